What follows belongs to an exercise in optimizing a design on an open flow for a short achievable clock period and few clock cycles; a production flow would make more cautious choices. Only simulation tests tie the RTL to the original design; equivalence was not proved. The runs stand in the order in which they began. Some may have run side by side, so a run need not build on the results above it, and the first need not be the original design. Not every run is shown, and edits may drop behaviour that the tests do not exercise.

## flow/config.mk

```make
export PLATFORM = sky130hd
export DESIGN_NAME = rvPipeline
export DESIGN_NICKNAME = rvPipeline
export VERILOG_FILES = /design/flow/design.v
export SDC_FILE = /design/flow/constraint.sdc
export NUM_CORES = 4
export LEC_CHECK = 0
export ABC_CLOCK_PERIOD_IN_PS = 2500
export CAP_MARGIN = 20
export CORE_MARGIN = 2
export CORE_UTILIZATION = 40
export SETUP_SLACK_MARGIN = 5
export SLEW_MARGIN = 20
export TNS_END_PERCENT = 100
```

## flow/constraint.sdc

```tcl
create_clock -name core_clock -period 8.0 [get_ports {clk}]
set_input_delay 1.6000 -clock core_clock [delete_from_list [all_inputs] [get_ports {clk}]]
set_output_delay 1.6000 -clock core_clock [all_outputs]
set_load 0.01 [all_outputs]
```

## flow/design.v

```verilog
package rvPkg;
    typedef logic [31:0] word_t;
    typedef logic [4:0]  regAddr_t;
    localparam logic [6:0] opOp    = 7'b0110011;
    localparam logic [6:0] opOpImm = 7'b0010011;
    localparam logic [6:0] opLoad  = 7'b0000011;
    localparam logic [6:0] opStore = 7'b0100011;
    localparam logic [2:0] f3Word  = 3'b010;
    localparam int aluAdd  = 0;
    localparam int aluSub  = 1;
    localparam int aluAnd  = 2;
    localparam int aluOr   = 3;
    localparam int aluXor  = 4;
    localparam int aluSll  = 5;
    localparam int aluSrl  = 6;
    localparam int aluSra  = 7;
    localparam int aluSlt  = 8;
    localparam int aluSltu = 9;
    localparam int aluOps  = 10;
endpackage
`timescale 1ns/1ns
module fetchDecode (
    input  logic        clk,
    input  logic        rst,
    input  logic        run,
    input  logic        progWrite,
    input  logic [5:0]  progAddr,
    input  logic [31:0] progData,
    input  logic        stall,
    output logic        dValid,
    output logic [4:0]  dRs1,
    output logic [4:0]  dRs2,
    output logic [4:0]  dRd,
    output logic        dWr,
    output logic        dLoad,
    output logic        dStore,
    output logic        dUseImm,
    output logic [31:0] dImm,
    output logic [9:0]  dAluOp
);
    logic        pwQ;
    logic [5:0]  paQ;
    logic [31:0] pdQ;
    logic [63:0][31:0] imem;
    always_ff @(posedge clk) begin
        pwQ <= progWrite && !run;
        paQ <= progAddr;
        pdQ <= progData;
    end
    genvar gi;
    generate
        for (gi = 0; gi < 64; gi++) begin : gImem
            always_ff @(posedge clk) begin
                if (pwQ && paQ == gi) imem[gi] <= pdQ;
            end
        end
    endgenerate
    logic       fetchOn;
    logic [5:0] pc;
    logic       f1Valid;
    logic [2:0] f1Hi;
    logic [7:0][31:0] f1Cand, cand;
    always_ff @(posedge clk) begin
        fetchOn <= run && !rst;
        if (!run) begin
            pc <= '0;
        end else if (fetchOn && !stall) begin
            pc <= pc + 1'b1;
        end
    end
    generate
        for (gi = 0; gi < 8; gi++) begin : gCand
            assign cand[gi] = imem[{3'(gi), pc[2:0]}];
        end
    endgenerate
    always_ff @(posedge clk) begin
        if (rst) begin
            f1Valid <= 1'b0;
        end else if (!stall) begin
            f1Valid <= fetchOn;
        end
    end
    always_ff @(posedge clk) begin
        if (!stall) begin
            f1Cand <= cand;
            f1Hi   <= pc[5:3];
        end
    end
    logic [31:0] ins;
    logic [6:0]  opcode;
    logic [2:0]  f3;
    logic isOp, isOpImm, alt;
    assign ins     = f1Cand[f1Hi];
    assign opcode  = ins[6:0];
    assign f3      = ins[14:12];
    assign isOp    = opcode == rvPkg::opOp;
    assign isOpImm = opcode == rvPkg::opOpImm;
    assign dLoad   = opcode == rvPkg::opLoad  && f3 == rvPkg::f3Word;
    assign dStore  = opcode == rvPkg::opStore && f3 == rvPkg::f3Word;
    assign dValid  = f1Valid;
    assign dRd     = ins[11:7];
    assign dWr     = (isOp || isOpImm || dLoad) && ins[11:7] != 5'd0;
    assign dRs1    = (isOp || isOpImm || dLoad || dStore) ? ins[19:15] : 5'd0;
    assign dRs2    = (isOp || dStore) ? ins[24:20] : 5'd0;
    assign dUseImm = !isOp;
    assign dImm    = dStore ? {{20{ins[31]}}, ins[31:25], ins[11:7]}
                            : {{20{ins[31]}}, ins[31:20]};
    assign alt     = ins[30] && (isOp || f3 == 3'b101);
    always_comb begin
        dAluOp = '0;
        if (isOp || isOpImm) begin
            case (f3)
                3'b000: dAluOp[alt ? rvPkg::aluSub : rvPkg::aluAdd] = 1'b1;
                3'b001: dAluOp[rvPkg::aluSll]  = 1'b1;
                3'b010: dAluOp[rvPkg::aluSlt]  = 1'b1;
                3'b011: dAluOp[rvPkg::aluSltu] = 1'b1;
                3'b100: dAluOp[rvPkg::aluXor]  = 1'b1;
                3'b101: dAluOp[alt ? rvPkg::aluSra : rvPkg::aluSrl] = 1'b1;
                3'b110: dAluOp[rvPkg::aluOr]   = 1'b1;
                default: dAluOp[rvPkg::aluAnd] = 1'b1;
            endcase
        end else begin
            dAluOp[rvPkg::aluAdd] = 1'b1;
        end
    end
endmodule
`timescale 1ns/1ns
module hazardForward (
    input  logic [4:0] rs,
    input  logic       eWr,
    input  logic [4:0] eRd,
    input  logic       mWr,
    input  logic [4:0] mRd,
    input  logic       wWr,
    input  logic [4:0] wRd,
    output logic       fromE,
    output logic       fromM,
    output logic       fromW
);
    assign fromE = eWr && eRd == rs;
    assign fromM = !fromE && mWr && mRd == rs;
    assign fromW = !fromE && !fromM && wWr && wRd == rs;
endmodule
`timescale 1ns/1ns
module aluExecute (
    input  logic [31:0] a,
    input  logic [31:0] b,
    input  logic [9:0]  op,
    output logic [31:0] sum,
    output logic [31:0] res
);
    logic [32:0] diff;
    logic [4:0]  shamt;
    logic [31:0] sll, sr;
    logic lt, ltu;
    assign shamt = b[4:0];
    assign sum   = a + b;
    assign diff  = {1'b0, a} - {1'b0, b};
    assign ltu   = diff[32];
    assign lt    = (a[31] != b[31]) ? a[31] : diff[31];
    assign sll   = a << shamt;
    assign sr    = 32'($signed({op[rvPkg::aluSra] & a[31], a}) >>> shamt);
    assign res = ({32{op[rvPkg::aluAdd]}}  & sum)
               | ({32{op[rvPkg::aluSub]}}  & diff[31:0])
               | ({32{op[rvPkg::aluAnd]}}  & (a & b))
               | ({32{op[rvPkg::aluOr]}}   & (a | b))
               | ({32{op[rvPkg::aluXor]}}  & (a ^ b))
               | ({32{op[rvPkg::aluSll]}}  & sll)
               | ({32{op[rvPkg::aluSrl] | op[rvPkg::aluSra]}} & sr)
               | {31'b0, (op[rvPkg::aluSlt] & lt) | (op[rvPkg::aluSltu] & ltu)};
endmodule
`timescale 1ns/1ns
module memWriteback (
    input  logic        clk,
    input  logic [5:0]  addr,
    input  logic        we,
    input  logic [31:0] wdata,
    output logic [31:0] rdata
);
    logic [63:0][31:0] dmem;
    genvar gi;
    generate
        for (gi = 0; gi < 64; gi++) begin : gDmem
            always_ff @(posedge clk) begin
                if (we && addr == gi) dmem[gi] <= wdata;
            end
        end
    endgenerate
    assign rdata = dmem[addr];
endmodule
`timescale 1ns/1ns
module rvPipeline #(
    parameter int imemAddrBits = 6,
    parameter int dmemAddrBits = 6
) (
    input  logic                    clk,
    input  logic                    rst,
    input  logic                    run,
    input  logic                    progWrite,
    input  logic [imemAddrBits-1:0] progAddr,
    input  rvPkg::word_t            progData,
    output logic                    wbValid,
    output rvPkg::regAddr_t         wbReg,
    output rvPkg::word_t            wbData
);
    logic        stall;
    logic        dValid, dWr, dLoad, dStore, dUseImm;
    logic [4:0]  dRs1, dRs2, dRd;
    logic [31:0] dImm;
    logic [9:0]  dAluOp;
    fetchDecode fetchDecodeInst (
        .clk(clk), .rst(rst), .run(run),
        .progWrite(progWrite), .progAddr(progAddr), .progData(progData),
        .stall(stall),
        .dValid(dValid), .dRs1(dRs1), .dRs2(dRs2), .dRd(dRd), .dWr(dWr),
        .dLoad(dLoad), .dStore(dStore), .dUseImm(dUseImm), .dImm(dImm),
        .dAluOp(dAluOp)
    );
    logic        rValid, rWr, rLoad, rStore, rUseImm;
    logic [4:0]  rRs1, rRs2, rRd;
    logic [31:0] rImm;
    logic [9:0]  rAluOp;
    logic        eValid, eWr, eLoad, eStore;
    logic [4:0]  eRd;
    logic [9:0]  eAluOp;
    logic [31:0] eOpA, eOpB, eOpS;
    logic        eFwdA, eFwdB, eFwdS;
    logic        mValid, mWr, mLoad, mStore;
    logic [4:0]  mRd;
    logic [31:0] mResult, mStoreData;
    logic [5:0]  mAddr;
    logic        wValid;
    logic [4:0]  wRd;
    logic [31:0] wValue;
    logic [31:1] wEn;
    logic loadUse;
    assign loadUse = dValid && rValid && rLoad && rWr &&
                     (dRs1 == rRd || dRs2 == rRd);
    always_ff @(posedge clk) begin
        if (rst) stall <= 1'b0;
        else     stall <= loadUse && !stall;
    end
    always_ff @(posedge clk) begin
        if (rst) begin
            rValid <= 1'b0;
        end else if (!stall) begin
            rValid <= dValid;
        end
    end
    always_ff @(posedge clk) begin
        if (!stall) begin
            rWr     <= dWr;
            rLoad   <= dLoad;
            rStore  <= dStore;
            rUseImm <= dUseImm;
            rRs1    <= dRs1;
            rRs2    <= dRs2;
            rRd     <= dRd;
            rImm    <= dImm;
            rAluOp  <= dAluOp;
        end
    end
    logic [31:1][31:0] regs;
    logic [31:0][31:0] rfView;
    logic [31:0] rf1, rf2, mValue;
    logic aE, aM, aW, bE, bM, bW;
    logic eWrV, mWrV;
    assign rfView = {regs, 32'h0};
    assign rf1 = rfView[rRs1];
    assign rf2 = rfView[rRs2];
    assign eWrV = eValid && eWr;
    assign mWrV = mValid && mWr;
    hazardForward hazA (
        .rs(rRs1), .eWr(eWrV), .eRd(eRd), .mWr(mWrV), .mRd(mRd),
        .wWr(wValid), .wRd(wRd),
        .fromE(aE), .fromM(aM), .fromW(aW)
    );
    hazardForward hazB (
        .rs(rRs2), .eWr(eWrV), .eRd(eRd), .mWr(mWrV), .mRd(mRd),
        .wWr(wValid), .wRd(wRd),
        .fromE(bE), .fromM(bM), .fromW(bW)
    );
    logic [31:0] valA, valB;
    assign valA = aM ? mValue : aW ? wValue : rf1;
    assign valB = bM ? mValue : bW ? wValue : rf2;
    always_ff @(posedge clk) begin
        if (rst) begin
            eValid <= 1'b0;
        end else begin
            eValid <= rValid && !stall;
        end
    end
    always_ff @(posedge clk) begin
        eWr    <= rWr;
        eLoad  <= rLoad;
        eStore <= rStore;
        eRd    <= rRd;
        eAluOp <= rAluOp;
        eOpA   <= valA;
        eOpB   <= rUseImm ? rImm : valB;
        eOpS   <= valB;
        eFwdA  <= aE;
        eFwdB  <= bE && !rUseImm;
        eFwdS  <= bE;
    end
    logic [31:0] opA, opB, aluSum, aluRes;
    assign opA = eFwdA ? mResult : eOpA;
    assign opB = eFwdB ? mResult : eOpB;
    aluExecute aluExecuteInst (
        .a(opA), .b(opB), .op(eAluOp), .sum(aluSum), .res(aluRes)
    );
    always_ff @(posedge clk) begin
        if (rst) begin
            mValid <= 1'b0;
        end else begin
            mValid <= eValid;
        end
    end
    always_ff @(posedge clk) begin
        mWr        <= eWr;
        mLoad      <= eLoad;
        mStore     <= eStore;
        mRd        <= eRd;
        mResult    <= aluRes;
        mAddr      <= aluSum[7:2];
        mStoreData <= eFwdS ? mResult : eOpS;
    end
    logic [31:0] loadWord;
    memWriteback memWritebackInst (
        .clk(clk), .addr(mAddr), .we(mValid && mStore),
        .wdata(mStoreData), .rdata(loadWord)
    );
    assign mValue = mLoad ? loadWord : mResult;
    always_ff @(posedge clk) begin
        if (rst) begin
            wbValid <= 1'b0;
        end else begin
            wbValid <= mWrV;
        end
    end
    always_ff @(posedge clk) begin
        wbReg  <= mRd;
        wbData <= mValue;
    end
    assign wValid = wbValid;
    always_ff @(posedge clk) begin
        if (mWrV) begin
            wRd    <= mRd;
            wValue <= mValue;
        end
    end
    genvar gi;
    generate
        for (gi = 1; gi < 32; gi++) begin : gWen
            always_ff @(posedge clk) begin
                if (rst) wEn[gi] <= 1'b0;
                else     wEn[gi] <= mWrV && mRd == gi;
            end
            always_ff @(posedge clk) begin
                if (wEn[gi]) regs[gi] <= wValue;
            end
        end
    endgenerate
endmodule
```

## flow/run.sh

```bash
#!/bin/bash
# synth_recipe.tcl (not shown) runs the flow's synth.tcl, then flattens the netlist and writes it again
# the make line also repeats each setting of config.mk as NAME=value (left out here)
make -C /OpenROAD-flow-scripts/flow DESIGN_CONFIG=/design/flow/config.mk WORK_HOME=/design/flow/orfs CLKGATE_MAP_FILE= SYNTH_SCRIPT=/design/flow/synth_recipe.tcl finish
```

==> notes.md, run 1 <==
- Counting every instance in the synthesized netlist gives 10703.
- During I/O placement, the number of pins put on the boundary was 80.
- The total clock sinks is 5740.
- The synthesized net count is 10846.
- The root buffer cell chosen for the clock tree is sky130_fd_sc_hd__clkbuf_16.
- Setup repair after global routing could not meet its margin everywhere.
- Dividing the detail-routed wire length by the instance count gives 34.0 um.
- The highest achievable clock rate is 218 MHz.
- The number of global-route vias before repair came to 119713.
- The largest fanout on the critical path is 7.
- The total CTS buffers is 599.
- Buffers placed on the I/O ports in this run total 79.
- The initial antenna violation count came to 38.
- The final-report hold violation count is 0.
- The half-perimeter wire length after detailed placement is 344000 um.
- The worst pin sits at a relative slew slack of 0.202.
- The global-route usage over all layers is 0.223.
- The count of flip-flops with a built-in enable after synthesis is 5425.
- After synthesis the cells add up to 0.231 mm2.
- The critical path launch point type is a register.
- The core region is 0.574 mm2.
- The max-slew violation count is 0.
- In the final layout, flip-flops and latches occupy 0.170 mm2.
- In this run, the number of DRC markers left after iteration 0 of detailed routing was 15375.
- The share of synthesized area in the top cell type comes to 0.707.
- The setup clock skew after layout is 74.3 ps.
- Counting flops with an async set or reset pin after synthesis yields a share of 0.
- The global placement routability congestion is 0.903.
- Synthesis inferred 5740 register bits.
- The synthesized area divided by synthesized cell count is 21.5 um2.
- Entering global routing, the biggest net connects 126 pins.
- The filler cell count in the final layout is 46323.
- The proportion of layout cells with a drive suffix above 1 is 0.377.
- The leading area contributor after synthesis is sky130_fd_sc_hd__edfxtp_1.
- The initialized floorplan defines 278 standard-cell rows.
- The first-pass GRT wire length is 924000 um.
- The multi-input combinational cells in the finished layout cover a total of 0.0620 mm2.
- The final route contains 117994 vias.
- The net count of the finished layout is 11605.
- The most used flip-flop cell after synthesis is sky130_fd_sc_hd__edfxtp_1.
- In the global route stage, met3 resource usage came out at 0.0354.
- The number of warnings printed during yosys synthesis is 3.
- The length of the first detailed-routing pass in iterations is 8.
- The worst setup path is captured at a register.
- The most utilized layer in the global route result is met2.
- The horizontal die dimension is 763 um.
- Leaving out fill and tap cells, the most frequent cell in the layout is sky130_fd_sc_hd__edfxtp_1.
- The growth of design area from synthesis to finish is 17.5%.
- The worst hold-check path type is reg -> reg.
- The flow ran to the end and the layout has no timing, DRC or antenna violations.
- The clock tree from TritonCTS is done.
- The hold slack is 341 ps.
- The chip height is 763 um.
- The detail route stage leaves a number of antenna-violating nets equal to 0.
- The number of remaining DRC errors is 0.
- For met2 alone, demand over resource in global routing was 0.354.
- For met1 alone, demand over resource in global routing was 0.318.
- The max-capacitance violation count is 0.
- Wires add up to 664000 um.
- The library cells used most frequently in the layout, excluding fill and tap cells, are 5425 x sky130_fd_sc_hd__edfxtp_1, 1817 x sky130_fd_sc_hd__mux4_2, 619 x sky130_fd_sc_hd__clkbuf_16, 377 x sky130_fd_sc_hd__mux2_2, 367 x sky130_fd_sc_hd__buf_4.
- For the worst setup path, the data arrival time is 5480 ps.
- The initial utilization of the core area, before any placement, comes to 0.402.
- The H-tree depth is 6.
- Clock-pin slew was measured on the worst setup and hold paths at 60 ps.
- The number of hold buffers added after CTS was 0.
- Subtracting the final worst setup slack from the clock period gives 4580 ps.
- The worst setup path is of the reg -> reg kind.
- The die covers 0.582 mm2.
- Using the TritonRoute via totals, the vias-per-cell ratio works out to 6.04.
- The sequential element share of the synthesized area is 0.734.
- For this run the aggregate overflow at the end of global routing stands at 0.
- The transition time of the tightest slew-check pin is 1180 ps.
- STA puts the critical path data required time at 8900 ps.
- The final setup TNS is 0 ps.
- The number of failing setup endpoints in the final timing report is 0.
- Clock latency on the worst-skew pair, taken at its later pin, is 1090 ps.
- The number of buffers on the longest clock path is 4.
- Sorting the synthesized cells by area gives the leading types as sky130_fd_sc_hd__edfxtp_1 71%, sky130_fd_sc_hd__mux4_2 18%, sky130_fd_sc_hd__dfxtp_1 2.7%.
- Of the available clock period, the critical path in the final layout requires 0.573.
- The synthesized netlist contains 74 unique library cells.
[area by class of cell]
type / instances / area share
Sequential cell: 5740 / 0.626
Multi-Input combinational cell: 4210 / 0.229
Clock buffer: 794 / 0.0605
Timing Repair Buffer: 793 / 0.0383
Tap cell: 7560 / 0.0349
Clock inverter: 294 / 0.00934
Inverter: 117 / 0.00169
Antenna cell: 23 / 0.000213
Timing Repair inverter: 1 / 0.0000185
[repair_timing]
item                       4_1_cts  5_1_grt
gates resized for setup        916      205
setup endpoints to repair     2385      367
setup buffers                  233       58
cloned                          86        3
pin swaps                       71       72
[stage by stage]
| step | instance area [um2] | setup slack, ps | utilization | instances |
|---|---|---|---|---|
| finish | 271000 | 3420 | 0.472 | 19532 |
| global route | 271000 | 3290 | 0.472 | 19522 |
| CTS | 269000 | 3490 | 0.469 | 19436 |
| detailed placement | 242000 | 2170 | 0.423 | 18029 |
| global placement | 242000 | 1970 | 0.423 | 18026 |
| floorplan | 232000 | 2760 | - | 10703 |
[flip-flops by register name, indices dropped and copies added, names as in the netlist, 256 cells and up]
signal / count
fetchDecodeInst.imem: 2048
regs: 992
fetchDecodeInst.f1Cand: 256
memWritebackInst.dmem: 2048
[worst paths after layout]
kind,start,end,slack (ps),cells after the start
worst max-delay path,eFwdA,mResult[31],3420,20
worst min-delay path,rAluOp[3],eAluOp[3],340,0
worst max register to register,eFwdA,mResult[31],3420,20
worst min register to register,rAluOp[3],eAluOp[3],340,0
[critical path: stages, from the launching register on]
cell	delay, ps
sky130_fd_sc_hd__dfxtp_4	430
sky130_fd_sc_hd__buf_6	130
sky130_fd_sc_hd__mux2i_4	250
sky130_fd_sc_hd__buf_6	130
sky130_fd_sc_hd__ha_4	210
sky130_fd_sc_hd__or2_4	280
sky130_fd_sc_hd__a221oi_4	350
sky130_fd_sc_hd__o41ai_4	90
sky130_fd_sc_hd__buf_4	180
sky130_fd_sc_hd__a211oi_4	390
sky130_fd_sc_hd__a221oi_4	130
sky130_fd_sc_hd__o21ba_4	230
sky130_fd_sc_hd__o22ai_4	150
sky130_fd_sc_hd__a221oi_4	110
sky130_fd_sc_hd__o21bai_2	220
sky130_fd_sc_hd__a21o_1	160
sky130_fd_sc_hd__fa_1	430
sky130_fd_sc_hd__a2bb2oi_2	170
sky130_fd_sc_hd__o2111ai_2	120
sky130_fd_sc_hd__a21oi_2	160
sky130_fd_sc_hd__o311ai_1	110
[synthesized netlist by cell type, types with 47 or more instances]
library cell and count:
sky130_fd_sc_hd__a21oi_1 246, sky130_fd_sc_hd__a22o_1 64, sky130_fd_sc_hd__buf_1 154, sky130_fd_sc_hd__buf_2 47, sky130_fd_sc_hd__clkbuf_1 411, sky130_fd_sc_hd__dfxtp_1 315, sky130_fd_sc_hd__edfxtp_1 5425, sky130_fd_sc_hd__ha_1 98
sky130_fd_sc_hd__inv_1 116, sky130_fd_sc_hd__mux2_2 470, sky130_fd_sc_hd__mux2i_1 193, sky130_fd_sc_hd__mux4_2 1817, sky130_fd_sc_hd__nand2_1 249, sky130_fd_sc_hd__nor2_1 383, sky130_fd_sc_hd__o21ai_0 157
[kinds of logic (layout without fill, tap and decap cells)]
| group | Yosys count | count (layout) | synth area share |
|---|---|---|---|
| flops | 5740 | 5740 | 0.734 |
| mux | 2480 | 2481 | 0.209 |
| simple gates | 839 | 839 | 0.0158 |
| buf+inv | 754 | 1999 | 0.0130 |
| compound gates | 728 | 728 | 0.0204 |
| fa+ha+maj | 101 | 101 | 0.00558 |
| xor+xnor | 61 | 61 | 0.00232 |
| other cells | 0 | 23 | 0 |
[layer usage]
metal / up-vias / wire, um
li1: 46734 / -
met1: 64231 / 271000
met2: 5940 / 313000
met3: 1079 / 55100
met4: 10 / 25300
met5: - / 67
Testbench counts, summed over its fixed seeds: cycles 30,734.
Power of run 1 is not shown: the default activity estimate is doubtful for this run.
==> inputs of run 2 (changes only) <==
==> flow/design.v (replaced) <==
package rvPkg;
    typedef logic [31:0] word_t;
    typedef logic [4:0]  regAddr_t;
    localparam logic [6:0] opOp    = 7'b0110011;
    localparam logic [6:0] opOpImm = 7'b0010011;
    localparam logic [6:0] opLoad  = 7'b0000011;
    localparam logic [6:0] opStore = 7'b0100011;
    localparam logic [2:0] f3Word  = 3'b010;
    localparam int aluAdd  = 0;
    localparam int aluSub  = 1;
    localparam int aluAnd  = 2;
    localparam int aluOr   = 3;
    localparam int aluXor  = 4;
    localparam int aluSll  = 5;
    localparam int aluSrl  = 6;
    localparam int aluSra  = 7;
    localparam int aluSlt  = 8;
    localparam int aluSltu = 9;
    localparam int aluOps  = 10;
endpackage
`timescale 1ns/1ns
module fetchDecode (
    input  logic        clk,
    input  logic        rst,
    input  logic        run,
    input  logic        progWrite,
    input  logic [5:0]  progAddr,
    input  logic [31:0] progData,
    input  logic        stall,
    output logic        sValid,
    output logic [4:0]  sRs1,
    output logic [4:0]  sRs2,
    output logic [7:0]  sImm,
    output logic        xValid,
    output logic [4:0]  xRs1,
    output logic [4:0]  xRs2,
    output logic [4:0]  xRd,
    output logic        xLoad,
    output logic        xUseImm,
    output logic [31:0] xImm,
    output logic [9:0]  xAluOp
);
    logic        pwQ;
    logic [5:0]  paQ;
    logic [31:0] pdQ;
    logic [63:0][31:0] imem;
    always_ff @(posedge clk) begin
        pwQ <= progWrite && !run;
        paQ <= progAddr;
        pdQ <= progData;
    end
    genvar gi;
    generate
        for (gi = 0; gi < 64; gi++) begin : gImem
            always_ff @(posedge clk) begin
                if (pwQ && paQ == gi) imem[gi] <= pdQ;
            end
        end
    endgenerate
    logic       fetchOn;
    logic [4:0] fp;           
    logic       f1Valid;
    logic [1:0] f1Hi;
    logic [3:0][63:0] f1Cand, cand;
    logic [7:0] qV;           
    logic       launch;
    generate
        for (gi = 0; gi < 4; gi++) begin : gCand
            assign cand[gi] = {imem[{2'(gi), fp[2:0], 1'b1}], imem[{2'(gi), fp[2:0], 1'b0}]};
        end
    endgenerate
    assign launch = fetchOn && (f1Valid ? !qV[4] : !qV[6]);
    always_ff @(posedge clk) begin
        fetchOn <= run && !rst;
        if (rst || !run) begin
            fp      <= '0;
            f1Valid <= 1'b0;
        end else begin
            f1Valid <= launch;
            if (launch) fp <= fp + 1'b1;
        end
    end
    always_ff @(posedge clk) begin
        f1Cand <= cand;
        f1Hi   <= fp[4:3];
    end
    logic [7:0][31:0] qIns;
    logic [7:0]       qS, qW, qL;    
    logic [63:0] newPair;
    logic [1:0]  newS, newW, newL;
    function automatic logic [2:0] classify(input logic [31:0] w);
        logic st, wr, ld;
        st = w[6:0] == rvPkg::opStore && w[14:12] == rvPkg::f3Word;
        ld = w[6:0] == rvPkg::opLoad  && w[14:12] == rvPkg::f3Word;
        wr = (w[6:0] == rvPkg::opOp || w[6:0] == rvPkg::opOpImm || ld) && w[11:7] != 5'd0;
        classify = {st, wr, ld && wr};
    endfunction
    assign newPair = f1Cand[f1Hi];
    assign {newS[0], newW[0], newL[0]} = classify(newPair[31:0]);
    assign {newS[1], newW[1], newL[1]} = classify(newPair[63:32]);
    logic [31:0] i0, i1;
    logic have0, have2;
    logic n0, fold;        
    logic sFrom1, xFrom1;
    logic [1:0] take;
    assign i0    = qIns[0];
    assign i1    = qIns[1];
    assign have0 = qV[0];
    assign have2 = qV[1];
    assign n0    = !qS[0] && !qW[0];
    assign fold   = have2 && (n0 || (qS[0] && !qS[1] && !qL[1]));
    assign sFrom1 = n0;
    assign xFrom1 = fold && !(n0 && qS[1]);
    assign sValid = stall ? 1'b0 : fold ? (n0 ? qS[1] : 1'b1) : (have0 && qS[0]);
    assign xValid = stall ? 1'b0 : fold ? (xFrom1 && qW[1]) : (have0 && qW[0]);
    assign take   = stall ? 2'd0 : fold ? 2'd2 : {1'b0, have0};
    logic [31:0] sIns, xIns;
    assign sIns = sFrom1 ? i1 : i0;
    assign xIns = xFrom1 ? i1 : i0;
    assign sRs1 = sIns[19:15];
    assign sRs2 = sIns[24:20];
    assign sImm = {sIns[27:25], sIns[11:7]};
    logic [6:0] xOpc;
    logic [2:0] f3;
    logic isOp, alt;
    assign xOpc    = xIns[6:0];
    assign f3      = xIns[14:12];
    assign isOp    = xOpc == rvPkg::opOp;
    assign xLoad   = xOpc == rvPkg::opLoad;
    assign xRs1    = xIns[19:15];
    assign xRs2    = xIns[24:20];
    assign xRd     = xIns[11:7];
    assign xUseImm = !isOp;
    assign xImm    = {{20{xIns[31]}}, xIns[31:20]};
    assign alt     = xIns[30] && (isOp || f3 == 3'b101);
    always_comb begin
        xAluOp = '0;
        if (xLoad) begin
            xAluOp[rvPkg::aluAdd] = 1'b1;
        end else begin
            case (f3)
                3'b000: xAluOp[alt ? rvPkg::aluSub : rvPkg::aluAdd] = 1'b1;
                3'b001: xAluOp[rvPkg::aluSll]  = 1'b1;
                3'b010: xAluOp[rvPkg::aluSlt]  = 1'b1;
                3'b011: xAluOp[rvPkg::aluSltu] = 1'b1;
                3'b100: xAluOp[rvPkg::aluXor]  = 1'b1;
                3'b101: xAluOp[alt ? rvPkg::aluSra : rvPkg::aluSrl] = 1'b1;
                3'b110: xAluOp[rvPkg::aluOr]   = 1'b1;
                default: xAluOp[rvPkg::aluAnd] = 1'b1;
            endcase
        end
    end
    logic [2:0][7:0] selOld, selNew0, selNew1;
    genvar ti;
    generate
        for (ti = 0; ti < 3; ti++) begin : gTake
            for (gi = 0; gi < 8; gi++) begin : gEnt
                localparam int j = gi + ti;
                logic vj, vj1, vj2;
                assign vj  = (j < 8) ? qV[j % 8] : 1'b0;
                assign vj1 = (j == 0) ? 1'b1 : (j - 1 < 8) ? qV[(j + 7) % 8] : 1'b0;
                assign vj2 = (j <= 1) ? 1'b1 : (j - 2 < 8) ? qV[(j + 6) % 8] : 1'b0;
                assign selOld[ti][gi]  = vj;
                assign selNew0[ti][gi] = !vj && vj1;
                assign selNew1[ti][gi] = (j >= 1) && !vj && !vj1 && vj2;
            end
        end
    endgenerate
    logic [7:0] useOld, useNew0, useNew1;
    always_comb begin
        case (take)
            2'd1:    begin useOld = selOld[1]; useNew0 = selNew0[1]; useNew1 = selNew1[1]; end
            2'd2:    begin useOld = selOld[2]; useNew0 = selNew0[2]; useNew1 = selNew1[2]; end
            default: begin useOld = selOld[0]; useNew0 = selNew0[0]; useNew1 = selNew1[0]; end
        endcase
    end
    always_ff @(posedge clk) begin
        if (rst || !run) begin
            qV <= '0;
        end else begin
            qV <= useOld | ({8{f1Valid}} & (useNew0 | useNew1));
        end
    end
    generate
        for (gi = 0; gi < 8; gi++) begin : gQueue
            always_ff @(posedge clk) begin
                if (useOld[gi]) begin
                    if (take == 2'd2) begin
                        qIns[gi] <= qIns[(gi + 2) % 8];
                        qS[gi]   <= qS[(gi + 2) % 8];
                        qW[gi]   <= qW[(gi + 2) % 8];
                        qL[gi]   <= qL[(gi + 2) % 8];
                    end else if (take == 2'd1) begin
                        qIns[gi] <= qIns[(gi + 1) % 8];
                        qS[gi]   <= qS[(gi + 1) % 8];
                        qW[gi]   <= qW[(gi + 1) % 8];
                        qL[gi]   <= qL[(gi + 1) % 8];
                    end
                end else if (useNew0[gi]) begin
                    qIns[gi] <= newPair[31:0];
                    qS[gi]   <= newS[0];
                    qW[gi]   <= newW[0];
                    qL[gi]   <= newL[0];
                end else if (useNew1[gi]) begin
                    qIns[gi] <= newPair[63:32];
                    qS[gi]   <= newS[1];
                    qW[gi]   <= newW[1];
                    qL[gi]   <= newL[1];
                end
            end
        end
    endgenerate
endmodule
`timescale 1ns/1ns
module hazardForward (
    input  logic [4:0] rs,
    input  logic       eWr,
    input  logic [4:0] eRd,
    input  logic       wWr,
    input  logic [4:0] wRd,
    output logic       fromE,
    output logic       fromW
);
    assign fromE = eWr && eRd == rs;
    assign fromW = wWr && wRd == rs;
endmodule
`timescale 1ns/1ns
module aluExecute (
    input  logic [31:0] a,
    input  logic [31:0] b,
    input  logic [9:0]  op,
    output logic [31:0] res
);
    logic sub;
    logic [31:0] bx, g0, p0, s;
    logic [31:0] gk [6];
    logic [31:0] pk [6];
    logic [32:0] c;
    logic [4:0]  shamt;
    logic [31:0] sll, sr;
    logic lt, ltu;
    assign sub = op[rvPkg::aluSub] | op[rvPkg::aluSlt] | op[rvPkg::aluSltu];
    assign bx  = b ^ {32{sub}};
    assign g0  = a & bx;
    assign p0  = a ^ bx;
    assign gk[0] = g0;
    assign pk[0] = p0;
    genvar l, i;
    generate
        for (l = 0; l < 5; l++) begin : gLvl
            for (i = 0; i < 32; i++) begin : gBit
                if (i >= (1 << l)) begin : gComb
                    assign gk[l+1][i] = gk[l][i] | (pk[l][i] & gk[l][i - (1 << l)]);
                    assign pk[l+1][i] = pk[l][i] & pk[l][i - (1 << l)];
                end else begin : gPass
                    assign gk[l+1][i] = gk[l][i];
                    assign pk[l+1][i] = pk[l][i];
                end
            end
        end
    endgenerate
    assign c[0] = sub;
    generate
        for (i = 0; i < 32; i++) begin : gC
            assign c[i+1] = gk[5][i] | (pk[5][i] & sub);
        end
    endgenerate
    assign s   = p0 ^ c[31:0];
    assign ltu = !c[32];
    assign lt  = (a[31] != b[31]) ? a[31] : s[31];
    assign shamt = b[4:0];
    assign sll = a << shamt;
    assign sr  = 32'($signed({op[rvPkg::aluSra] & a[31], a}) >>> shamt);
    assign res = ({32{op[rvPkg::aluAdd] | op[rvPkg::aluSub]}} & s)
               | ({32{op[rvPkg::aluAnd]}}  & (a & b))
               | ({32{op[rvPkg::aluOr]}}   & (a | b))
               | ({32{op[rvPkg::aluXor]}}  & (a ^ b))
               | ({32{op[rvPkg::aluSll]}}  & sll)
               | ({32{op[rvPkg::aluSrl] | op[rvPkg::aluSra]}} & sr)
               | {31'b0, (op[rvPkg::aluSlt] & lt) | (op[rvPkg::aluSltu] & ltu)};
endmodule
module ksAdd8 (
    input  logic [7:0] a,
    input  logic [7:0] b,
    output logic [7:0] s
);
    logic [7:0] gk [4];
    logic [7:0] pk [4];
    assign gk[0] = a & b;
    assign pk[0] = a ^ b;
    genvar l, i;
    generate
        for (l = 0; l < 3; l++) begin : gLvl
            for (i = 0; i < 8; i++) begin : gBit
                if (i >= (1 << l)) begin : gComb
                    assign gk[l+1][i] = gk[l][i] | (pk[l][i] & gk[l][i - (1 << l)]);
                    assign pk[l+1][i] = pk[l][i] & pk[l][i - (1 << l)];
                end else begin : gPass
                    assign gk[l+1][i] = gk[l][i];
                    assign pk[l+1][i] = pk[l][i];
                end
            end
        end
    endgenerate
    assign s = pk[0] ^ {gk[3][6:0], 1'b0};
endmodule
`timescale 1ns/1ns
module memWriteback (
    input  logic        clk,
    input  logic [5:0]  waddr,
    input  logic        we,
    input  logic [31:0] wdata,
    input  logic [5:0]  raddr,
    output logic [31:0] rdata
);
    logic [63:0][31:0] dmem;
    genvar gi;
    generate
        for (gi = 0; gi < 64; gi++) begin : gDmem
            always_ff @(posedge clk) begin
                if (we && waddr == gi) dmem[gi] <= wdata;
            end
        end
    endgenerate
    assign rdata = dmem[raddr];
endmodule
`timescale 1ns/1ns
module rvPipeline #(
    parameter int imemAddrBits = 6,
    parameter int dmemAddrBits = 6
) (
    input  logic                    clk,
    input  logic                    rst,
    input  logic                    run,
    input  logic                    progWrite,
    input  logic [imemAddrBits-1:0] progAddr,
    input  rvPkg::word_t            progData,
    output logic                    wbValid,
    output rvPkg::regAddr_t         wbReg,
    output rvPkg::word_t            wbData
);
    logic        dSValid, dXValid, dXLoad, dXUseImm;
    logic [4:0]  dSRs1, dSRs2, dXRs1, dXRs2, dXRd;
    logic [7:0]  dSImm;
    logic [31:0] dXImm;
    logic [9:0]  dXAluOp;
    fetchDecode fetchDecodeInst (
        .clk(clk), .rst(rst), .run(run),
        .progWrite(progWrite), .progAddr(progAddr), .progData(progData),
        .stall(stall),
        .sValid(dSValid), .sRs1(dSRs1), .sRs2(dSRs2), .sImm(dSImm),
        .xValid(dXValid), .xRs1(dXRs1), .xRs2(dXRs2), .xRd(dXRd),
        .xLoad(dXLoad), .xUseImm(dXUseImm), .xImm(dXImm), .xAluOp(dXAluOp)
    );
    logic        stall, addrUse;
    logic        rSValid, rXValid, rXLoad, rXUseImm;
    logic [4:0]  rSRs1, rSRs2, rXRs1, rXRs2, rXRd;
    logic [7:0]  rSImm;
    logic [31:0] rXImm;
    logic [9:0]  rXAluOp;
    assign addrUse = dXValid && dXLoad && rXValid && rXRd == dXRs1;
    always_ff @(posedge clk) begin
        if (rst) stall <= 1'b0;
        else     stall <= addrUse && !stall;
    end
    always_ff @(posedge clk) begin
        if (rst) begin
            rSValid <= 1'b0;
            rXValid <= 1'b0;
        end else if (!stall) begin
            rSValid <= dSValid;
            rXValid <= dXValid;
        end
    end
    always_ff @(posedge clk) if (!stall) begin
        rSRs1    <= dSRs1;
        rSRs2    <= dSRs2;
        rSImm    <= dSImm;
        rXRs1    <= dXRs1;
        rXRs2    <= dXRs2;
        rXRd     <= dXRd;
        rXLoad   <= dXLoad;
        rXUseImm <= dXUseImm;
        rXImm    <= dXImm;
        rXAluOp  <= dXAluOp;
    end
    logic        eSValid, eXValid, eXLoad;
    logic [4:0]  eXRd;
    logic [9:0]  eXAluOp;
    logic [31:0] eXA, eXB, eSA, eSD;
    logic [7:0]  eSImm;
    logic [5:0]  eXAddr;
    logic        eXFwdA, eXFwdB, eSFwdA, eSFwdD;
    logic        wValid;
    logic [4:0]  wRd;
    logic [31:0] wLoop, wValue;
    logic [31:1] wEn;
    logic [31:1][31:0] regs;
    logic [31:0][31:0] rfView;
    assign rfView = {regs, 32'h0};
    assign wValid = wbValid;
    logic xaE, xaW, xbE, xbW, saE, saW, sdE, sdW;
    hazardForward hazXA (.rs(rXRs1), .eWr(eXValid), .eRd(eXRd), .wWr(wValid), .wRd(wRd),
                         .fromE(xaE), .fromW(xaW));
    hazardForward hazXB (.rs(rXRs2), .eWr(eXValid), .eRd(eXRd), .wWr(wValid), .wRd(wRd),
                         .fromE(xbE), .fromW(xbW));
    hazardForward hazSA (.rs(rSRs1), .eWr(eXValid), .eRd(eXRd), .wWr(wValid), .wRd(wRd),
                         .fromE(saE), .fromW(saW));
    hazardForward hazSD (.rs(rSRs2), .eWr(eXValid), .eRd(eXRd), .wWr(wValid), .wRd(wRd),
                         .fromE(sdE), .fromW(sdW));
    logic [31:0] xaVal, xbVal, saVal, sdVal;
    assign xaVal = xaW ? wValue : rfView[rXRs1];
    assign xbVal = xbW ? wValue : rfView[rXRs2];
    assign saVal = saW ? wValue : rfView[rSRs1];
    assign sdVal = sdW ? wValue : rfView[rSRs2];
    logic [7:0] rXAddr;
    ksAdd8 rAddrInst (.a(xaVal[7:0]), .b(rXImm[7:0]), .s(rXAddr));
    always_ff @(posedge clk) begin
        if (rst) begin
            eSValid <= 1'b0;
            eXValid <= 1'b0;
        end else begin
            eSValid <= rSValid && !stall;
            eXValid <= rXValid && !stall;
        end
    end
    always_ff @(posedge clk) begin
        eXLoad  <= rXLoad;
        eXRd    <= rXRd;
        eXAluOp <= rXAluOp;
        eXA     <= xaVal;
        eXAddr  <= rXAddr[7:2];
        eXB     <= rXUseImm ? rXImm : xbVal;
        eXFwdA  <= xaE;
        eXFwdB  <= xbE && !rXUseImm;
        eSA     <= saVal;
        eSD     <= sdVal;
        eSImm   <= rSImm;
        eSFwdA  <= saE;
        eSFwdD  <= sdE;
    end
    logic [31:0] xA, xB, sA, sD, aluRes, loadWord, xRes;
    logic [7:0]  sAddr;
    assign xA = eXFwdA ? wLoop : eXA;
    assign xB = eXFwdB ? wLoop : eXB;
    assign sA = eSFwdA ? wLoop : eSA;
    assign sD = eSFwdD ? wLoop : eSD;
    aluExecute aluExecuteInst (
        .a(xA), .b(xB), .op(eXAluOp), .res(aluRes)
    );
    ksAdd8 sAddrInst (.a(sA[7:0]), .b(eSImm), .s(sAddr));
    memWriteback memWritebackInst (
        .clk(clk), .waddr(sAddr[7:2]), .we(eSValid), .wdata(sD),
        .raddr(eXAddr), .rdata(loadWord)
    );
    assign xRes = eXLoad ? loadWord : aluRes;
    always_ff @(posedge clk) begin
        if (rst) begin
            wbValid <= 1'b0;
        end else begin
            wbValid <= eXValid;
        end
    end
    always_ff @(posedge clk) begin
        wbReg  <= eXRd;
        wbData <= xRes;
    end
    always_ff @(posedge clk) begin
        if (eXValid) begin
            wLoop <= xRes;
        end
    end
    always_ff @(posedge clk) begin
        if (rst) begin
            wRd    <= '0;
            wValue <= '0;
        end else if (eXValid) begin
            wRd    <= eXRd;
            wValue <= xRes;
        end
    end
    genvar gi;
    generate
        for (gi = 1; gi < 32; gi++) begin : gWen
            always_ff @(posedge clk) begin
                if (rst) wEn[gi] <= 1'b0;
                else     wEn[gi] <= eXValid && eXRd == gi;
            end
            always_ff @(posedge clk) begin
                if (wEn[gi]) regs[gi] <= wValue;
            end
        end
    endgenerate
endmodule
==> notes.md, run 2 <==
- The flow ran to the end and the layout has no timing, DRC or antenna violations.
- The number of remaining DRC errors is 0.
- Wire segments on met2 add up to 390000 um in the final route.
- After floorplanning, the core was divided into 293 placement rows.
- The leading area contributor after synthesis is sky130_fd_sc_hd__edfxtp_1.
- The effective utilization at floorplan is 0.402.
- For this run, the register share of the synthesized area comes to 0.683.
- The synthesized area divided by synthesized cell count is 19.1 um2.
- The post-synthesis share of cell area spent on xor and xnor gates is 0.00393.
- The global placement routability congestion is 0.963.
- Ranked by total cell area, the synthesized netlist is headed by sky130_fd_sc_hd__edfxtp_1 64%, sky130_fd_sc_hd__mux4_2 19%, sky130_fd_sc_hd__dfxtp_1 4.4%.
- The data required time of the worst path is 8960 ps.
- The number of distinct library cells after synthesis is 90.
- The root buffer cell is sky130_fd_sc_hd__clkbuf_16.
- For the worst setup path, the data arrival time is 4810 ps.
- The initial antenna violation count came to 40.
- Dividing the detail-routed wire length by the instance count gives 36.3 um.
- In this run, the number of DRC markers left after iteration 0 of detailed routing was 22242.
- The most used flip-flop cell after synthesis is sky130_fd_sc_hd__edfxtp_1.
- The synthesized-area fraction occupied by adder cells is 0.00571.
- The combined area of all synthesized cells is 0.256 mm2.
- The wire length on met3 is 95300 um.
- The critical path in this run is classified as reg -> reg.
- The portion of synthesized cell area occupied by the leading cell type is 0.639.
- The layout has 50883 filler cells.
- TritonCTS built the clock tree.
- For this run, asynchronously set or reset flops after synthesis account for 0.
- The fraction of the mapped netlist area in compound gates was 0.0359.
- The cell with the most instances after synthesis is sky130_fd_sc_hd__edfxtp_1.
- After technology mapping, the gate count stands at 13437.
- Across every metal layer, demand over resource in global routing totals 0.253.
- After global routing the overflow that remains totals 0.
- The category of the worst setup path capture point is a register.
- The die covers 0.647 mm2.
- The max-capacitance violation count is 0.
- The sequential cells in the finished layout cover a total of 0.175 mm2.
- Entering global routing, the biggest net connects 110 pins.
- At the end of the flow, the number of nets in the layout was 14836.
- The clock tree synthesis step divided the H-tree into 6 levels.
- The sum of routed wire length over all layers is 857000 um.
- Based on the critical path, the design can be clocked at up to 260 MHz.
- The number of nets handed over by synthesis was 13596.
- The max-slew violation count is 0.
- The commonest cells after synthesis are 5452 x sky130_fd_sc_hd__edfxtp_1, 2145 x sky130_fd_sc_hd__mux4_2, 753 x sky130_fd_sc_hd__nand2_1, 577 x sky130_fd_sc_hd__clkbuf_1, 561 x sky130_fd_sc_hd__dfxtp_1.
- For the pin with the worst max-slew slack, the measured transition is 1240 ps.
- The synthesized design contains 5452 enable-type register cells.
- The area occupied by multi-input gates is 0.0827 mm2.
- The first-pass GRT wire length is 1160000 um.
- Measured against the total synthesized area, the mux share comes to 0.224.
- The growth of design area from synthesis to finish is 22.0%.
- The number of global-route vias before repair was 143017.
- The number of buffers on the longest clock path is 4.
- The worst-skew pair later-pin latency is 1110 ps.
- For the finished layout, the period the worst path requires is 3850 ps.
- For this run, the number of Yosys warnings is 9.
- The worst max-slew margin expressed relative to the limit is 0.175.
- The register clock-pin slew on the reported worst setup and hold paths is 60 ps.
- The post-detailed-route count of antenna-violating nets is 0.
- By area, the combinational part of the netlist is dominated by multiplexers.
- The first TritonRoute pass finished after 7 iterations.
- The total via count in the routed design is 148853.
- The worst hold-check path type is reg -> reg.
- The floorplan step set the die width to 804 um.
- In the final layout, the share of cells above drive strength 1 is 0.384.
- Setup repair after global routing could not meet its margin everywhere.
- Of the total synthesized cell area, the portion taken by AND, OR, NAND and NOR gates is 0.0313.
- The met1 layer wirelength in the final routing is 331000 um.
- Setup total negative slack on the finished layout was measured at 0 ps.
- The worst setup path is launched from a register.
- TritonCTS created 629 clock buffers.
- For this design, the sink count on the clock tree is 6013.
- The period utilization is 0.481.
- Detailed placement ended at an HPWL of 425000 um.
- The number of failing setup endpoints in the final timing report is 0.
- The library cell used most frequently in the layout, excluding fill and tap cells, is sky130_fd_sc_hd__edfxtp_1.
- In the final layout, the registers with the most flip-flops are fetchDecodeInst.imem (2048), memWritebackInst.dmem (2048), regs (992).
- The number of I/O pins is 80.
- The top cell types in the final layout, fill and taps aside, are 5452 x sky130_fd_sc_hd__edfxtp_1, 2145 x sky130_fd_sc_hd__mux4_2, 713 x sky130_fd_sc_hd__nand2_1, 697 x sky130_fd_sc_hd__clkbuf_16, 570 x sky130_fd_sc_hd__buf_4.
- The floorplan step set the die height to 804 um.
- The uppermost layer routed is met5.
- Synthesis inferred 6013 register bits.
- In this run the worst path has a maximum fanout of 9.
- Input and output buffers added on the ports amount to 79.
- The final-report hold violation count is 0.
- The core outline area is 0.638 mm2.
- Dividing the detail-routed via count by the number of cells gives 6.30.
- The setup clock skew after layout is 71.9 ps.
[run 2: cell count changes in the layout (fill, tap and decap cells not counted), moves of 66 or more]
cell	delta
sky130_fd_sc_hd__a211oi_1	+243
sky130_fd_sc_hd__a31oi_1	+221
sky130_fd_sc_hd__buf_12	+216
sky130_fd_sc_hd__buf_16	+193
sky130_fd_sc_hd__buf_4	+203
sky130_fd_sc_hd__buf_6	+66
sky130_fd_sc_hd__clkbuf_16	+78
sky130_fd_sc_hd__dfxtp_1	+268
sky130_fd_sc_hd__mux2_4	-79
sky130_fd_sc_hd__mux2i_1	+138
sky130_fd_sc_hd__mux4_2	+328
sky130_fd_sc_hd__nand2_1	+472
sky130_fd_sc_hd__nor2b_1	+278
[run 2: kinds of logic (layout without fill, tap and decap cells)]
logic type / Yosys count / in the layout
XOR/XNOR: 115 / 115
AO/OA/AOI/OAI: 1397 / 1398
flip-flops: 6013 / 6013
buffers and inverters: 1045 / 2788
AND/OR/NAND/NOR: 1767 / 1780
other: 0 / 14
multiplexers: 2983 / 2987
adder cells (fa/ha/maj): 117 / 117
[run 2: stage by stage]
stage / cell area (um2) / setup slack [ps] / utilization / std cells / hold WS (ps)
finish: 313000 / 4150 / 0.490 / 23619 / 320
CTS: 308000 / 4290 / 0.483 / 23357 / 327
detailed placement: 269000 / 2590 / 0.423 / 21420 / 329
global route: 313000 / 4140 / 0.490 / 23607 / 333
floorplan: 259000 / 4130 / - / 13437 / 323
global placement: 269000 / 2440 / 0.423 / 21420 / 326
[run 2: worst paths after layout]
check | end | depth (start not counted) | start | slack, ps
min reg2reg | eSImm[7] | 0 | rSImm[7] | 320
min | eSImm[7] | 0 | rSImm[7] | 320
max reg2reg | wLoop[30] | 14 | eXFwdA | 4150
max | wLoop[30] | 14 | eXFwdA | 4150
[run 2: worst max-delay path, stage by stage (launching register included)]
cell                       delay, ps
sky130_fd_sc_hd__dfxtp_4         460
sky130_fd_sc_hd__buf_4           170
sky130_fd_sc_hd__buf_4           120
sky130_fd_sc_hd__mux2i_4         280
sky130_fd_sc_hd__inv_1           190
sky130_fd_sc_hd__ha_1            340
sky130_fd_sc_hd__a21oi_1         330
sky130_fd_sc_hd__nor2_1          120
sky130_fd_sc_hd__a21oi_2         340
sky130_fd_sc_hd__nand2_2         150
sky130_fd_sc_hd__a31oi_4         370
sky130_fd_sc_hd__o22ai_2         150
sky130_fd_sc_hd__mux2_4          340
sky130_fd_sc_hd__o221ai_4        180
sky130_fd_sc_hd__and2_4          190
[run 2: final cells by class]
class / instances / area share
Multi-Input combinational cell: 6397 / 0.265
Timing Repair Buffer: 1529 / 0.0753
Clock inverter: 287 / 0.00861
Sequential cell: 6013 / 0.561
Timing Repair inverter: 4 / 0.000128
Tap cell: 8407 / 0.0336
Inverter: 103 / 0.00160
Antenna cell: 14 / 0.000112
Clock buffer: 865 / 0.0555
[run 2: routing by layer]
layer | up-vias | track usage
li1 | 58471 | -
met1 | 79103 | 0.355
met2 | 9413 | 0.389
met3 | 1848 | 0.0558
met4 | 18 | 0.0944
met5 | - | 0
[run 2: repair_timing]
| item | CTS | global route |
|---|---|---|
| hold buffers | 0 | 0 |
| setup buffers | 524 | 182 |
| pin swaps | 183 | 142 |
| cloned | 261 | 65 |
| gates resized for setup | 1616 | 345 |
| setup endpoints to repair | 2952 | 2875 |
Testbench counts for the RTL of run 2, summed over its fixed seeds: cycles 27,031.
Power of run 2 is not shown: the default activity estimate is doubtful for this run.
==> inputs of run 3 (changes only) <==
==> flow/design.v (replaced) <==
package rvPkg;
    typedef logic [31:0] word_t;
    typedef logic [4:0]  regAddr_t;
    localparam logic [6:0] opOp    = 7'b0110011;
    localparam logic [6:0] opOpImm = 7'b0010011;
    localparam logic [6:0] opLoad  = 7'b0000011;
    localparam logic [6:0] opStore = 7'b0100011;
    localparam logic [2:0] f3Word  = 3'b010;
    localparam int aluAdd  = 0;
    localparam int aluSub  = 1;
    localparam int aluAnd  = 2;
    localparam int aluOr   = 3;
    localparam int aluXor  = 4;
    localparam int aluSll  = 5;
    localparam int aluSrl  = 6;
    localparam int aluSra  = 7;
    localparam int aluSlt  = 8;
    localparam int aluSltu = 9;
    localparam int aluOps  = 10;
endpackage
`timescale 1ns/1ns
module fetchDecode (
    input  logic        clk,
    input  logic        rst,
    input  logic        run,
    input  logic        progWrite,
    input  logic [5:0]  progAddr,
    input  logic [31:0] progData,
    input  logic        stall,
    output logic        sValid,
    output logic [4:0]  sRs1,
    output logic [4:0]  sRs2,
    output logic [7:0]  sImm,
    output logic        uValid,
    output logic [4:0]  uRs1,
    output logic [4:0]  uRs2,
    output logic [7:0]  uImm,
    output logic        xValid,
    output logic [4:0]  xRs1,
    output logic [4:0]  xRs2,
    output logic [4:0]  xRd,
    output logic        xLoad,
    output logic        xUseImm,
    output logic [31:0] xImm,
    output logic [9:0]  xAluOp
);
    logic        pwQ;
    logic [5:0]  paQ;
    logic [31:0] pdQ;
    logic [63:0][31:0] imem;
    always_ff @(posedge clk) begin
        pwQ <= progWrite && !run;
        paQ <= progAddr;
        pdQ <= progData;
    end
    genvar gi;
    generate
        for (gi = 0; gi < 64; gi++) begin : gImem
            always_ff @(posedge clk) begin
                if (pwQ && paQ == gi) imem[gi] <= pdQ;
            end
        end
    endgenerate
    logic       fetchOn;
    logic [4:0] fp;           
    logic       f1Valid;
    logic [1:0] f1Hi;
    logic [3:0][63:0] f1Cand, cand;
    logic [7:0] qV;           
    logic       launch;
    generate
        for (gi = 0; gi < 4; gi++) begin : gCand
            assign cand[gi] = {imem[{2'(gi), fp[2:0], 1'b1}], imem[{2'(gi), fp[2:0], 1'b0}]};
        end
    endgenerate
    assign launch = fetchOn && (f1Valid ? !qV[4] : !qV[6]);
    always_ff @(posedge clk) begin
        fetchOn <= run && !rst;
        if (rst || !run) begin
            fp      <= '0;
            f1Valid <= 1'b0;
        end else begin
            f1Valid <= launch;
            if (launch) fp <= fp + 1'b1;
        end
    end
    always_ff @(posedge clk) begin
        f1Cand <= cand;
        f1Hi   <= fp[4:3];
    end
    localparam int EW = 45;
    logic [7:0][EW-1:0] q;
    logic [EW-1:0]      new0, new1;
    logic [63:0]  newPair;
    assign newPair = f1Cand[f1Hi];
    preDecode pre0 (.w(newPair[31:0]),  .aluOp(new0[41:32]), .st(new0[42]), .wr(new0[43]), .ld(new0[44]));
    preDecode pre1 (.w(newPair[63:32]), .aluOp(new1[41:32]), .st(new1[42]), .wr(new1[43]), .ld(new1[44]));
    assign new0[31:0] = newPair[31:0];
    assign new1[31:0] = newPair[63:32];
    logic [EW-1:0] e0, e1, e2, xEnt;
    logic w0, w1, w2, s0, s1;
    logic xAt1, xAt2;
    logic take1, take2, take3;
    assign e0 = q[0];
    assign e1 = q[1];
    assign e2 = q[2];
    assign s0 = e0[42];
    assign s1 = e1[42];
    assign w0 = qV[0] && e0[43];
    assign w1 = qV[1] && e1[43];
    assign w2 = qV[2] && e2[43];
    assign xAt1 = qV[0] && !e0[43] && w1;
    assign xAt2 = qV[0] && !e0[43] && qV[1] && !e1[43] && w2;
    assign take3 = !stall && xAt2;
    assign take2 = !stall && !xAt2 && qV[0] && !e0[43] && qV[1];
    assign take1 = !stall && qV[0] && (e0[43] || !qV[1]);
    assign sValid = !stall && qV[0] && s0;
    assign uValid = !stall && !w0 && qV[1] && s1 && !e1[43];
    assign xValid = !stall && (w0 || xAt1 || xAt2);
    assign xEnt = xAt2 ? e2 : xAt1 ? e1 : e0;
    assign sRs1    = e0[19:15];
    assign sRs2    = e0[24:20];
    assign sImm    = {e0[27:25], e0[11:7]};
    assign uRs1    = e1[19:15];
    assign uRs2    = e1[24:20];
    assign uImm    = {e1[27:25], e1[11:7]};
    assign xLoad   = xEnt[44];
    assign xRs1    = xEnt[19:15];
    assign xRs2    = xEnt[24:20];
    assign xRd     = xEnt[11:7];
    assign xUseImm = xEnt[6:0] != rvPkg::opOp;
    assign xImm    = {{20{xEnt[31]}}, xEnt[31:20]};
    assign xAluOp  = xEnt[41:32];
    logic [3:0][7:0][EW-1:0] nxt;
    logic   [3:0][7:0] nxtV;
    genvar ti;
    generate
        for (ti = 0; ti < 4; ti++) begin : gTake
            for (gi = 0; gi < 8; gi++) begin : gEnt
                localparam int j = gi + ti;
                logic vj, vj1, vj2;
                assign vj  = (j < 8) ? qV[j % 8] : 1'b0;
                assign vj1 = (j == 0) ? 1'b1 : (j - 1 < 8) ? qV[(j + 7) % 8] : 1'b0;
                assign vj2 = (j <= 1) ? 1'b1 : (j - 2 < 8) ? qV[(j + 6) % 8] : 1'b0;
                assign nxt[ti][gi]  = vj ? q[j % 8] : (!vj1 && j >= 1) ? new1 : new0;
                assign nxtV[ti][gi] = vj || (f1Valid && (vj1 || (j >= 1 && vj2)));
            end
        end
    endgenerate
    always_ff @(posedge clk) begin
        if (rst || !run) begin
            qV <= '0;
        end else begin
            qV <= take3 ? nxtV[3] : take2 ? nxtV[2] : take1 ? nxtV[1] : nxtV[0];
        end
    end
    always_ff @(posedge clk) begin
        q <= take3 ? nxt[3] : take2 ? nxt[2] : take1 ? nxt[1] : nxt[0];
    end
endmodule
module preDecode (
    input  logic [31:0] w,
    output logic [9:0]  aluOp,
    output logic        st,      
    output logic        wr,      
    output logic        ld       
);
    logic isOp, isImm, isLd, alt;
    logic [2:0] f3;
    assign f3    = w[14:12];
    assign isOp  = w[6:0] == rvPkg::opOp;
    assign isImm = w[6:0] == rvPkg::opOpImm;
    assign isLd  = w[6:0] == rvPkg::opLoad  && f3 == rvPkg::f3Word;
    assign st    = w[6:0] == rvPkg::opStore && f3 == rvPkg::f3Word;
    assign wr    = (isOp || isImm || isLd) && w[11:7] != 5'd0;
    assign ld    = isLd && w[11:7] != 5'd0;
    assign alt   = w[30] && (isOp || f3 == 3'b101);
    always_comb begin
        aluOp = '0;
        if (isOp || isImm) begin
            case (f3)
                3'b000: aluOp[alt ? rvPkg::aluSub : rvPkg::aluAdd] = 1'b1;
                3'b001: aluOp[rvPkg::aluSll]  = 1'b1;
                3'b010: aluOp[rvPkg::aluSlt]  = 1'b1;
                3'b011: aluOp[rvPkg::aluSltu] = 1'b1;
                3'b100: aluOp[rvPkg::aluXor]  = 1'b1;
                3'b101: aluOp[alt ? rvPkg::aluSra : rvPkg::aluSrl] = 1'b1;
                3'b110: aluOp[rvPkg::aluOr]   = 1'b1;
                default: aluOp[rvPkg::aluAnd] = 1'b1;
            endcase
        end
    end
endmodule
`timescale 1ns/1ns
module hazardForward (
    input  logic [4:0] rs,
    input  logic       eWr,
    input  logic [4:0] eRd,
    input  logic       wWr,
    input  logic [4:0] wRd,
    output logic       fromE,
    output logic       fromW
);
    assign fromE = eWr && eRd == rs;
    assign fromW = wWr && wRd == rs;
endmodule
`timescale 1ns/1ns
module aluExecute (
    input  logic [31:0] a,
    input  logic [31:0] b,
    input  logic [31:0] bx,     
    input  logic        sub,    
    input  logic [4:0]  sh,     
    input  logic [9:0]  op,
    output logic [31:0] res
);
    logic [31:0] g0, p0, s;
    logic [31:0] gk [6];
    logic [31:0] pk [6];
    logic [32:0] c;
    logic [4:0]  shamt;
    logic [31:0] sll, sr;
    logic lt, ltu;
    assign g0  = a & bx;
    assign p0  = a ^ bx;
    assign gk[0] = g0;
    assign pk[0] = p0;
    genvar l, i;
    generate
        for (l = 0; l < 5; l++) begin : gLvl
            for (i = 0; i < 32; i++) begin : gBit
                if (i >= (1 << l)) begin : gComb
                    assign gk[l+1][i] = gk[l][i] | (pk[l][i] & gk[l][i - (1 << l)]);
                    assign pk[l+1][i] = pk[l][i] & pk[l][i - (1 << l)];
                end else begin : gPass
                    assign gk[l+1][i] = gk[l][i];
                    assign pk[l+1][i] = pk[l][i];
                end
            end
        end
    endgenerate
    assign c[0] = sub;
    generate
        for (i = 0; i < 32; i++) begin : gC
            assign c[i+1] = gk[5][i] | (pk[5][i] & sub);
        end
    endgenerate
    assign s   = p0 ^ c[31:0];
    assign ltu = !c[32];
    assign lt  = (a[31] != b[31]) ? a[31] : s[31];
    assign shamt = sh;
    assign sll = a << shamt;
    assign sr  = 32'($signed({op[rvPkg::aluSra] & a[31], a}) >>> shamt);
    assign res = ({32{op[rvPkg::aluAdd] | op[rvPkg::aluSub]}} & s)
               | ({32{op[rvPkg::aluAnd]}}  & (a & b))
               | ({32{op[rvPkg::aluOr]}}   & (a | b))
               | ({32{op[rvPkg::aluXor]}}  & (a ^ b))
               | ({32{op[rvPkg::aluSll]}}  & sll)
               | ({32{op[rvPkg::aluSrl] | op[rvPkg::aluSra]}} & sr)
               | {31'b0, (op[rvPkg::aluSlt] & lt) | (op[rvPkg::aluSltu] & ltu)};
endmodule
module ksAdd8 (
    input  logic [7:0] a,
    input  logic [7:0] b,
    output logic [7:0] s
);
    logic [7:0] gk [4];
    logic [7:0] pk [4];
    assign gk[0] = a & b;
    assign pk[0] = a ^ b;
    genvar l, i;
    generate
        for (l = 0; l < 3; l++) begin : gLvl
            for (i = 0; i < 8; i++) begin : gBit
                if (i >= (1 << l)) begin : gComb
                    assign gk[l+1][i] = gk[l][i] | (pk[l][i] & gk[l][i - (1 << l)]);
                    assign pk[l+1][i] = pk[l][i] & pk[l][i - (1 << l)];
                end else begin : gPass
                    assign gk[l+1][i] = gk[l][i];
                    assign pk[l+1][i] = pk[l][i];
                end
            end
        end
    endgenerate
    assign s = pk[0] ^ {gk[3][6:0], 1'b0};
endmodule
`timescale 1ns/1ns
module memWriteback (
    input  logic        clk,
    input  logic [63:0] wsel,
    input  logic        we,
    input  logic [31:0] wdata,
    input  logic [63:0] wsel2,
    input  logic        we2,
    input  logic [31:0] wdata2,
    input  logic [63:0] rsel,
    output logic [31:0] rdata
);
    logic [63:0][31:0] dmem;
    genvar gi;
    generate
        for (gi = 0; gi < 64; gi++) begin : gDmem
            always_ff @(posedge clk) begin
                if (we2 && wsel2[gi])     dmem[gi] <= wdata2;
                else if (we && wsel[gi])  dmem[gi] <= wdata;
            end
        end
    endgenerate
    always_comb begin
        rdata = '0;
        for (int i = 0; i < 64; i++) begin
            rdata = rdata | ({32{rsel[i]}} & dmem[i]);
        end
    end
endmodule
`timescale 1ns/1ns
module rvPipeline #(
    parameter int imemAddrBits = 6,
    parameter int dmemAddrBits = 6
) (
    input  logic                    clk,
    input  logic                    rst,
    input  logic                    run,
    input  logic                    progWrite,
    input  logic [imemAddrBits-1:0] progAddr,
    input  rvPkg::word_t            progData,
    output logic                    wbValid,
    output rvPkg::regAddr_t         wbReg,
    output rvPkg::word_t            wbData
);
    logic        dSValid, dUValid, dXValid, dXLoad, dXUseImm;
    logic [4:0]  dSRs1, dSRs2, dURs1, dURs2, dXRs1, dXRs2, dXRd;
    logic [7:0]  dSImm, dUImm;
    logic [31:0] dXImm;
    logic [9:0]  dXAluOp;
    fetchDecode fetchDecodeInst (
        .clk(clk), .rst(rst), .run(run),
        .progWrite(progWrite), .progAddr(progAddr), .progData(progData),
        .stall(stall),
        .sValid(dSValid), .sRs1(dSRs1), .sRs2(dSRs2), .sImm(dSImm),
        .uValid(dUValid), .uRs1(dURs1), .uRs2(dURs2), .uImm(dUImm),
        .xValid(dXValid), .xRs1(dXRs1), .xRs2(dXRs2), .xRd(dXRd),
        .xLoad(dXLoad), .xUseImm(dXUseImm), .xImm(dXImm), .xAluOp(dXAluOp)
    );
    logic        stall, addrUse;
    logic        rSValid, rUValid, rXValid, rXLoad, rXUseImm;
    logic [4:0]  rSRs1, rSRs2, rURs1, rURs2, rXRs1, rXRs2, rXRd;
    logic [7:0]  rSImm, rUImm;
    logic [31:0] rXImm;
    logic [9:0]  rXAluOp;
    logic        tSValid, tUValid, tXValid, tXLoad, tXUseImm;
    logic [4:0]  tSRs1, tSRs2, tURs1, tURs2, tXRs1, tXRs2, tXRd;
    logic [7:0]  tSImm, tUImm;
    logic [31:0] tXImm;
    logic [9:0]  tXAluOp;
    assign addrUse = tXValid && ((rXValid && rXLoad && tXRd == rXRs1) ||
                                 (rSValid && tXRd == rSRs1) ||
                                 (rUValid && tXRd == rURs1));
    always_ff @(posedge clk) begin
        if (rst) stall <= 1'b0;
        else     stall <= addrUse && !stall;
    end
    always_ff @(posedge clk) begin
        if (rst) begin
            rSValid <= 1'b0;
            rUValid <= 1'b0;
            rXValid <= 1'b0;
        end else if (!stall) begin
            rSValid <= dSValid;
            rUValid <= dUValid;
            rXValid <= dXValid;
        end
    end
    always_ff @(posedge clk) if (!stall) begin
        rSRs1    <= dSRs1;
        rSRs2    <= dSRs2;
        rSImm    <= dSImm;
        rURs1    <= dURs1;
        rURs2    <= dURs2;
        rUImm    <= dUImm;
        rXRs1    <= dXRs1;
        rXRs2    <= dXRs2;
        rXRd     <= dXRd;
        rXLoad   <= dXLoad;
        rXUseImm <= dXUseImm;
        rXImm    <= dXImm;
        rXAluOp  <= dXAluOp;
    end
    logic        eSValid, eUValid, eXValid, eXLoad;
    logic [4:0]  eXRd;
    logic [9:0]  eXAluOp;
    logic [31:0] eXA, eXB, eXBx, eSD, eUD;
    logic        eXSub;
    logic [4:0]  eXSh;
    logic [5:0]  eSAddr, eUAddr;
    logic [63:0] eSSel, eUSel;
    logic [5:0]  eXAddr;
    logic [63:0] eXSel;
    logic        wValid;
    logic [4:0]  wRd;
    logic [31:0] wValue;
    logic [31:1] wEn;
    logic [31:1][31:0] regs;
    logic [31:0][31:0] rfView;
    assign rfView = {regs, 32'h0};
    assign wValid = wbValid;
    logic [31:0] tXAv, tXBv, tSAv, tSDv, tUAv, tUDv;
    always_ff @(posedge clk) begin
        if (rst) begin
            tSValid <= 1'b0;
            tUValid <= 1'b0;
            tXValid <= 1'b0;
        end else if (!stall) begin
            tSValid <= rSValid;
            tUValid <= rUValid;
            tXValid <= rXValid;
        end
    end
    always_ff @(posedge clk) if (!stall) begin
        tSRs1    <= rSRs1;
        tSRs2    <= rSRs2;
        tSImm    <= rSImm;
        tURs1    <= rURs1;
        tURs2    <= rURs2;
        tUImm    <= rUImm;
        tXRs1    <= rXRs1;
        tXRs2    <= rXRs2;
        tXRd     <= rXRd;
        tXLoad   <= rXLoad;
        tXUseImm <= rXUseImm;
        tXImm    <= rXImm;
        tXAluOp  <= rXAluOp;
        tXAv     <= (wValid && wRd == rXRs1) ? wValue : rfView[rXRs1];
        tXBv     <= (wValid && wRd == rXRs2) ? wValue : rfView[rXRs2];
        tSAv     <= (wValid && wRd == rSRs1) ? wValue : rfView[rSRs1];
        tSDv     <= (wValid && wRd == rSRs2) ? wValue : rfView[rSRs2];
        tUAv     <= (wValid && wRd == rURs1) ? wValue : rfView[rURs1];
        tUDv     <= (wValid && wRd == rURs2) ? wValue : rfView[rURs2];
    end else begin
        tXAv     <= xaVal;
        tXBv     <= xbVal;
        tSAv     <= saVal;
        tSDv     <= sdVal;
        tUAv     <= uaVal;
        tUDv     <= udVal;
    end
    logic xaE, xaW, xbE, xbW, saE, saW, sdE, sdW, uaE, uaW, udE, udW;
    hazardForward hazXA (.rs(tXRs1), .eWr(eXValid), .eRd(eXRd), .wWr(wValid), .wRd(wRd),
                         .fromE(xaE), .fromW(xaW));
    hazardForward hazXB (.rs(tXRs2), .eWr(eXValid), .eRd(eXRd), .wWr(wValid), .wRd(wRd),
                         .fromE(xbE), .fromW(xbW));
    hazardForward hazSA (.rs(tSRs1), .eWr(eXValid), .eRd(eXRd), .wWr(wValid), .wRd(wRd),
                         .fromE(saE), .fromW(saW));
    hazardForward hazSD (.rs(tSRs2), .eWr(eXValid), .eRd(eXRd), .wWr(wValid), .wRd(wRd),
                         .fromE(sdE), .fromW(sdW));
    hazardForward hazUA (.rs(tURs1), .eWr(eXValid), .eRd(eXRd), .wWr(wValid), .wRd(wRd),
                         .fromE(uaE), .fromW(uaW));
    hazardForward hazUD (.rs(tURs2), .eWr(eXValid), .eRd(eXRd), .wWr(wValid), .wRd(wRd),
                         .fromE(udE), .fromW(udW));
    logic [31:0] xaVal, xbVal, saVal, sdVal, uaVal, udVal;
    assign xaVal = xaW ? wValue : tXAv;
    assign xbVal = xbW ? wValue : tXBv;
    assign saVal = saW ? wValue : tSAv;
    assign sdVal = sdW ? wValue : tSDv;
    assign uaVal = uaW ? wValue : tUAv;
    assign udVal = udW ? wValue : tUDv;
    logic [7:0] tXAddr, addrR, addrW;
    ksAdd8 rAddrInst (.a(tXAv[7:0]),   .b(tXImm[7:0]), .s(addrR));
    ksAdd8 wAddrInst (.a(wValue[7:0]), .b(tXImm[7:0]), .s(addrW));
    assign tXAddr = xaW ? addrW : addrR;
    logic [7:0] tSAddr, sAddrR, sAddrW, tUAddr, uAddrR, uAddrW;
    ksAdd8 sAddrRInst (.a(tSAv[7:0]),   .b(tSImm), .s(sAddrR));
    ksAdd8 sAddrWInst (.a(wValue[7:0]), .b(tSImm), .s(sAddrW));
    ksAdd8 uAddrRInst (.a(tUAv[7:0]),   .b(tUImm), .s(uAddrR));
    ksAdd8 uAddrWInst (.a(wValue[7:0]), .b(tUImm), .s(uAddrW));
    assign tSAddr = saW ? sAddrW : sAddrR;
    assign tUAddr = uaW ? uAddrW : uAddrR;
    always_ff @(posedge clk) begin
        if (rst) begin
            eSValid <= 1'b0;
            eUValid <= 1'b0;
            eXValid <= 1'b0;
        end else begin
            eSValid <= tSValid && !stall;
            eUValid <= tUValid && !stall;
            eXValid <= tXValid && !stall;
        end
    end
    logic        tXSub, tXShift;
    logic [31:0] xRes;
    assign tXSub = tXAluOp[rvPkg::aluSub] | tXAluOp[rvPkg::aluSlt] | tXAluOp[rvPkg::aluSltu];
    assign tXShift = tXAluOp[rvPkg::aluSll] | tXAluOp[rvPkg::aluSrl] | tXAluOp[rvPkg::aluSra];
    always_ff @(posedge clk) begin
        eXLoad  <= tXLoad;
        eXRd    <= tXRd;
        eXAluOp <= tXAluOp;
        eXSub   <= tXSub;
        eXAddr  <= tXAddr[7:2];
        for (int i = 0; i < 64; i++) eXSel[i] <= tXLoad && tXAddr[7:2] == i;
        eSAddr  <= tSAddr[7:2];
        eUAddr  <= tUAddr[7:2];
        for (int i = 0; i < 64; i++) begin
            eUSel[i] <= tUValid && tUAddr[7:2] == i;
            eSSel[i] <= tSValid && tSAddr[7:2] == i && !(tUValid && tUAddr[7:2] == i);
        end
        eXA     <= xaE ? xRes : xaVal;
        eXB     <= tXUseImm ? tXImm : xbE ? xRes : xbVal;
        eXSh    <= !tXShift ? 5'd0 : tXUseImm ? tXImm[4:0] : xbE ? xRes[4:0] : xbVal[4:0];
        eXBx    <= tXUseImm ? tXImm ^ {32{tXSub}} :
                   xbE ? xRes ^ {32{tXSub}} : xbVal ^ {32{tXSub}};
        eSD     <= sdE ? xRes : sdVal;
        eUD     <= udE ? xRes : udVal;
    end
    logic [31:0] aluRes, memWord, loadWord;
    aluExecute aluExecuteInst (
        .a(eXA), .b(eXB), .bx(eXBx), .sub(eXSub), .sh(eXSh), .op(eXAluOp), .res(aluRes)
    );
    memWriteback memWritebackInst (
        .clk(clk), .wsel(eSSel), .we(eSValid), .wdata(eSD),
        .wsel2(eUSel), .we2(eUValid), .wdata2(eUD),
        .rsel(eXSel), .rdata(memWord)
    );
    logic hitU, hitS;
    assign hitU     = eXLoad && eUValid && eUAddr == eXAddr;
    assign hitS     = eXLoad && eSValid && eSAddr == eXAddr && !hitU;
    assign loadWord = ({32{hitU}} & eUD) | ({32{hitS}} & eSD) |
                      ({32{!hitU && !hitS}} & memWord);
    assign xRes     = loadWord | aluRes;
    always_ff @(posedge clk) begin
        if (rst) begin
            wbValid <= 1'b0;
        end else begin
            wbValid <= eXValid;
        end
    end
    always_ff @(posedge clk) begin
        wbReg  <= eXRd;
        wbData <= xRes;
    end
    always_ff @(posedge clk) begin
        if (rst) begin
            wRd    <= '0;
            wValue <= '0;
        end else if (eXValid) begin
            wRd    <= eXRd;
            wValue <= xRes;
        end
    end
    genvar gi;
    generate
        for (gi = 1; gi < 32; gi++) begin : gWen
            always_ff @(posedge clk) begin
                if (rst) wEn[gi] <= 1'b0;
                else     wEn[gi] <= eXValid && eXRd == gi;
            end
            always_ff @(posedge clk) begin
                if (wEn[gi]) regs[gi] <= wValue;
            end
        end
    endgenerate
endmodule
==> notes.md, run 3 <==
- The period utilization is 0.455.
- The worst reg2reg path startpoint is eXSel[30].
- STA classifies the critical path endpoint as a register.
- The instance count of the mapped netlist is 20200.
- The iteration-0 DRC count of the detailed router is 39118.
- Buffers inserted during clock tree synthesis total 697.
- In the routed layout, each cell is associated on average with a via count of 6.97.
- The number of nets handed over by synthesis was 20376.
- The most common cell in the synthesized netlist is sky130_fd_sc_hd__edfxtp_1.
- The synthesized netlist occupies a cell area of 0.308 mm2.
- The count of flip-flops with a built-in enable after synthesis is 5286.
- The final critical-path required period is 3640 ps.
- The worst hold path endpoint is eXAluOp[4].
- TritonCTS built the clock tree.
- The root buffer cell is sky130_fd_sc_hd__clkbuf_16.
- The placement row count is 322.
- The tool flagged a number of max-cap violations equal to 0.
- After synthesis, the most frequently instantiated cells are 5286 x sky130_fd_sc_hd__edfxtp_1, 2480 x sky130_fd_sc_hd__mux2_2, 1934 x sky130_fd_sc_hd__mux4_2, 1430 x sky130_fd_sc_hd__clkbuf_1, 1242 x sky130_fd_sc_hd__dfxtp_1.
- The largest family of logic cells by synthesized area is multiplexers.
- The sum of routed wire length over all layers is 1310000 um.
- In the final layout, the share of cells above drive strength 1 is 0.409.
- The run finished with no timing, DRC or antenna violations.
- Along the worst path, the maximum fanout reaches 3.
- The total via count in the routed design is 218305.
- At the end of routability-driven placement, the weighted congestion stood at 0.955.
- The portion of synthesized cell area occupied by the leading cell type is 0.516.
- Compared with the post-synthesis result, the final layout area differs by 18.8%.
- The startpoint identified for the worst hold timing path is tXAluOp[4].
- The critical path launch point type is a register.
- The worst hold-check path type is reg -> reg.
- The share of synthesized registers carrying an async set or reset is 0.
- In the post-synthesis netlist, the biggest area contributors are sky130_fd_sc_hd__edfxtp_1 52%, sky130_fd_sc_hd__mux4_2 14%, sky130_fd_sc_hd__mux2_2 9.1%.
- Buffers placed on the I/O ports in this run total 79.
- The library cells used most frequently in the layout, excluding fill and tap cells, are 5286 x sky130_fd_sc_hd__edfxtp_1, 2469 x sky130_fd_sc_hd__mux2_2, 1935 x sky130_fd_sc_hd__mux4_2, 973 x sky130_fd_sc_hd__nand2_1, 955 x sky130_fd_sc_hd__dfxtp_1.
- In this run the number of H-tree levels came out at 6.
- The region available for standard cell placement spans 0.767 mm2.
- The total clock sinks is 6528.
- The final-report hold violation count came to 0.
- In the final timing run, aggregate negative setup slack is 0 ps.
- Setup violations remaining at the end of the flow were counted as 0.
- In the global route stage, overall resource usage came out at 0.321.
- The synthesized area divided by synthesized cell count is 15.2 um2.
- Counting the fill cells in the layout gives 64636.
- The die is 881 um tall.
- The mux cell area share after synthesis is 0.248.
- The simple-gate area share of the yosys netlist is 0.0391.
- For this run, the leading register cell type out of synthesis is sky130_fd_sc_hd__edfxtp_1.
- Based on the critical path, the design can be clocked at up to 275 MHz.
- The worst-case register-to-register setup slack is 4360 ps.
- The fraction of the mapped netlist area in compound gates was 0.0780.
- The initial antenna violation count is 108.
- The register clock-pin slew on the reported worst setup and hold paths is 60 ps.
- The final-stage net count is 20586.
- The largest registers in the layout are fetchDecodeInst.imem (2048), memWritebackInst.dmem (2048), regs (992).
- The max-slew violation count is 0.
- The slowest cell on the critical path is sky130_fd_sc_hd__or4_4.
- In this run the tightest slew margin relative to its limit is 0.0558.
- The transition time of the tightest slew-check pin is 1420 ps.
- The first-pass GRT wire length is 1730000 um.
- The count of hold-fix buffers inserted at cts is 0.
- The first TritonRoute pass finished after 10 iterations.
- Dividing the detail-routed wire length by the instance count gives 41.8 um.
- The number of global-route vias before repair was 199981.
- Counting distinct cell types in the post-synthesis netlist gives 91.
- The maximum number of pins on one net before global-route repair is 186.
- The sequential element share of the synthesized area is 0.597.
- Global routing finished with a remaining overflow of 0.
- For this run, the number of Yosys warnings is 10.
- Setup repair after global routing could not meet its margin everywhere.
- The number of cells traversed by the worst register-to-register path is 14.
- Traced cell by cell, the critical path runs through buf_12 -> buf_4 -> buf_6 -> buf_12 -> a22o_4 -> a221oi_4 -> nand4_1 -> or4_4 -> a221oi_2 -> o2111ai_1 -> buf_4 -> o21ai_2 -> nand2_2 -> xnor2_1.
- The critical path is of the reg -> reg type.
- For the worst setup path, the data required time is 9010 ps.
- The overall die area is 0.776 mm2.
- Along the worst hold path, the cell count comes to 0.
- The worst register-to-register path ends at eXBx[6].
- The half-perimeter wire length after detailed placement is 694000 um.
- For the final database, setup skew stands at 167 ps.
- The post-synthesis share of cell area spent on xor and xnor gates is 0.00530.
- The count of state elements after synthesis is 6528.
- The biggest cell delay along the critical path is 700 ps.
- The floorplan step set the die width to 881 um.
- The most common cell after layout, fill and taps aside is sky130_fd_sc_hd__edfxtp_1.
- The effective utilization at floorplan is 0.401.
- The arrival time at the worst endpoint is 4650 ps.
- The post-detailed-route count of antenna-violating nets is 0.
- The worst-skew pair later-pin latency is 1270 ps.
- The number of I/O pins is 80.
- Of the total synthesized cell area, the portion taken by full adders, half adders and majority gates is 0.00547.
- The clock passes through at most 4 buffers.
- The number of remaining DRC errors is 0.
- The biggest area contributor in the post-synthesis netlist is sky130_fd_sc_hd__edfxtp_1.
run 3: changes by cell type in the layout (fill, tap and decap cells not counted), sizes merged, moves of 139 or more:
cell	before	now
nor2b	303	102
dfxtp	561	1242
mux2	442	2481
mux4	2145	1940
a31oi	235	21
nor2	444	935
nand2	760	1178
edfxtp	5452	5286
a22o	73	626
a21oi	288	754
o22ai	28	167
o21ai	206	752
a221oi	8	521
run 3: logic make-up (layout without fill, tap and decap cells):
family | Yosys count | count (layout)
flip-flops | 6528 | 6528
multiplexers | 4907 | 4913
AO/OA/AOI/OAI | 3490 | 3490
AND/OR/NAND/NOR | 2773 | 2791
buffers and inverters | 2182 | 2962
XOR/XNOR | 186 | 186
adder cells (fa/ha/maj) | 134 | 134
other | 0 | 102
run 3: worst max-delay path by stage:
stage                              to  slack, ps  depth (start not counted)                     from
2_1_floorplan  fetchDecodeInst.q[358]       4800                         11  fetchDecodeInst.f1Hi[0]
3_3_place_gp   fetchDecodeInst.q[212]       3220                          9  fetchDecodeInst.f1Hi[0]
3_5_place_dp   fetchDecodeInst.q[213]       3150                         10  fetchDecodeInst.f1Hi[0]
4_1_cts         fetchDecodeInst.q[44]       4520                         10  fetchDecodeInst.f1Hi[0]
5_1_grt        fetchDecodeInst.q[223]       4440                         11  fetchDecodeInst.f1Hi[0]
6_report                      eXBx[6]       4360                         14                eXSel[30]
run 3: layout make-up:
class,instances,area (um2),share of cell area
clock inverter,335,3600,0.00986
clock buffer,958,19400,0.0531
inverter,145,583,0.00160
antenna,102,255,0.000699
sequential,6528,184000,0.505
multi-input combinational,11514,126000,0.345
tap,10206,12800,0.0349
timing repair buffer,1524,18500,0.0507
run 3: per-layer routing:
layer	global-route usage	part of all wire
met1	0.408	0.35
met2	0.455	0.41
met3	0.130	0.15
met4	0.207	0.084
met5	0.00867	0.0012
run 3: metrics by stage:
step | instances | util | hold slack, ps | instance area (um2) | setup slack [ps]
after floorplan | 20200 | - | 323 | 308000 | 4800
after global placement | 29093 | 0.418 | 326 | 321000 | 3220
after detailed placement | 29096 | 0.418 | 328 | 321000 | 3150
after CTS | 31001 | 0.468 | 342 | 359000 | 4520
after global routing | 31227 | 0.476 | 361 | 365000 | 4440
final | 31312 | 0.476 | 341 | 365000 | 4360
run 3: timing repair:
action | in CTS | in global routing
gates cloned | 77 | 44
hold endpoints to repair | 0 | 0
gates resized for setup | 1892 | 728
pin swaps | 298 | 310
endpoints found under the setup margin | 3485 | 1071
setup buffers | 535 | 165
run 3: worst max-delay path, delay by kind of cell (launching register included):
kind / cells / cell delay [ps]
DFF: 1 / 330
xor gates and xnor gates: 1 / 130
buffers and inverters: 5 / 720
and+or+nand+nor: 3 / 1030
AOI/OAI and AO/OA: 5 / 1160
Testbench counts for the RTL of run 3, summed over its fixed seeds: cycles 26,141.
Power of run 3 is not shown: the default activity estimate is doubtful for this run.
==> inputs of run 4 (changes only) <==
--- a/flow/design.v
+++ b/flow/design.v
@@ -88,13 +88,14 @@
         f1Cand <= cand;
         f1Hi   <= fp[4:3];
     end
-    localparam int EW = 45;
+    localparam int EW = 35;
     logic [7:0][EW-1:0] q;
     logic [EW-1:0]      new0, new1;
     logic [63:0]  newPair;
     assign newPair = f1Cand[f1Hi];
-    preDecode pre0 (.w(newPair[31:0]),  .aluOp(new0[41:32]), .st(new0[42]), .wr(new0[43]), .ld(new0[44]));
-    preDecode pre1 (.w(newPair[63:32]), .aluOp(new1[41:32]), .st(new1[42]), .wr(new1[43]), .ld(new1[44]));
+    logic [9:0] newOp0, newOp1;    
+    preDecode pre0 (.w(newPair[31:0]),  .aluOp(newOp0), .st(new0[32]), .wr(new0[33]), .ld(new0[34]));
+    preDecode pre1 (.w(newPair[63:32]), .aluOp(newOp1), .st(new1[32]), .wr(new1[33]), .ld(new1[34]));
     assign new0[31:0] = newPair[31:0];
     assign new1[31:0] = newPair[63:32];
     logic [EW-1:0] e0, e1, e2, xEnt;
@@ -104,18 +105,18 @@
     assign e0 = q[0];
     assign e1 = q[1];
     assign e2 = q[2];
-    assign s0 = e0[42];
-    assign s1 = e1[42];
-    assign w0 = qV[0] && e0[43];
-    assign w1 = qV[1] && e1[43];
-    assign w2 = qV[2] && e2[43];
-    assign xAt1 = qV[0] && !e0[43] && w1;
-    assign xAt2 = qV[0] && !e0[43] && qV[1] && !e1[43] && w2;
+    assign s0 = e0[32];
+    assign s1 = e1[32];
+    assign w0 = qV[0] && e0[33];
+    assign w1 = qV[1] && e1[33];
+    assign w2 = qV[2] && e2[33];
+    assign xAt1 = qV[0] && !e0[33] && w1;
+    assign xAt2 = qV[0] && !e0[33] && qV[1] && !e1[33] && w2;
     assign take3 = !stall && xAt2;
-    assign take2 = !stall && !xAt2 && qV[0] && !e0[43] && qV[1];
-    assign take1 = !stall && qV[0] && (e0[43] || !qV[1]);
+    assign take2 = !stall && !xAt2 && qV[0] && !e0[33] && qV[1];
+    assign take1 = !stall && qV[0] && (e0[33] || !qV[1]);
     assign sValid = !stall && qV[0] && s0;
-    assign uValid = !stall && !w0 && qV[1] && s1 && !e1[43];
+    assign uValid = !stall && !w0 && qV[1] && s1 && !e1[33];
     assign xValid = !stall && (w0 || xAt1 || xAt2);
     assign xEnt = xAt2 ? e2 : xAt1 ? e1 : e0;
     assign sRs1    = e0[19:15];
@@ -124,13 +125,18 @@
     assign uRs1    = e1[19:15];
     assign uRs2    = e1[24:20];
     assign uImm    = {e1[27:25], e1[11:7]};
-    assign xLoad   = xEnt[44];
+    assign xLoad   = xEnt[34];
     assign xRs1    = xEnt[19:15];
     assign xRs2    = xEnt[24:20];
     assign xRd     = xEnt[11:7];
     assign xUseImm = xEnt[6:0] != rvPkg::opOp;
     assign xImm    = {{20{xEnt[31]}}, xEnt[31:20]};
-    assign xAluOp  = xEnt[41:32];
+    logic [9:0] op0, op1, op2;
+    logic       dst0, dwr0, dld0, dst1, dwr1, dld1, dst2, dwr2, dld2;
+    preDecode dec0 (.w(e0[31:0]), .aluOp(op0), .st(dst0), .wr(dwr0), .ld(dld0));
+    preDecode dec1 (.w(e1[31:0]), .aluOp(op1), .st(dst1), .wr(dwr1), .ld(dld1));
+    preDecode dec2 (.w(e2[31:0]), .aluOp(op2), .st(dst2), .wr(dwr2), .ld(dld2));
+    assign xAluOp  = xAt2 ? op2 : xAt1 ? op1 : op0;
     logic [3:0][7:0][EW-1:0] nxt;
     logic   [3:0][7:0] nxtV;
     genvar ti;
@@ -293,8 +299,8 @@
     input  logic [63:0] wsel2,
     input  logic        we2,
     input  logic [31:0] wdata2,
-    input  logic [63:0] rsel,
-    output logic [31:0] rdata
+    input  logic [7:0]  rsel,
+    output logic [7:0][31:0] rpart
 );
     logic [63:0][31:0] dmem;
     genvar gi;
@@ -307,9 +313,11 @@
         end
     endgenerate
     always_comb begin
-        rdata = '0;
-        for (int i = 0; i < 64; i++) begin
-            rdata = rdata | ({32{rsel[i]}} & dmem[i]);
+        for (int g = 0; g < 8; g++) begin
+            rpart[g] = '0;
+            for (int j = 0; j < 8; j++) begin
+                rpart[g] = rpart[g] | ({32{rsel[j]}} & dmem[g * 8 + j]);
+            end
         end
     end
 endmodule
@@ -395,7 +403,8 @@
     logic [5:0]  eSAddr, eUAddr;
     logic [63:0] eSSel, eUSel;
     logic [5:0]  eXAddr;
-    logic [63:0] eXSel;
+    logic [7:0]  eXGrp;
+    logic [7:0][31:0] ePart, part;
     logic        wValid;
     logic [4:0]  wRd;
     logic [31:0] wValue;
@@ -496,7 +505,8 @@
         eXAluOp <= tXAluOp;
         eXSub   <= tXSub;
         eXAddr  <= tXAddr[7:2];
-        for (int i = 0; i < 64; i++) eXSel[i] <= tXLoad && tXAddr[7:2] == i;
+        for (int i = 0; i < 8; i++) eXGrp[i] <= tXLoad && tXAddr[7:5] == i;
+        ePart   <= part;
         eSAddr  <= tSAddr[7:2];
         eUAddr  <= tUAddr[7:2];
         for (int i = 0; i < 64; i++) begin
@@ -512,19 +522,49 @@
         eUD     <= udE ? xRes : udVal;
     end
     logic [31:0] aluRes, memWord, loadWord;
+    logic [7:0]  rowSel;
+    always_comb begin
+        for (int i = 0; i < 8; i++) rowSel[i] = tXAddr[4:2] == i;
+    end
+    always_comb begin
+        memWord = '0;
+        for (int i = 0; i < 8; i++) memWord = memWord | ({32{eXGrp[i]}} & ePart[i]);
+    end
+    logic        wSValid, wUValid;
+    logic [5:0]  wSAddr, wUAddr;
+    logic [31:0] wSD, wUD;
+    always_ff @(posedge clk) begin
+        if (rst) begin
+            wSValid <= 1'b0;
+            wUValid <= 1'b0;
+        end else begin
+            wSValid <= eSValid;
+            wUValid <= eUValid;
+        end
+    end
+    always_ff @(posedge clk) begin
+        wSAddr <= eSAddr;
+        wUAddr <= eUAddr;
+        wSD    <= eSD;
+        wUD    <= eUD;
+    end
     aluExecute aluExecuteInst (
         .a(eXA), .b(eXB), .bx(eXBx), .sub(eXSub), .sh(eXSh), .op(eXAluOp), .res(aluRes)
     );
     memWriteback memWritebackInst (
         .clk(clk), .wsel(eSSel), .we(eSValid), .wdata(eSD),
         .wsel2(eUSel), .we2(eUValid), .wdata2(eUD),
-        .rsel(eXSel), .rdata(memWord)
+        .rsel(rowSel), .rpart(part)
     );
-    logic hitU, hitS;
+    logic hitU, hitS, hitWU, hitWS, hitMem;
     assign hitU     = eXLoad && eUValid && eUAddr == eXAddr;
     assign hitS     = eXLoad && eSValid && eSAddr == eXAddr && !hitU;
+    assign hitWU    = eXLoad && wUValid && wUAddr == eXAddr && !hitU && !hitS;
+    assign hitWS    = eXLoad && wSValid && wSAddr == eXAddr && !hitU && !hitS && !hitWU;
+    assign hitMem   = !hitU && !hitS && !hitWU && !hitWS;
     assign loadWord = ({32{hitU}} & eUD) | ({32{hitS}} & eSD) |
-                      ({32{!hitU && !hitS}} & memWord);
+                      ({32{hitWU}} & wUD) | ({32{hitWS}} & wSD) |
+                      ({32{hitMem}} & memWord);
     assign xRes     = loadWord | aluRes;
     always_ff @(posedge clk) begin
         if (rst) begin
==> notes.md, run 4 <==
- The flow ran to the end and the layout has no timing, DRC or antenna violations.
- The chip height is 890 um.
- The final setup TNS is 0 ps.
- Of the total synthesized cell area, the portion taken by AND, OR, NAND and NOR gates is 0.0435.
- The startpoint identified for the worst register-to-register timing path is eXGrp[0].
- Counting flops and latches in the post-synthesis netlist gives 6750.
- The initial antenna violation count was 123.
- Timing would allow up to 268 MHz.
- Each instance of the synthesized netlist takes up on average 15.1 um2.
- The routed design has 1280000 um of wire.
- Entering global routing, the biggest net connects 136 pins.
- After detailed routing, the number of vias per cell comes to 6.67.
- Max-cap violations in this run came to 0.
- The worst hold path endpoint is ePart[243].
- CTS built an H-tree with a depth of 6.
- The root buffer cell is sky130_fd_sc_hd__clkbuf_16.
- The number of placed cells counting well taps is 29837.
- The floorplan step set the die width to 890 um.
- The max-slew violation count is 0.
- The setup clock skew after layout is 155 ps.
- Of the post-synthesis cell area, the dominant cell type holds 0.504.
- In this run the register-to-register setup slack is 4270 ps.
- The top cell types in the final layout, fill and taps aside, are 5279 x sky130_fd_sc_hd__edfxtp_1, 2460 x sky130_fd_sc_hd__mux2_2, 1964 x sky130_fd_sc_hd__mux4_2, 1236 x sky130_fd_sc_hd__dfxtp_1, 1011 x sky130_fd_sc_hd__buf_4.
- The endpoint identified for the worst register-to-register timing path is eXBx[3].
- The length of the first detailed-routing pass in iterations is 9.
- The overall die area is 0.793 mm2.
- The number of buffers on the longest clock path is 4.
- The first-pass GRT wire length is 1680000 um.
- The leading area contributor after synthesis is sky130_fd_sc_hd__edfxtp_1.
- The number of global-route vias before repair is 201029.
- The cell with the most instances after synthesis is sky130_fd_sc_hd__edfxtp_1.
- After detailed routing, the average wire length per cell comes to 39.1 um.
- The share of the core filled with cells in the final layout is 0.490.
- The most used flip-flop cell after synthesis is sky130_fd_sc_hd__edfxtp_1.
- The post-detailed-route count of antenna-violating nets is 0.
- The number of warnings printed during yosys synthesis is 10.
- The clock tree from TritonCTS is done.
- Setup repair after global routing could not meet its margin everywhere.
- The placement row count is 325.
- After global routing the overflow that remains totals 0.
- Of the post-synthesis cell area, the part taken by muxes is 0.249.
- The period utilization is 0.466.
- Yosys mapped a number of flops with a built-in enable equal to 5279.
- The category of the worst setup path capture point is a register.
- The largest registers in the layout are fetchDecodeInst.imem (2048), memWritebackInst.dmem (2048), regs (992).
- The worst-skew pair later-pin latency is 1220 ps.
- The fraction of the mapped netlist area in compound gates is 0.0700.
- The filler cell count in the final layout is 65177.
- The sequential element share of the synthesized area is 0.598.
- The hold slack is 341 ps.
- Routability-driven placement finished with a final weighted congestion of 0.984.
- The number of nets in the synthesized netlist is 20972.
- The critical path in this run is classified as reg -> reg.
- The largest family of logic cells by synthesized area is multiplexers.
- Synthesis produced a netlist whose cell count is 20795.
- The number of standard cells in the layout, taps in and fillers out is 32694.
- At the worst endpoint, the arrival time is 4740 ps.
- The final-stage net count is 21708.
- Clock tree synthesis found a total of 6750 sinks.
- Of the total synthesized cell area, the portion taken by XOR and XNOR cells is 0.00577.
- The critical path launch point type is a register.
- Buffers inserted during clock tree synthesis total 705.
- In this run the cell area of the synthesized design comes to 0.314 mm2.
- The proportion of layout cells with a drive suffix above 1 is 0.432.
- The number of failing setup endpoints in the final timing report is 0.
- The largest fanout on the critical path is 4.
- The origin of the worst min-delay path is memWritebackInst.dmem[1811].
- The iteration-0 DRC count of the detailed router is 35802.
- The global-route usage over all layers is 0.301.
- The smallest clock period supported by the final layout is computed as 3730 ps.
- The most common cell after layout, fill and taps aside is sky130_fd_sc_hd__edfxtp_1.
- In this run the worst hold path is classified as reg -> reg.
- The initial utilization of the core area, before any placement, comes to 0.401.
- Detailed placement ended at an HPWL of 615000 um.
- Pin placement for this block handled 80 I/O pins.
- Clock-pin slew was measured on the worst setup and hold paths at 60 ps.
- In the post-synthesis netlist, the biggest area contributors are sky130_fd_sc_hd__edfxtp_1 50%, sky130_fd_sc_hd__mux4_2 14%, sky130_fd_sc_hd__dfxtp_1 9.4%.
- The total via count in the routed design is 218086.
- The core region is 0.783 mm2.
- At the pin with the least slew margin, the transition time is 1290 ps.
- The number of port buffers is 79.
- Across the whole layout, storage elements account for 0.189 mm2.
- The number of distinct library cells after synthesis is 100.
- The number of remaining DRC errors is 0.
- The worst max-slew margin expressed relative to the limit is 0.137.
- The synthesized-area fraction occupied by adder cells is 0.00540.
- The number of cells traversed by the worst register-to-register path is 11.
- The final-report hold violation count is 0.
- Summing all multi-input logic gate instances after layout gives 0.129 mm2.
- The data required time of the worst path is 9010 ps.
- The share of synthesized registers carrying an async set or reset is 0.
- The area growth from synthesis to layout is 22.2%.
- The depth of the worst hold-timing path is 2.
- The commonest cells after synthesis are 5279 x sky130_fd_sc_hd__edfxtp_1, 2477 x sky130_fd_sc_hd__mux2_2, 1958 x sky130_fd_sc_hd__mux4_2, 1471 x sky130_fd_sc_hd__dfxtp_1, 1426 x sky130_fd_sc_hd__clkbuf_1.
-- run 4: cell count changes after synthesis, moves of 139 or more --
cell and delta:
sky130_fd_sc_hd__a22oi_1 +712, sky130_fd_sc_hd__a22o_1 -418, sky130_fd_sc_hd__dfxtp_1 +229, sky130_fd_sc_hd__mux2i_1 +139, sky130_fd_sc_hd__a221oi_1 -363, sky130_fd_sc_hd__o21ai_0 -187
-- run 4: repair_timing --
| item | in CTS | in global routing |
|---|---|---|
| gates resized for setup | 1993 | 1454 |
| gates cloned | 276 | 112 |
| pin swaps | 527 | 696 |
| setup buffers | 582 | 480 |
| hold buffers | 0 | 0 |
| setup endpoints to repair | 1748 | 1009 |
-- run 4: worst max-delay path, stage by stage, from the launching register on --
cell,delay (ps)
sky130_fd_sc_hd__dfxtp_2,350
sky130_fd_sc_hd__buf_12,140
sky130_fd_sc_hd__buf_12,140
sky130_fd_sc_hd__buf_8,120
sky130_fd_sc_hd__buf_6,110
sky130_fd_sc_hd__a22oi_2,560
sky130_fd_sc_hd__nand4_1,1050
sky130_fd_sc_hd__nand2_1,290
sky130_fd_sc_hd__and3_4,280
sky130_fd_sc_hd__nand2_2,70
sky130_fd_sc_hd__a22o_4,260
sky130_fd_sc_hd__xnor2_1,120
-- run 4: logic make-up (layout without fill, tap and decap cells) --
kind of cell | Yosys count | in the layout
other | 0 | 78
adders and majority gates | 135 | 135
buffers and inverters | 2271 | 3600
xor gates and xnor gates | 207 | 207
AOI/OAI and AO/OA | 3251 | 3255
DFF | 6750 | 6750
muxes | 5069 | 5080
and+or+nand+nor | 3112 | 3125
-- run 4: stage by stage --
stage / cell area [um2] / worst slack, ps
after CTS: 371000 / 4620
after global placement: 327000 / 2510
after floorplan: 314000 / 5010
after global routing: 384000 / 4540
after detailed placement: 327000 / 2580
final: 384000 / 4270
-- run 4: worst max path at each step --
stage               startpoint          to  slack [ps]  depth (start not counted)
finish                eXGrp[0]     eXBx[3]        4270                         11
global route          eXGrp[0]     eXBx[3]        4540                         11
CTS                  wbData[0]   wbData[0]        4620                          1
detailed placement      wRd[3]  ePart[169]        2580                         11
global placement        wRd[3]  ePart[189]        2510                         11
floorplan             rXRs1[0]    tXAv[16]        5010                          9
-- run 4: layer usage --
layer | up-vias | global-route usage | routed length (um)
li1 | 84298 | - | -
met1 | 111826 | 0.387 | 449000
met2 | 17447 | 0.439 | 541000
met3 | 4455 | 0.0982 | 181000
met4 | 60 | 0.191 | 105000
met5 | - | 0.00197 | 1190
-- run 4: area by class of cell --
class / count / area share
clock inverters: 338 / 0.00944
well taps: 10464 / 0.0341
flip-flops and latches: 6750 / 0.491
diodes: 78 / 0.000508
repair inverters: 4 / 0.000202
repair buffers: 2097 / 0.0765
multi-input cells: 11802 / 0.335
inverters: 171 / 0.00186
clock buffers: 990 / 0.0517
Testbench counts for the RTL of run 4, summed over its fixed seeds: cycles 26,141.
Power of run 4 is not shown: the default activity estimate is doubtful for this run.

## what the ideal ports hide
No port has a modelled driver above. Below, the same layouts with a new extraction and two added sets of constraints. Step 1, drivers: a clkbuf_16 drives clk and a buf_2 each remaining input, both assumed. Step 2 adds t to the input delays and takes it off the output delays; t is the mean of the earliest and latest rising clock arrival at the registers after step 1. Input paths then give back, and output paths get back, about the clock's delay inside the block. Three values: no drivers, after step 1, after step 2; two values: the first two.
run	t (ns)	setup slack, ns	clock arrival spread, ns
run 1	1.168	3.417 / 3.417 / 3.417	0.087 / 0.087
run 2	1.208	4.155 / 4.155 / 3.854	0.097 / 0.096
run 3	1.316	4.358 / 4.358 / 4.052	0.191 / 0.190
run 4	1.297	4.274 / 4.274 / 4.190	0.171 / 0.172
After both steps setup and hold are still met in every run listed. For run 3, which loses most, drivers alone change the setup slack by 0.000 ns; drivers and shift together by -0.306 ns.
